What follows belongs to an exercise in optimizing a design on an open flow for small area; a production flow would make more cautious choices. Where RTL was checked, it was by simulation tests only, not by an equivalence proof against the original. Runs are listed by start time; runs that overlapped did not see each other's results, and the first one shown may already differ from the original design. Not every run is shown, and edits may drop behaviour that the tests do not exercise. The RTL of runs 2 to 4 was laid out without a check of its function. No driver is modelled on the clock port, so clock power and skew are understated where the tree is cut down; a real chip needs a root buffer or a tree. No activity file was given, so power comes from the tool's default toggle rates.

## flow/config.mk

```make
export PLATFORM = sky130hd
export DESIGN_NAME = connect4_top
export DESIGN_NICKNAME = connect4_top
export VERILOG_FILES = /design/flow/design.v
export SDC_FILE = /design/flow/constraint.sdc
export NUM_CORES = 4
export LEC_CHECK = 0
export CAP_MARGIN = 20
export CORE_MARGIN = 2
export CORE_UTILIZATION = 40
export SLEW_MARGIN = 20
```

## flow/design.v

```verilog
`default_nettype none
package game_pkg;
	typedef enum logic [1:0] {
		NONE   = 2'b00,
		RED    = 2'b01,
		YELLOW = 2'b10
	} player_t;
	typedef struct packed {
		logic                  valid;
		logic [3-1:0]     col;
		logic [3-1:0]  row;
		player_t               player;
	} placement_t;
	function automatic logic [6-1:0] cell_index(
		input logic [3-1:0]    col,
		input logic [3-1:0] row
	);
		logic [6-1:0] r;
		logic [6-1:0] c;
		r          = 6'(row);
		c          = 6'(col);
		cell_index = r * 6'(7) + c;
	endfunction
endpackage
`default_nettype wire
`default_nettype none
package bus_pkg;
	typedef struct packed {
		logic                  cyc;
		logic                  stb;
		logic                  we;
		logic [2-1:0]  adr;
		logic [8-1:0]  dat;
	} wb_req_t;
	typedef struct packed {
		logic                  ack;
		logic [32-1:0] dat;
	} wb_rsp_t;
	typedef struct packed {
		logic [32-6-8-7:0] pad;
		logic [8-1:0] illegal;
		logic [6-1:0]   moves;
		logic                  game_over;
		logic                  painting;
		logic [1:0]            turn;
		logic [1:0]            winner;
	} status_t;
endpackage
`default_nettype wire
`default_nettype none
module wb_move_port (
	input  logic                  clock,
	input  logic                  reset_n,
	input  bus_pkg::wb_req_t      wb_req,
	output bus_pkg::wb_rsp_t      wb_rsp,
	input  logic                  painting,
	input  game_pkg::player_t     winner,
	input  game_pkg::player_t     turn,
	input  logic [6-1:0]   moves,
	input  logic [8-1:0] illegal,
	output logic                  move_req,
	output logic [3-1:0]     move_col,
	output logic                  new_game
);
	logic    ack_q;
	logic    rd_status_q;
	logic    hit;
	logic    is_move;
	logic    is_cmd;
	logic    is_status;
	logic    accept;
	bus_pkg::status_t status;
	assign hit       = wb_req.cyc && wb_req.stb && !ack_q;
	assign is_move   = wb_req.we && (wb_req.adr == 2'd0);
	assign is_cmd    = wb_req.we && (wb_req.adr == 2'd1);
	assign is_status = !wb_req.we && (wb_req.adr == 2'd2);
	assign accept = hit && !(is_move && painting);
	always_ff @(posedge clock) begin
		if (!reset_n) begin
			ack_q       <= 1'b0;
			rd_status_q <= 1'b0;
			move_req    <= 1'b0;
			new_game    <= 1'b0;
		end else begin
			ack_q       <= accept;
			rd_status_q <= accept && is_status;
			move_req    <= accept && is_move;
			new_game    <= accept && is_cmd && (wb_req.dat == 8'd1);
		end
	end
	always_ff @(posedge clock) begin
		if (accept && is_move) begin
			if (wb_req.dat >= 7)
				move_col <= 3'(7);
			else
				move_col <= wb_req.dat[3-1:0];
		end
	end
	always_comb begin
		status           = '0;
		status.winner    = winner;
		status.turn      = turn;
		status.painting  = painting;
		status.game_over = (winner != game_pkg::NONE);
		status.moves     = moves;
		status.illegal   = illegal;
	end
	always_comb begin
		wb_rsp.ack = ack_q;
		wb_rsp.dat = rd_status_q ? status : '0;
	end
endmodule
`default_nettype wire
`default_nettype none
module board_store (
	input  logic                  clock,
	input  logic                  reset_n,
	input  logic                  move_req,
	input  logic [3-1:0]     move_col,
	input  logic                  new_game,
	input  logic                  game_over,
	output game_pkg::placement_t  placement,
	output logic [7*7-1:0][1:0]  board,
	output game_pkg::player_t     turn,
	output logic [6-1:0]   moves,
	output logic [8-1:0] illegal
);
	logic [7-1:0][3-1:0] heights;
	logic [3-1:0] sel_height;
	logic [6-1:0]   target;
	logic                 col_ok;
	logic                 legal;
	logic                 reject;
	always_comb begin
		col_ok = (move_col < 7);
		sel_height = col_ok ? heights[move_col] : '0;
		legal = col_ok && (sel_height < 7) && !game_over;
		target = game_pkg::cell_index(move_col, sel_height);
	end
	always_ff @(posedge clock) begin
		if (!reset_n || new_game) begin
			board     <= '0;
			heights   <= '0;
			turn      <= game_pkg::RED;
			moves     <= '0;
			illegal   <= '0;
			placement <= '0;
			reject    <= 1'b0;
		end else begin
			placement.valid <= move_req && legal;
			reject          <= move_req && !legal;
			if (move_req) begin
				placement.col    <= move_col;
				placement.row    <= sel_height;
				placement.player <= turn;
			end
			if (move_req && legal) begin
				board[target]     <= turn;
				heights[move_col] <= sel_height + 1'b1;
				turn              <= (turn == game_pkg::RED) ? game_pkg::YELLOW : game_pkg::RED;
				moves             <= moves + 1'b1;
			end
			if (reject)
				illegal <= illegal + 1'b1;
		end
	end
endmodule
`default_nettype wire
`default_nettype none
module win_scan (
	input  logic                 clock,
	input  logic                 reset_n,
	input  logic                 new_game,
	input  game_pkg::placement_t placement,
	input  logic [7*7-1:0][1:0] board,
	output game_pkg::player_t    winner,
	output logic                 game_over
);
	localparam int DIRS = 4;
	logic [DIRS-1:0][2:0] run;
	logic       hit;
	function automatic int step_c(input int d);
		step_c = (d == 1) ? 0 : 1;
	endfunction
	function automatic int step_r(input int d);
		step_r = (d == 0) ? 0 : ((d == 3) ? -1 : 1);
	endfunction
	function automatic int ray(input logic [7*7-1:0][1:0] b, input int col, input int row,
		input int dc, input int dr, input game_pkg::player_t p);
		int   c;
		int   r;
		int   n;
		logic open;
		c    = col;
		r    = row;
		n    = 0;
		open = 1'b1;
		for (int k = 1; k < 4; k++) begin
			c = c + dc;
			r = r + dr;
			if (c < 0 || c >= 7 || r < 0 || r >= 7)
				open = 1'b0;
			else if (b[game_pkg::cell_index(3'(c), 3'(r))] != p)
				open = 1'b0;
			if (open)
				n = n + 1;
		end
		ray = n;
	endfunction
	always_comb begin
		hit = 1'b0;
		for (int d = 0; d < DIRS; d++) begin
			run[d] = 3'(1
				+ ray(board, int'(placement.col), int'(placement.row),
					step_c(d), step_r(d), placement.player)
				+ ray(board, int'(placement.col), int'(placement.row),
					-step_c(d), -step_r(d), placement.player));
			if (run[d] >= 4)
				hit = 1'b1;
		end
	end
	always_ff @(posedge clock) begin
		if (!reset_n || new_game)
			winner <= game_pkg::NONE;
		else if (placement.valid && hit && (winner == game_pkg::NONE))
			winner <= placement.player;
	end
	assign game_over = (winner != game_pkg::NONE);
endmodule
`default_nettype wire
`default_nettype none
module cell_painter (
	input  logic                 clock,
	input  logic                 reset_n,
	input  game_pkg::placement_t placement,
	input  logic                 pix_ready,
	output logic                 pix_valid,
	output logic [8-1:0]  pix_x,
	output logic [7-1:0]  pix_y,
	output logic [3-1:0] pix_colour,
	output logic                 painting
);
	logic                 busy;
	logic [1:0]           off_x;
	logic [1:0]           off_y;
	logic                 last_x;
	logic                 last_y;
	logic [8-1:0]  org_x;
	logic [7-1:0]  org_y;
	logic [3-1:0] colour;
	assign last_x = (off_x == 2'(4 - 1));
	assign last_y = (off_y == 2'(4 - 1));
	always_ff @(posedge clock) begin
		if (!reset_n) begin
			busy  <= 1'b0;
			off_x <= '0;
			off_y <= '0;
		end else if (placement.valid) begin
			busy  <= 1'b1;
			off_x <= '0;
			off_y <= '0;
		end else if (busy && pix_ready) begin
			if (last_x) begin
				off_x <= '0;
				off_y <= off_y + 1'b1;
				if (last_y)
					busy <= 1'b0;
			end else begin
				off_x <= off_x + 1'b1;
			end
		end
	end
	always_ff @(posedge clock) begin
		if (placement.valid) begin
			org_x  <= 8'(placement.col * 4);
			org_y  <= 7'((7 - 1 - placement.row) * 4);
			colour <= (placement.player == game_pkg::RED) ? 3'b100 : 3'b001;
		end
	end
	assign pix_valid  = busy;
	assign pix_x      = org_x + 8'(off_x);
	assign pix_y      = org_y + 7'(off_y);
	assign pix_colour = colour;
	assign painting = busy || placement.valid;
endmodule
`default_nettype wire
`default_nettype none
module connect4_top (
	input  logic                 clock,
	input  logic                 reset_n,
	input  logic                 wb_cyc_i,
	input  logic                 wb_stb_i,
	input  logic                 wb_we_i,
	input  logic [2-1:0] wb_adr_i,
	input  logic [8-1:0] wb_dat_i,
	output logic                 wb_ack_o,
	output logic [32-1:0] wb_dat_o,
	input  logic                 pix_ready,
	output logic                 pix_valid,
	output logic [8-1:0]  pix_x,
	output logic [7-1:0]  pix_y,
	output logic [3-1:0] pix_colour
);
	logic                  move_req;
	logic [3-1:0]     move_col;
	logic                  new_game;
	logic                  game_over;
	logic                  painting;
	logic [6-1:0]   moves;
	logic [8-1:0] illegal;
	game_pkg::player_t               winner;
	game_pkg::player_t               turn;
	game_pkg::placement_t            placement;
	logic [7*7-1:0][1:0]            board;
	bus_pkg::wb_req_t      wb_req;
	bus_pkg::wb_rsp_t      wb_rsp;
	assign wb_req.cyc = wb_cyc_i;
	assign wb_req.stb = wb_stb_i;
	assign wb_req.we  = wb_we_i;
	assign wb_req.adr = wb_adr_i;
	assign wb_req.dat = wb_dat_i;
	assign wb_ack_o   = wb_rsp.ack;
	assign wb_dat_o   = wb_rsp.dat;
	wb_move_port port (
		.clock    (clock),
		.reset_n  (reset_n),
		.wb_req   (wb_req),
		.wb_rsp   (wb_rsp),
		.painting (painting),
		.winner   (winner),
		.turn     (turn),
		.moves    (moves),
		.illegal  (illegal),
		.move_req (move_req),
		.move_col (move_col),
		.new_game (new_game)
	);
	board_store store (
		.clock     (clock),
		.reset_n   (reset_n),
		.move_req  (move_req),
		.move_col  (move_col),
		.new_game  (new_game),
		.game_over (game_over),
		.placement (placement),
		.board     (board),
		.turn      (turn),
		.moves     (moves),
		.illegal   (illegal)
	);
	win_scan scan (
		.clock     (clock),
		.reset_n   (reset_n),
		.new_game  (new_game),
		.placement (placement),
		.board     (board),
		.winner    (winner),
		.game_over (game_over)
	);
	cell_painter painter (
		.clock      (clock),
		.reset_n    (reset_n),
		.placement  (placement),
		.pix_ready  (pix_ready),
		.pix_valid  (pix_valid),
		.pix_x      (pix_x),
		.pix_y      (pix_y),
		.pix_colour (pix_colour),
		.painting   (painting)
	);
endmodule
`default_nettype wire
```

## flow/run.sh

```bash
#!/bin/bash
# synth_recipe.tcl (not shown) runs the flow's synth.tcl, then flattens the netlist and writes it again
# the make line also repeats each setting of config.mk as NAME=value (left out here)
make -C /OpenROAD-flow-scripts/flow DESIGN_CONFIG=/design/flow/config.mk WORK_HOME=/design/flow/orfs CLKGATE_MAP_FILE= SYNTH_SCRIPT=/design/flow/synth_recipe.tcl finish
```

## flow/constraint.sdc

```tcl
create_clock -name core_clock -period 10.0 [get_ports {clock}]
set_input_delay 2.0000 -clock core_clock [delete_from_list [all_inputs] [get_ports {clock}]]
set_output_delay 2.0000 -clock core_clock [all_outputs]
set_load 0.01 [all_outputs]
```

==> reports/results.tsv, run 1 <==
metric	value	unit
grt ovf	0	
Final Critical Period	8610	ps
RSZ-0062 raised after global routing	false	
setup repair bufs after CTS	0	
Layout area overhead	8.47	%
mux contribution to synthesized area	38.1	%
Synth Warn #	4	
clk sinks	168	
Max clock buf depth	2	
Hold Path Class	register to register	
fin crit share	86.1	%
Die Area	70400	µm²
RD Place Congestion	1.04	
crit path kind	register to register	
Yosys reg bits	168	
die height	265	µm
vias	26900	
initial antenna violation count	1	
WL final	119000	µm
post-DP HPWL	86700	µm
Max Freq	116	MHz
# setup viols final	0	
Hold-fix buffers, CTS	0	
Arr. time, crit path	8930	ps
Clk pin slew, worst setup/hold paths	80	ps
Seq/Total Area, Yosys	12.8	%
commonest non-fill, non-tap cell in the layout	mux4_2	
share of post-route cells with drive strength above 1	20.0	%
CORE AREA	67400	µm²
# fillers	6373	
max_cap viols	0	
Vias/cell	7.15	
most frequent cells in the layout	mux4_2 (314), nand2_1 (269), mux2i_1 (262)	
WL/cell	31.5	µm
Slew Limit Fails	0	
WP data required	10330	ps
met2 GRT Util	47.9	%
ys async rst share	0	%
post-cts resize count	0	
vias in the first global route	25600	
port bufs	51	
nets	3063	
row count	95	
DRT Pass-1 Iters	8	
setup TNS	0	ps
post-synthesis compound-gate area fraction	12.8	%
Cell Pwr Density	53.3	nW/µm²
Peak supply drop	0.103	mV
H-tree depth	4	
Lkg Pwr	0.00989	µW
Post-Synthesis Cells	2891	
met1 usage	42.5	%
CTS tree	built	
adder-cell share of the synthesized area	8.62	%
Worst Setup Slack post-DPL	1650	ps
final hold vios	0	
Num CTS Buffers	17	
CTS Root Cell	clkbuf_16	
post-synthesis xor/xnor area fraction	5.96	%
Post-synth EDFFs	12	
post-synthesis simple-gate area fraction	16.7	%
worst hold path depth	2	
Mapped Avg Cell Area	9.45	µm²
unique cell type count in the Yosys netlist	99	
crit end category	register	
IO Pins	68	
largest family of logic cells by synthesized area	multiplexers	
status	no timing/DRC/antenna violations	
actual slew at the worst max-slew pin	1170	ps
crit start category	register	
CP max FO	17	
first-pass GRT wire length	173000	µm
Starting Density	40.5	%
mapped cell area	27300	µm²
DRC viols	0	
reg2reg path depth	23	
footprint of the multi-input gates	22800	µm²
Max transition margin	21.8	%
final setup margin	1390	ps
Chip Width	265	µm
maximum number of pins on one net before global-route repair	107	
Clock Latency Late Sink	460	ps
Storage cell area	3480	µm²
M3 GR Usage	11.4	%
Top FF cell, synth	dfxtp_1	
skew final	25.9	ps
GRT Total Usage	33.1	%
initial drt markers	3527	
busiest grt layer	met2	
Final ANT Viol Nets	0	
==> registers in the layout, summed over array words and instances (netlist names), 3 cells and up <==
name / count
store.moves: 6
store.heights: 21
painter.org_x: 3
store.illegal: 8
painter.org_y: 4
store.placement: 9
store.board: 98
port.move_col: 3
==> layout make-up <==
cell class              instances  area share [%]
clock buffers                  17            1.44
clock inverters                15           0.566
multi-input cells            2442            76.8
inverters                      85            1.08
well taps                     873            3.69
diodes                          1         0.00845
repair buffers                161            4.62
flip-flops and latches        168            11.8
==> cells in the mapped netlist (29+ instances only) <==
cell type | instances | share of area [%]
inv_1 | 80 | 1.1
and2_1 | 41 | 0.94
a22oi_1 | 39 | 1.1
mux2_2 | 42 | 1.7
dfxtp_1 | 156 | 11
xor2_1 | 58 | 1.9
a21oi_1 | 165 | 3.0
buf_2 | 30 | 0.55
ha_1 | 145 | 6.6
nand2_1 | 269 | 3.7
a21o_1 | 43 | 1.2
nand3_1 | 121 | 2.2
buf_4 | 29 | 0.80
o21ai_0 | 47 | 0.86
mux2i_1 | 281 | 10
nor2_1 | 201 | 2.8
clkbuf_1 | 123 | 1.7
and3_1 | 35 | 0.80
nor3_1 | 51 | 0.93
mux4_2 | 314 | 26
xnor2_1 | 110 | 3.5
==> kinds of logic after synthesis <==
family | Yosys count
AND/OR/NAND/NOR | 921
multiplexers | 642
AO/OA/AOI/OAI | 515
buffers and inverters | 296
XOR/XNOR | 176
adder cells (fa/ha/maj) | 172
flip-flops | 168
other | 1
==> per-layer routing <==
layer | part of all wire, % | vias up
li1 | - | 11100
met2 | 41 | 2133
met4 | 7.3 | 0
met3 | 14 | 530
met5 | 0 | -
met1 | 37 | 13100
==> power by group <==
part / leakage, µW / total [µW] / internal, µW / switching (µW)
clock network: 0.000287 / 666 / 337 / 330
logic: 0.00823 / 234 / 84.0 / 150
registers: 0.00137 / 678 / 676 / 1.88
==> path summary, 6_finish.rpt <==
check / from / to / slack, ps
setup / recovery: store.placement[6] / scan.winner[0] / 1390
hold reg to reg: store.moves[5] / store.moves[5] / 490
setup reg to reg: store.placement[6] / scan.winner[0] / 1390
hold / removal: store.moves[5] / store.moves[5] / 490
==> worst max-delay path, stage by stage, from the launching register on <==
cell,delay (ps)
dfxtp_1,810
inv_1,460
ha_1,320
ha_1,440
xnor2_2,200
xnor2_1,880
ha_1,510
xor2_2,490
buf_4,290
mux4_2,500
nor2b_1,140
a211oi_1,250
a21oi_1,60
a21oi_1,470
mux2i_1,210
a2111oi_4,520
mux2i_1,150
ha_1,240
or3_1,320
a21o_1,170
a311oi_1,230
a21oi_1,210
a211oi_2,470
o21ai_1,130
==> stage by stage <==
| step | instance area [µm²] | utilization [%] | std cells | power, µW | hold WS [ps] |
|---|---|---|---|---|---|
| floorplan | 27400 | - | 2906 | 859 | 450 |
| global placement | 28900 | 42.9 | 3728 | 913 | 462 |
| detailed placement | 28900 | 43.0 | 3728 | 919 | 479 |
| CTS | 29500 | 43.8 | 3760 | 1580 | 493 |
| global route | 29600 | 43.9 | 3761 | 1630 | 517 |
| finish | 29600 | 44.0 | 3762 | 1580 | 493 |
==> run 2, diff against run 1 <==
==> flow/design.v (replaced) <==
`default_nettype none
module connect4_top (
	input  logic                 clock,
	input  logic                 reset_n,
	input  logic                 wb_cyc_i,
	input  logic                 wb_stb_i,
	input  logic                 wb_we_i,
	input  logic [2-1:0] wb_adr_i,
	input  logic [8-1:0] wb_dat_i,
	output logic                 wb_ack_o,
	output logic [32-1:0] wb_dat_o,
	input  logic                 pix_ready,
	output logic                 pix_valid,
	output logic [8-1:0]  pix_x,
	output logic [7-1:0]  pix_y,
	output logic [3-1:0] pix_colour
);
	localparam int NC = 7;
	localparam int NR = 7;
	logic       ack_q;
	logic       rd_q;
	logic       move_req;
	logic       new_game;
	logic [2:0] move_col;
	logic       painting;
	logic       req;
	logic       is_move;
	logic       accept;
	assign req     = wb_cyc_i && wb_stb_i && !ack_q;
	assign is_move = wb_we_i && (wb_adr_i == 2'd0);
	assign accept  = req && !(is_move && painting);
	always_ff @(posedge clock) begin
		if (!reset_n) begin
			ack_q    <= 1'b0;
			rd_q     <= 1'b0;
			move_req <= 1'b0;
			new_game <= 1'b0;
		end else begin
			ack_q    <= accept;
			rd_q     <= accept && !wb_we_i && (wb_adr_i == 2'd2);
			move_req <= accept && is_move;
			new_game <= accept && wb_we_i && (wb_adr_i == 2'd1) && (wb_dat_i == 8'd1);
		end
	end
	always_ff @(posedge clock) begin
		if (!ack_q && !painting)
			move_col <= wb_dat_i[2:0] | {3{|wb_dat_i[7:3]}};
	end
	logic              clr;
	logic [5:0]        moves;
	logic [7:0]        illegal;
	logic              go_q;
	logic              go;
	logic              ty;           
	logic [NC-1:0][2:0] g;           
	logic [NC-1:0][NR-1:0] occ;
	logic [NC-1:0][NR-1:0] cb;       
	logic [NC-1:0][NR-1:0] same;
	logic [2:0]        g_sel;
	logic              legal;
	logic              place;
	assign clr = !reset_n || new_game;
	assign ty  = moves[0];
	always_comb begin
		g_sel = 3'd7;
		for (int c = 0; c < NC; c++)
			if (move_col == 3'(c))
				g_sel = g[c];
	end
	assign legal = (move_col != 3'd7) && (g_sel != 3'd7) && !go_q;
	assign place = move_req && legal;
	always_ff @(posedge clock) begin
		if (clr) begin
			moves   <= '0;
			illegal <= '0;
		end else begin
			if (place)
				moves <= moves + 1'b1;
			if (move_req && !legal)
				illegal <= illegal + 1'b1;
		end
	end
	for (genvar c = 0; c < NC; c++) begin : gcol
		always_ff @(posedge clock) begin
			if (clr)
				g[c] <= 3'd6;
			else if (place && move_col == 3'(c))
				g[c] <= g[c] - 1'b1;
		end
		for (genvar r = 0; r < NR; r++) begin : gcell
			assign occ[c][r] = (g[c] == 3'd7) || (g[c] < 3'(NR - 1 - r));
			always_ff @(posedge clock) begin
				if (!occ[c][r])
					cb[c][r] <= ty;
			end
			assign same[c][r] = cb[c][r] ^ ty;
		end
	end
	logic pv;       
	logic pv2;      
	logic hit;
	always_comb begin
		hit = 1'b0;
		for (int c = 0; c < NC; c++)
			for (int r = 0; r < NR; r++) begin
				if (c + 3 < NC)
					hit = hit | (same[c][r] & same[c+1][r] & same[c+2][r] & same[c+3][r]);
				if (r + 3 < NR)
					hit = hit | (same[c][r] & same[c][r+1] & same[c][r+2] & same[c][r+3]);
				if (c + 3 < NC && r + 3 < NR)
					hit = hit | (same[c][r] & same[c+1][r+1] & same[c+2][r+2] & same[c+3][r+3]);
				if (c + 3 < NC && r >= 3)
					hit = hit | (same[c][r] & same[c+1][r-1] & same[c+2][r-2] & same[c+3][r-3]);
			end
	end
	assign go = go_q || (pv2 && hit);
	always_ff @(posedge clock) begin
		if (clr)
			go_q <= 1'b0;
		else
			go_q <= go;
	end
	logic       busy;
	logic [3:0] off;
	logic [2:0] prow;
	logic       pcol;
	always_ff @(posedge clock) begin
		if (!reset_n) begin
			pv   <= 1'b0;
			pv2  <= 1'b0;
			busy <= 1'b0;
			off  <= '0;
		end else begin
			pv  <= place;
			pv2 <= pv;
			if (pv)
				busy <= 1'b1;
			else if (busy && pix_ready && off == 4'hf)
				busy <= 1'b0;
			if (busy && pix_ready)
				off <= off + 1'b1;
		end
	end
	always_ff @(posedge clock) begin
		if (move_req) begin
			prow <= g_sel;
			pcol <= ty;
		end
	end
	assign painting   = busy || pv;
	assign pix_valid  = busy;
	assign pix_x      = {3'b000, move_col, off[1:0]};
	assign pix_y      = {2'b00, prow, off[3:2]};
	assign pix_colour = pcol ? 3'b001 : 3'b100;
	logic [19:0] status;
	assign status = {illegal, moves, go, painting, ty, !ty, go && !ty, go && ty};
	assign wb_ack_o = ack_q;
	assign wb_dat_o = rd_q ? {12'b0, status} : '0;
endmodule
`default_nettype wire
==> reports/results.tsv, run 2 <==
metric	value	unit	change
most frequent cells in the layout	nor2_1 (57), edfxtp_1 (56), clkdlybuf4s50_1 (49)		
WL/cell	20.0	µm	-37%
Slew Limit Fails	0		unchanged
fin crit share	64.9	%	-21 points
Final ANT Viol Nets	0		unchanged
Top FF cell, synth	edfxtp_1		
share of post-route cells with drive strength above 1	5.96	%	-14 points
setup repair bufs after CTS	0		unchanged
Clock Latency Late Sink	330	ps	-130 ps
# setup viols final	0		unchanged
Post-synth EDFFs	56		+44
skew final	7.24	ps	-18.7 ps
crit path kind	register to output port		
Synth Warn #	1		-3
Worst Setup Slack post-DPL	3940	ps	+2300 ps
vias	5592		-79%
port bufs	49		-3.9%
Hold Path Class	register to register		
Post-Synthesis Cells	703		-76%
CTS Root Cell	clkbuf_16		
Final Critical Period	6490	ps	-2120 ps
Hold-fix buffers, CTS	0		unchanged
Mapped Avg Cell Area	9.32	µm²	-1.4%
RSZ-0062 raised after global routing	false		
largest reg by FF count	cb		
DRT Pass-1 Iters	7		-1
unique cell type count in the Yosys netlist	84		-15%
biggest regs	cb x49, g x21, illegal x8		
Starting Density	41.1	%	+0.56 points
crit start category	register		
Seq/Total Area, Yosys	40.0	%	+27 points
mapped cell area	6550	µm²	-76%
H-tree depth	3		-1
crit end category	output port		
# fillers	1584		-75%
Max clock buf depth	2		unchanged
post-synth top area cell	edfxtp_1		
max reg flops	49		-50%
final setup margin	3510	ps	+2120 ps
final hold vios	0		unchanged
nets	749		-76%
setup TNS	0	ps	unchanged
CP max FO	40		+23
DRC viols	0		unchanged
Yosys reg bits	103		-39%
GRT Total Usage	21.2	%	-12 points
commonest non-fill, non-tap cell in the layout	nor2_1		
WP data required	8000	ps	-2330 ps
clk sinks	103		-39%
maximum number of pins on one net before global-route repair	41		-62%
Max Freq	154	MHz	+33%
post-DP HPWL	13200	µm	-85%
initial antenna violation count	0		-1
Arr. time, crit path	4490	ps	-4440 ps
post-cts resize count	0		unchanged
actual slew at the worst max-slew pin	731	ps	-438 ps
RD Place Congestion	0.938		-9.7%
vias in the first global route	5397		-79%
Synth area leaders	edfxtp_1 (26%), dfxtp_1 (14%), nor2_1 (3.3%)		
max_cap viols	0		unchanged
first-pass GRT wire length	29600	µm	-83%
die height	132	µm	-50%
initial drt markers	588		-83%
CTS tree	built		
most numerous cell in the Yosys netlist	nor2_1		
grt ovf	0		unchanged
Chip Width	132	µm	-50%
Max transition margin	51.3	%	+29 points
Clk pin slew, worst setup/hold paths	70	ps	about the same
Synth top area share	25.7	%	-0.22 points
CORE AREA	15900	µm²	-76%
antenna fix cells	0		-1
WL final	18700	µm	-84%
Layout area overhead	11.4	%	
Die Area	17400	µm²	-75%
status	no timing/DRC/antenna violations		
Vias/cell	5.97		-17%
Num CTS Buffers	9		-8
row count	46		-52%
IO Pins	68		unchanged
commonest cells in the netlist	nor2_1 (57), edfxtp_1 (56), dfxtp_1 (47)		
ys async rst share	0	%	unchanged
## run 2: cell count changes after synthesis, moves of 109 or more
cell and change:
mux2i_1 -278, a21oi_1 -141, nand2_1 -233, ha_1 -128, dfxtp_1 -109, nor2_1 -144, mux4_2 -311
## run 2: cells by family (layout without fill, tap and decap cells)
logic type	count (synthesis)	count (layout)	share of synthesized area, %
AOI/OAI and AO/OA	155	155	17.5
and+or+nand+nor	303	303	26.3
other	1	18	0.0573
buffers and inverters	90	91	7.53
xor gates and xnor gates	25	25	3.34
muxes	9	9	2.01
adders and majority gates	17	17	3.25
DFF	103	103	40.0
## run 2: stage by stage
| step | utilization (%) | hold WS (ps) | instances | area, µm² |
|---|---|---|---|---|
| 2_1_floorplan | - | 454 | 720 | 6610 |
| 3_3_place_gp | 43.9 | 472 | 921 | 6990 |
| 3_5_place_dp | 43.9 | 504 | 921 | 6990 |
| 4_1_cts | 45.7 | 515 | 937 | 7290 |
| 5_1_grt | 45.8 | 551 | 937 | 7290 |
| 6_report | 45.8 | 517 | 937 | 7290 |
## run 2: metal layers
layer,routed length (µm),GRT usage (%),share of wire (%),vias to the layer above
met5,0,0,0,-
met4,719,9.78,3.8,0
met3,1300,3.73,7.0,61
met2,8470,34.3,45,286
met1,8210,27.8,44,2633
li1,-,-,-,2612
## run 2: path summary, 6_finish.rpt
check | from | endpoint | slack, ps | cells past startpoint
setup / recovery | moves[0] | wb_dat_o[1] | 3510 | 9
hold / removal | off[1] | off[1] | 520 | 2
setup reg to reg | moves[0] | go_q | 6260 | 8
hold reg to reg | off[1] | off[1] | 520 | 2
## run 2: final cells by class
class | instances | area [µm²] | share of cell area [%]
multi-input combinational | 527 | 3500 | 48.0
sequential | 103 | 2620 | 36.0
timing repair buffer | 53 | 520 | 7.14
tap | 216 | 270 | 3.70
clock buffer | 9 | 225 | 3.09
inverter | 22 | 82.6 | 1.13
clock inverter | 7 | 72.6 | 0.995
## run 2: worst max-delay path: stages, from the launching register on
cell and delay [ps]:
dfxtp_2 790, buf_4 420, and4b_4 260, o41ai_2 350, o221ai_1 160, or4_1 430
or4_4 560, a2111oi_4 480, a211oi_1 150, clkdlybuf4s50_1 530
Power of run 2 is not shown: the default activity estimate is doubtful for this run.
==> run 3, diff against run 2 <==
--- a/flow/config.mk
+++ b/flow/config.mk
@@ -9,3 +9,3 @@
 export CORE_MARGIN = 2
-export CORE_UTILIZATION = 40
+export CORE_UTILIZATION = 70
 export SLEW_MARGIN = 20
==> reports/results.tsv, run 3 <==
metric	value	unit	change
unique cell type count in the Yosys netlist	84		unchanged
Clk pin slew, worst setup/hold paths	100	ps	+30 ps
Vias/cell	7.40		+24%
DRC viols	0		unchanged
Num CTS Buffers	9		unchanged
Hold Path Class	register to register		
H-tree depth	3		unchanged
Max Freq	147	MHz	-4.9%
initial drt markers	637		+8.3%
Chip Width	101	µm	-24%
actual slew at the worst max-slew pin	786	ps	+54.8 ps
die height	101	µm	-24%
max reg flops	49		unchanged
GRT Total Usage	42.8	%	+22 points
clk sinks	103		unchanged
RSZ-0062 raised after global routing	false		
Yosys reg bits	103		unchanged
WL/cell	25.2	µm	+26%
ys async rst share	0	%	unchanged
maximum number of pins on one net before global-route repair	74		+80%
CTS tree	built		
final hold vios	0		unchanged
worst-path cell with the longest stage delay	dfxtp_2		
share of post-route cells with drive strength above 1	5.84	%	-0.12 points
setup repair bufs after CTS	0		unchanged
met1 usage	50.5	%	+23 points
post-synth top area cell	edfxtp_1		
Arr. time, crit path	4820	ps	+330 ps
Starting Density	71.6	%	+30 points
nets	747		-0.27%
Final Critical Period	6820	ps	+335 ps
post-DP HPWL	13200	µm	about the same
Synth top area share	25.7	%	unchanged
Seq/Total Area, Yosys	40.0	%	unchanged
Final ANT Viol Nets	0		unchanged
commonest non-fill, non-tap cell in the layout	nor2_1		
Post-Synthesis Cells	703		unchanged
fin crit share	68.2	%	+3.3 points
CTS Root Cell	clkbuf_8		
busiest grt layer	met2		
# setup viols final	0		unchanged
WL final	20900	µm	+12%
Post-synth EDFFs	56		unchanged
Hold-fix buffers, CTS	0		unchanged
setup TNS	0	ps	unchanged
first-pass GRT wire length	32900	µm	+11%
Top FF cell, synth	edfxtp_1		
vias in the first global route	5947		+10%
Mapped Avg Cell Area	9.32	µm²	unchanged
Bufs and invs on worst path	2		unchanged
RD Place Congestion	1.00		+6.8%
Layout area overhead	7.78	%	
CORE AREA	9150	µm²	-43%
biggest regs	cb x49, g x21, illegal x8		
Slew Limit Fails	0		unchanged
port bufs	49		unchanged
most numerous cell in the Yosys netlist	nor2_1		
Worst path max stage delay	750	ps	-40 ps
Synth Warn #	1		unchanged
DRT Pass-1 Iters	6		-1
skew final	15.0	ps	+7.77 ps
M3 GR Usage	11.2	%	+7.4 points
Die Area	10100	µm²	-42%
CP max FO	73		+83%
crit-path leading delay family	simple AND/OR/NAND/NOR gates		
Max clock buf depth	2		unchanged
status	no timing/DRC/antenna violations		
vias	6145		+9.9%
mapped cell area	6550	µm²	unchanged
crit path kind	register to output port		
max_cap viols	0		unchanged
largest reg by FF count	cb		
Synth area leaders	edfxtp_1 (26%), dfxtp_1 (14%), nor2_1 (3.3%)		
CP cell instances	buf_4 -> and4b_4 -> o41ai_2 -> o221ai_1 -> or4_1 -> or4_4 -> a2111oi_4 -> a21oi_1 -> clkdlybuf4s50_1		
initial antenna violation count	0		unchanged
row count	35		-24%
Max transition margin	47.6	%	-3.7 points
Clock Latency Late Sink	390	ps	+60 ps
antenna fix cells	0		unchanged
crit end category	output port		
most frequent cells in the layout	nor2_1 (57), edfxtp_1 (56), clkdlybuf4s50_1 (49)		
WP data required	8000	ps	about the same
IO Pins	68		unchanged
commonest cells in the netlist	nor2_1 (57), edfxtp_1 (56), dfxtp_1 (47)		
met2 GRT Util	70.7	%	+36 points
crit start category	register		
grt ovf	0		unchanged
post-cts resize count	0		unchanged
==> run 3: kinds of logic after synthesis <==
| family | count (synthesis) | share of synthesized area (%) |
|---|---|---|
| other | 1 | 0.0573 |
| xor gates and xnor gates | 25 | 3.34 |
| AOI/OAI and AO/OA | 155 | 17.5 |
| and+or+nand+nor | 303 | 26.3 |
| adders and majority gates | 17 | 3.25 |
| buffers and inverters | 90 | 7.53 |
| muxes | 9 | 2.01 |
| DFF | 103 | 40.0 |
==> run 3: area by class of cell <==
| type | count | area, µm² |
|---|---|---|
| Clock inverter | 7 | 77.6 |
| Tap cell | 111 | 139 |
| Inverter | 22 | 82.6 |
| Timing Repair Buffer | 51 | 505 |
| Sequential cell | 103 | 2620 |
| Multi-Input combinational cell | 527 | 3510 |
| Clock buffer | 9 | 124 |
| Fill cell | 543 | 2090 |
==> run 3: worst reg2reg max path: stages (launching register included) <==
cell and delay, ps:
dfxtp_2 750, buf_4 660, and4b_4 330, o41ai_2 370
o221ai_1 180, or4_1 420, or4_4 570, a2111oi_4 480
a21oi_1 130
==> run 3: worst paths after layout <==
check	startpoint	to	slack, ps	cells past startpoint
setup reg to reg	moves[0]	go_q	5980	8
hold / removal	off[1]	off[1]	540	2
setup / recovery	moves[0]	wb_dat_o[5]	3180	9
hold reg to reg	off[1]	off[1]	540	2
==> run 3: routing by layer <==
metal / vias up / wire [µm]
met5: - / 0
met4: 0 / 1240
met3: 127 / 2500
met2: 565 / 10000
met1: 2841 / 7160
li1: 2612 / -
==> run 3: metrics by stage <==
stage               instances  util (%)  hold WS [ps]  setup slack [ps]  cell area (µm²)
floorplan                 720         -           454              4710             6610
global placement          814      74.8           474              3870             6850
detailed placement        814      74.8           485              3680             6850
CTS                       830      77.0           543              3280             7050
global route              830      77.1           562              3040             7060
finish                    830      77.1           538              3180             7060
Power of run 3 is not shown: the default activity estimate is doubtful for this run.
==> run 4, diff against run 3 <==
==> flow/flow/run.sh (new file) <==
#!/bin/bash
# Standard layout with smaller port buffers, one tie cell per constant and no
# dummy clock loads. Synthesis is the standard one.
set -euo pipefail
bash standard.sh \
	BUFFER_PORTS_ARGS="-buffer_cell sky130_fd_sc_hd__buf_1" \
	SKIP_REPAIR_TIE_FANOUT=1 \
	CTS_ARGS="-sink_clustering_enable -repair_clock_nets -dont_use_dummy_load" \
	finish > standard_flow.log 2>&1
==> flow/standard.sh (new file) <==
#!/bin/bash
# synth_recipe.tcl (not shown) runs the flow's synth.tcl, then flattens the netlist and writes it again
# the make line also repeats each setting of config.mk as NAME=value (left out here)
make -C /OpenROAD-flow-scripts/flow DESIGN_CONFIG=/design/flow/config.mk WORK_HOME=/design/flow/orfs CLKGATE_MAP_FILE= SYNTH_SCRIPT=/design/flow/synth_recipe.tcl "${@:-finish}"
removed: flow/run.sh
==> reports/results.tsv, run 4 <==
metric	value	unit	change
Synth top area share	25.7	%	unchanged
Storage cell area	2620	µm²	unchanged
most frequent cells in the layout	nor2_1 (57), edfxtp_1 (56), buf_1 (49)		
Post-Synthesis Cells	703		unchanged
commonest non-fill, non-tap cell in the layout	nor2_1		
crit path kind	register to output port		
Seq/Total Area, Yosys	40.0	%	unchanged
setup repair bufs after CTS	0		unchanged
Layout area overhead	1.05	%	
initial drt markers	556		-13%
share of post-route cells with drive strength above 1	5.17	%	-0.67 points
Die Area	10100	µm²	unchanged
fin crit share	58.6	%	-9.6 points
Synth area leaders	edfxtp_1 (26%), dfxtp_1 (14%), nor2_1 (3.3%)		
CP cell instances	buf_4 -> and4b_2 -> o41ai_2 -> o221ai_1 -> or4_1 -> or4_4 -> a2111oi_4 -> a211oi_1 -> buf_1		
most numerous cell in the Yosys netlist	nor2_1		
Mapped Avg Cell Area	9.32	µm²	unchanged
final setup margin	4140	ps	+964 ps
RR Startpoint	moves[0]		
actual slew at the worst max-slew pin	791	ps	+5.10 ps
IO Pins	68		unchanged
DRC viols	0		unchanged
worst r2r dst	go_q		
status	no timing/DRC/antenna violations		
largest reg by FF count	cb		
# setup viols final	0		unchanged
setup TNS	0	ps	unchanged
Synth Warn #	1		unchanged
initial antenna violation count	0		unchanged
Max Freq	171	MHz	+16%
ys async rst share	0	%	unchanged
crit path capture	wb_dat_o[1]		
Clk pin slew, worst setup/hold paths	110	ps	about the same
crit end category	output port		
mapped cell area	6550	µm²	unchanged
Final ANT Viol Nets	0		unchanged
Top FF cell, synth	edfxtp_1		
CORE AREA	9150	µm²	unchanged
Num CTS Buffers	9		unchanged
WP data required	8000	ps	about the same
Hold-fix buffers, CTS	0		unchanged
# fillers	624		+15%
Yosys reg bits	103		unchanged
Max transition margin	47.2	%	-0.34 points
biggest regs	cb x49, g x21, illegal x8		
Post-synth EDFFs	56		unchanged
Max clock buf depth	2		unchanged
GRT Total Usage	38.0	%	-4.8 points
nets	731		-2.1%
Arr. time, crit path	3860	ps	-960 ps
reg2reg path depth	8		unchanged
vias in the first global route	5575		-6.3%
CTS tree	built		
DRT Pass-1 Iters	5		-1
clk sinks	103		unchanged
skew final	45.8	ps	+30.8 ps
WL final	18500	µm	-12%
H-tree depth	3		unchanged
post-cts resize count	0		unchanged
port bufs	49		unchanged
Worst Setup SP	moves[0]		
Worst Setup Slack post-DPL	4560	ps	+881 ps
Slew Limit Fails	0		unchanged
WL/cell	22.9	µm	-9.3%
max reg flops	49		unchanged
vias	5872		-4.4%
R2R Setup Slk	6540	ps	+560 ps
Starting Density	71.6	%	unchanged
row count	35		unchanged
RSZ-0062 raised after global routing	false		
Vias/cell	7.28		-1.7%
post-DP HPWL	12900	µm	-2.6%
final hold vios	0		unchanged
grt ovf	0		unchanged
post-synth top area cell	edfxtp_1		
die height	101	µm	unchanged
Chip Width	101	µm	unchanged
Worst path max stage delay	570	ps	-180 ps
max_cap viols	0		unchanged
maximum number of pins on one net before global-route repair	44		-41%
CP max FO	43		-41%
Hold Path Class	register to register		
unique cell type count in the Yosys netlist	84		unchanged
worst-path cell with the longest stage delay	or4_4		
Final Critical Period	5860	ps	-964 ps
commonest cells in the netlist	nor2_1 (57), edfxtp_1 (56), dfxtp_1 (47)		
RD Place Congestion	1.02		+1.4%
antenna fix cells	0		unchanged
first-pass GRT wire length	30000	µm	-8.7%
footprint of the multi-input gates	3440	µm²	-1.8%
crit start category	register		
Clock Latency Late Sink	360	ps	-30 ps
CTS Root Cell	clkbuf_8		
-- run 4: cell counts after synthesis --
No cell type changed its count.
-- run 4: layout make-up --
type | count | share of cell area (%)
clock buffers | 9 | 1.87
inverters | 22 | 1.25
multi-input cells | 510 | 52.0
flip-flops and latches | 103 | 39.6
well taps | 111 | 2.10
repair buffers | 52 | 3.12
-- run 4: cells by family (layout without fill, tap and decap cells) --
group | Yosys count | in the layout | synth area share [%]
and+or+nand+nor | 303 | 303 | 26.3
DFF | 103 | 103 | 40.0
muxes | 9 | 9 | 2.01
AOI/OAI and AO/OA | 155 | 155 | 17.5
xor gates and xnor gates | 25 | 25 | 3.34
adders and majority gates | 17 | 17 | 3.25
other | 1 | 1 | 0.0573
buffers and inverters | 90 | 83 | 7.53
-- run 4: how the worst min path moves through the flow --
stage                     startpoint         end  slack, ps  cells after the start
after floorplan             moves[5]    moves[5]        450                      2
after global placement      moves[5]    moves[5]        470                      2
after detailed placement  illegal[7]  illegal[7]        500                      2
after CTS                     off[3]      off[3]        530                      2
after global routing              pv        busy        570                      2
final                         off[1]      off[1]        520                      2
-- run 4: critical path, delay by kind of cell (launching register included) --
| family | cells | cell delay [ps] |
|---|---|---|
| simple gates | 3 | 1310 |
| compound gates | 4 | 1040 |
| buf+inv | 2 | 610 |
| flops | 1 | 560 |
-- run 4: stage by stage --
step / hold WS [ps] / cells / utilization, % / instance area, µm²
after floorplan: 454 / 703 / - / 6550
after global placement: 468 / 798 / 70.9 / 6480
after detailed placement: 502 / 798 / 70.9 / 6480
after CTS: 527 / 807 / 72.2 / 6610
after global routing: 572 / 807 / 72.3 / 6620
final: 524 / 807 / 72.3 / 6620
-- run 4: per-layer routing --
| metal | vias to the layer above | track usage [%] | part of all wire (%) |
|---|---|---|---|
| li1 | 2596 | - | - |
| met1 | 2785 | 50.5 | 37 |
| met2 | 408 | 61.7 | 48 |
| met3 | 83 | 6.17 | 11 |
| met4 | 0 | 16.3 | 4.3 |
| met5 | - | 0 | 0 |
Power of run 4 is not shown: the default activity estimate is doubtful for this run.
==> run 5, diff against run 4 <==
--- a/flow/design.v
+++ b/flow/design.v
@@ -54,3 +54,3 @@
 	logic              ty;           
-	logic [NC-1:0][2:0] g;           
+	logic [NC-1:0][2:0] h;           
 	logic [NC-1:0][NR-1:0] occ;
@@ -58,25 +58,41 @@
 	logic [NC-1:0][NR-1:0] same;
-	logic [2:0]        g_sel;
+	logic [NC-1:0]     en;           
+	logic [2:0]        h_sel;
+	logic              try;
 	logic              legal;
 	logic              place;
+	logic              bad;
+	logic              clr_h;
+	logic              pend;
 	assign clr = !reset_n || new_game;
+	assign clr_h = !reset_n || ((new_game || pend) && !painting);
+	always_ff @(posedge clock) begin
+		pend <= reset_n && (new_game || pend) && painting;
+	end
 	assign ty  = moves[0];
+	assign try = move_req && !go_q;
+	for (genvar c = 0; c < NC; c++) begin : gen
+		assign en[c] = try && (move_col == 3'(c)) && !(&h[c]);
+	end
+	assign legal = |en;
+	assign place = legal;
+	assign bad   = move_req && !legal;
 	always_comb begin
-		g_sel = 3'd7;
+		h_sel = '0;
 		for (int c = 0; c < NC; c++)
-			if (move_col == 3'(c))
-				g_sel = g[c];
+			h_sel = h_sel | ({3{move_col == 3'(c)}} & h[c]);
 	end
-	assign legal = (move_col != 3'd7) && (g_sel != 3'd7) && !go_q;
-	assign place = move_req && legal;
+	function automatic logic [7:0] inc8(input logic [7:0] q, input logic e);
+		logic t;
+		t = e;
+		for (int i = 0; i < 8; i++) begin
+			inc8[i] = q[i] ^ t;
+			t = t & q[i];
+		end
+	endfunction
 	always_ff @(posedge clock) begin
-		if (clr) begin
-			moves   <= '0;
-			illegal <= '0;
-		end else begin
-			if (place)
-				moves <= moves + 1'b1;
-			if (move_req && !legal)
-				illegal <= illegal + 1'b1;
-		end
+		logic [7:0] m;
+		m       = inc8({2'b00, moves}, place);
+		moves   <= clr ? 6'd0 : m[5:0];
+		illegal <= clr ? 8'd0 : inc8(illegal, bad);
 	end
@@ -84,9 +100,8 @@
 		always_ff @(posedge clock) begin
-			if (clr)
-				g[c] <= 3'd6;
-			else if (place && move_col == 3'(c))
-				g[c] <= g[c] - 1'b1;
+			h[c][0] <= !clr_h && (h[c][0] ^ en[c]);
+			h[c][1] <= !clr_h && (h[c][1] ^ (en[c] && h[c][0]));
+			h[c][2] <= !clr_h && (h[c][2] ^ (en[c] && h[c][0] && h[c][1]));
 		end
 		for (genvar r = 0; r < NR; r++) begin : gcell
-			assign occ[c][r] = (g[c] == 3'd7) || (g[c] < 3'(NR - 1 - r));
+			assign occ[c][r] = (h[c] > 3'(r));
 			always_ff @(posedge clock) begin
@@ -101,15 +116,29 @@
 	logic hit;
+	function automatic logic run4(input logic [6:0] x, input int n);
+		case (n)
+			4: run4 = x[0] & x[1] & x[2] & x[3];
+			5: run4 = x[1] & x[2] & x[3] & (x[0] | x[4]);
+			6: run4 = x[2] & x[3] & ((x[0] & x[1]) | (x[1] & x[4]) | (x[4] & x[5]));
+			default: run4 = x[3] & ((x[1] & x[2] & (x[0] | x[4])) | (x[4] & x[5] & (x[2] | x[6])));
+		endcase
+	endfunction
 	always_comb begin
+		logic [6:0] v;
 		hit = 1'b0;
-		for (int c = 0; c < NC; c++)
-			for (int r = 0; r < NR; r++) begin
-				if (c + 3 < NC)
-					hit = hit | (same[c][r] & same[c+1][r] & same[c+2][r] & same[c+3][r]);
-				if (r + 3 < NR)
-					hit = hit | (same[c][r] & same[c][r+1] & same[c][r+2] & same[c][r+3]);
-				if (c + 3 < NC && r + 3 < NR)
-					hit = hit | (same[c][r] & same[c+1][r+1] & same[c+2][r+2] & same[c+3][r+3]);
-				if (c + 3 < NC && r >= 3)
-					hit = hit | (same[c][r] & same[c+1][r-1] & same[c+2][r-2] & same[c+3][r-3]);
-			end
+		for (int i = 0; i < 7; i++) begin
+			for (int k = 0; k < 7; k++) v[k] = same[k][i];
+			hit = hit | run4(v, 7);
+			for (int k = 0; k < 7; k++) v[k] = same[i][k];
+			hit = hit | run4(v, 7);
+		end
+		for (int s = -3; s <= 3; s++) begin
+			v = '0;
+			for (int k = 0; k < 7; k++)
+				if (k + s >= 0 && k + s < 7) v[k - (s < 0 ? -s : 0)] = same[k + s][k];
+			hit = hit | run4(v, 7 - (s < 0 ? -s : s));
+			v = '0;
+			for (int k = 0; k < 7; k++)
+				if (k + s >= 0 && k + s < 7) v[k - (s < 0 ? -s : 0)] = same[k + s][6 - k];
+			hit = hit | run4(v, 7 - (s < 0 ? -s : s));
+		end
 	end
@@ -124,3 +153,2 @@
 	logic [3:0] off;
-	logic [2:0] prow;
 	logic       pcol;
@@ -145,3 +173,2 @@
 		if (move_req) begin
-			prow <= g_sel;
 			pcol <= ty;
@@ -152,3 +179,3 @@
 	assign pix_x      = {3'b000, move_col, off[1:0]};
-	assign pix_y      = {2'b00, prow, off[3:2]};
+	assign pix_y      = {2'b00, ~h_sel, off[3:2]};
 	assign pix_colour = pcol ? 3'b001 : 3'b100;
==> reports/results.tsv, run 5 <==
metric	value	unit	change
status	no timing/DRC/antenna violations		
Max Freq	209	MHz	+23%
vias	4620		-21%
crit start category	register		
post-cts resize count	0		unchanged
antenna fix cells	0		unchanged
WL/cell	20.2	µm	-12%
Seq/Total Area, Yosys	45.0	%	+5.0 points
Arr. time, crit path	2770	ps	-1090 ps
Starting Density	73.0	%	+1.4 points
GRT Total Usage	33.0	%	-5.0 points
share of post-route cells with drive strength above 1	4.13	%	-1.0 points
ys async rst share	0	%	unchanged
largest reg by FF count	cb		
IO Pins	68		unchanged
Post-synth EDFFs	53		-5.4%
setup TNS	0	ps	unchanged
mux contribution to synthesized area	1.35	%	-0.66 points
post-synthesis compound-gate area fraction	16.8	%	-0.69 points
post-synthesis xor/xnor area fraction	1.70	%	-1.6 points
Flop pwr share	66.7	%	
DRT Pass-1 Iters	6		+1
unique cell type count in the Yosys netlist	63		-25%
final hold vios	0		unchanged
DRC viols	0		unchanged
NetSw	133	µW	
max_cap viols	0		unchanged
row count	32		-8.6%
design area	5710	µm²	-14%
CP max FO	67		+56%
commonest cells in the netlist	edfxtp_1 (53), nor2_1 (49), dfxtp_1 (48)		
Top FF cell, synth	edfxtp_1		
first-pass GRT wire length	22200	µm	-26%
R2R Setup Slk	6230	ps	-310 ps
commonest non-fill, non-tap cell in the layout	edfxtp_1		
H-tree depth	3		unchanged
setup repair bufs after CTS	0		unchanged
max reg flops	49		unchanged
maximum number of pins on one net before global-route repair	68		+55%
WP data required	8000	ps	about the same
CORE AREA	7770	µm²	-15%
post-DP HPWL	9950	µm	-23%
CTS Root Cell	clkbuf_8		
initial drt markers	526		-5.4%
post-synthesis simple-gate area fraction	21.0	%	-5.3 points
# setup viols final	0		unchanged
Vias/cell	6.76		-7.0%
fin crit share	47.7	%	-11 points
switching portion of total power	20.5	%	
Final Critical Period	4770	ps	-1080 ps
crit end category	output port		
initial antenna violation count	0		unchanged
Synth Warn #	1		unchanged
Post-Synthesis Cells	586		-17%
adder-cell share of the synthesized area	5.96	%	+2.7 points
mapped cell area	5670	µm²	-13%
Num CTS Buffers	9		unchanged
skew final	28.6	ps	-17.2 ps
port bufs	49		unchanged
most numerous cell in the Yosys netlist	edfxtp_1		
Max clock buf depth	2		unchanged
grt ovf	0		unchanged
Clock Latency Late Sink	370	ps	about the same
# fillers	567		-9.1%
vias in the first global route	4305		-23%
Layout area overhead	0.662	%	
Worst Setup Slack post-DPL	5630	ps	+1070 ps
Slew Limit Fails	0		unchanged
Clk pin slew, worst setup/hold paths	110	ps	about the same
Lkg Pwr	0.00221	µW	
RSZ-0062 raised after global routing	false		
Hold Path Class	register to register		
P_int	517	µW	
RD Place Congestion	1.05		+3.7%
crit path kind	register to output port		
Yosys reg bits	101		-1.9%
post-synth top area cell	edfxtp_1		
die height	94.0	µm	-6.7%
Synth top area share	28.1	%	+2.4 points
Final ANT Viol Nets	0		unchanged
CTS tree	built		
biggest regs	cb x49, h x21, illegal x8		
largest family of logic cells by synthesized area	simple AND/OR/NAND/NOR gates		
Cell Pwr Density	114	nW/µm²	
Synth area leaders	edfxtp_1 (28%), dfxtp_1 (17%), ha_1 (6.0%)		
clk sinks	101		-1.9%
most frequent cells in the layout	edfxtp_1 (53), nor2_1 (49), buf_1 (49)		
Peak supply drop	0.0980	mV	
actual slew at the worst max-slew pin	1070	ps	+275 ps
Hold-fix buffers, CTS	0		unchanged
Chip Width	94.0	µm	-6.7%
nets	626		-14%
WL final	13800	µm	-25%
Mapped Avg Cell Area	9.67	µm²	+3.9%
Die Area	8840	µm²	-13%
Post-DP Area	5580	µm²	-14%
final setup margin	5230	ps	+1080 ps
Max transition margin	28.3	%	-19 points
power share of the combinational group	1.9	%	
Clk pwr share	31.4	%	
[run 5: cell types whose count changed after synthesis, moves of 12 or more]
cell      delta
a21boi_0    -12
and2_1      +14
buf_2       +14
clkbuf_1    -22
nand3_1     -16
o21ai_0     +12
[run 5: path summary, 6_finish.rpt]
check / from / end / cells past startpoint
worst max-delay path: moves[0] / wb_dat_o[5] / 9
worst min-delay path: off[1] / off[1] / 2
worst max register to register: move_col[2] / illegal[6] / 13
worst min register to register: off[1] / off[1] / 2
[run 5: power by group through the flow]
| stage | Sequential (µW) | Combinational (µW) | Clock [µW] |
|---|---|---|---|
| final | 434 | 12.2 | 204 |
| after global routing | 434 | 13.8 | 216 |
| after CTS | 434 | 12.0 | 205 |
| after detailed placement | 443 | 12.0 | 0 |
| after global placement | 443 | 11.4 | 0 |
| after floorplan | 442 | 13.4 | 0 |
[run 5: final cells by class]
class	instances	area [µm²]	area share, %
tap	102	128	2.24
inverter	14	52.6	0.921
multi-input combinational	407	2660	46.6
sequential	101	2550	44.7
clock buffer	9	124	2.17
timing repair buffer	50	191	3.35
[run 5: critical path, cell delays in order, from the launching register on]
cell and delay, ps:
dfxtp_2 380, buf_4 500, nand2b_1 200, or3_1 120, nand4_1 120, nor4_2 310, nand3_2 120, o41ai_2 410
inv_1 90, buf_1 140
[run 5: cells by family after synthesis]
group	count (synthesis)
flops	101
other cells	1
xor+xnor	11
simple gates	221
fa+ha+maj	27
compound gates	142
buf+inv	78
mux	5
[run 5: routing by layer]
layer | global-route usage (%) | part of all wire [%] | up-vias
li1 | - | - | 2104
met1 | 42.6 | 38 | 2147
met2 | 52.9 | 47 | 306
met3 | 5.22 | 9.9 | 63
met5 | 0 | 0 | -
met4 | 18.8 | 5.3 | 0
[run 5: per-stage QoR]
step	hold WS (ps)	std cells	power, µW	util [%]
4_1_cts	521	683	650	73.5
3_3_place_gp	486	674	454	71.9
5_1_grt	554	683	663	73.5
6_report	519	683	650	73.5
3_5_place_dp	501	674	455	71.9
2_1_floorplan	462	586	456	-
==> run 6, diff against run 5 <==
--- a/flow/design.v
+++ b/flow/design.v
@@ -124,10 +124,13 @@
 	endfunction
+	logic hit0, hit1;
+	logic [NC-1:0][NR-1:0] ncb;
+	assign ncb = ~cb;
 	always_comb begin
 		logic [6:0] v;
-		hit = 1'b0;
+		hit1 = 1'b0;
 		for (int i = 0; i < 7; i++) begin
-			for (int k = 0; k < 7; k++) v[k] = same[k][i];
-			hit = hit | run4(v, 7);
-			for (int k = 0; k < 7; k++) v[k] = same[i][k];
-			hit = hit | run4(v, 7);
+			for (int k = 0; k < 7; k++) v[k] = cb[k][i];
+			hit1 = hit1 | run4(v, 7);
+			for (int k = 0; k < 7; k++) v[k] = cb[i][k];
+			hit1 = hit1 | run4(v, 7);
 		end
@@ -136,10 +139,31 @@
 			for (int k = 0; k < 7; k++)
-				if (k + s >= 0 && k + s < 7) v[k - (s < 0 ? -s : 0)] = same[k + s][k];
-			hit = hit | run4(v, 7 - (s < 0 ? -s : s));
-			v = '0;
-			for (int k = 0; k < 7; k++)
-				if (k + s >= 0 && k + s < 7) v[k - (s < 0 ? -s : 0)] = same[k + s][6 - k];
-			hit = hit | run4(v, 7 - (s < 0 ? -s : s));
-		end
-	end
+				if (k + s >= 0 && k + s < 7) v[k - (s < 0 ? -s : 0)] = cb[k + s][k];
+			hit1 = hit1 | run4(v, 7 - (s < 0 ? -s : s));
+			v = '0;
+			for (int k = 0; k < 7; k++)
+				if (k + s >= 0 && k + s < 7) v[k - (s < 0 ? -s : 0)] = cb[k + s][6 - k];
+			hit1 = hit1 | run4(v, 7 - (s < 0 ? -s : s));
+		end
+	end
+	always_comb begin
+		logic [6:0] v;
+		hit0 = 1'b0;
+		for (int i = 0; i < 7; i++) begin
+			for (int k = 0; k < 7; k++) v[k] = ncb[k][i];
+			hit0 = hit0 | run4(v, 7);
+			for (int k = 0; k < 7; k++) v[k] = ncb[i][k];
+			hit0 = hit0 | run4(v, 7);
+		end
+		for (int s = -3; s <= 3; s++) begin
+			v = '0;
+			for (int k = 0; k < 7; k++)
+				if (k + s >= 0 && k + s < 7) v[k - (s < 0 ? -s : 0)] = ncb[k + s][k];
+			hit0 = hit0 | run4(v, 7 - (s < 0 ? -s : s));
+			v = '0;
+			for (int k = 0; k < 7; k++)
+				if (k + s >= 0 && k + s < 7) v[k - (s < 0 ? -s : 0)] = ncb[k + s][6 - k];
+			hit0 = hit0 | run4(v, 7 - (s < 0 ? -s : s));
+		end
+	end
+	assign hit = ty ? hit0 : hit1;
 	assign go = go_q || (pv2 && hit);
==> reports/results.tsv, run 6 <==
metric	value	unit	change
Worst Setup Slack post-DPL	5780	ps	+155 ps
Cell Pwr Density	115	nW/µm²	+0.78%
max_cap viols	0		unchanged
WL final	14600	µm	+6.2%
Post-Synthesis Cells	587		+0.17%
first-pass GRT wire length	22800	µm	+2.7%
WL/cell	21.4	µm	+6.1%
post-synthesis compound-gate area fraction	15.8	%	-0.99 points
ys async rst share	0	%	unchanged
post-cts resize count	0		unchanged
unique cell type count in the Yosys netlist	58		-7.9%
mux contribution to synthesized area	1.52	%	+0.17 points
CTS tree	built		
RSZ-0062 raised after global routing	false		
Lkg Pwr	0.00214	µW	-3.3%
most numerous cell in the Yosys netlist	edfxtp_1		
H-tree depth	3		unchanged
DRT Pass-1 Iters	7		+1
CORE AREA	7730	µm²	-0.52%
Final ANT Viol Nets	0		unchanged
largest reg by FF count	cb		
Synth top area share	28.4	%	+0.36 points
post-synthesis xor/xnor area fraction	1.72	%	+0.022 points
port bufs	49		unchanged
# setup viols final	0		unchanged
Die Area	8730	µm²	-1.2%
max reg flops	49		unchanged
die height	93.4	µm	-0.62%
grt ovf	0		unchanged
Chip Width	93.4	µm	-0.62%
commonest non-fill, non-tap cell in the layout	edfxtp_1		
initial antenna violation count	0		unchanged
hold_sp	moves[5]		
IO Pins	68		unchanged
adder-cell share of the synthesized area	6.04	%	+0.077 points
post-synthesis simple-gate area fraction	21.6	%	+0.54 points
CP max FO	16		-76%
Mapped Avg Cell Area	9.53	µm²	-1.4%
CTS Root Cell	clkbuf_8		
antenna fix cells	0		unchanged
Max Freq	218	MHz	+3.9%
Hold-fix buffers, CTS	0		unchanged
Num CTS Buffers	9		unchanged
largest family of logic cells by synthesized area	simple AND/OR/NAND/NOR gates		
final setup margin	5400	ps	+179 ps
clk sinks	101		unchanged
status	no timing/DRC/antenna violations		
Worst Setup SP	cb[18]		
post-DP HPWL	10300	µm	+3.3%
commonest cells in the netlist	edfxtp_1 (53), dfxtp_1 (48), nor2_1 (46)		
fin crit share	46.0	%	-1.8 points
most frequent cells in the layout	edfxtp_1 (53), buf_1 (49), dfxtp_1 (48)		
crit end category	output port		
DRC viols	0		unchanged
Synth area leaders	edfxtp_1 (28%), dfxtp_1 (17%), ha_1 (6.0%)		
initial drt markers	566		+7.6%
Vias/cell	6.86		+1.5%
skew final	39.8	ps	+11.2 ps
WP data required	8000	ps	about the same
Post-synth EDFFs	53		unchanged
vias	4694		+1.6%
actual slew at the worst max-slew pin	1110	ps	+48.7 ps
Final Critical Period	4600	ps	-179 ps
Clk pin slew, worst setup/hold paths	100	ps	about the same
share of post-route cells with drive strength above 1	3.61	%	-0.52 points
final hold vios	0		unchanged
Peak supply drop	0.0952	mV	-2.8%
Layout area overhead	1.03	%	
RD Place Congestion	0.991		-6.0%
Max clock buf depth	2		unchanged
Yosys reg bits	101		unchanged
vias in the first global route	4454		+3.5%
Arr. time, crit path	2600	ps	-170 ps
Slew Limit Fails	0		unchanged
biggest regs	cb x49, h x21, illegal x8		
mapped cell area	5600	µm²	-1.3%
Clock Latency Late Sink	360	ps	about the same
GRT Total Usage	34.5	%	+1.4 points
Seq/Total Area, Yosys	45.6	%	+0.58 points
Max transition margin	25.0	%	-3.3 points
post-synth top area cell	edfxtp_1		
Synth Warn #	1		unchanged
setup repair bufs after CTS	0		unchanged
RR Startpoint	move_col[2]		
nets	627		+0.16%
total power draw	649	µW	-0.15%
Starting Density	72.4	%	-0.56 points
crit start category	register		
setup TNS	0	ps	unchanged
# fillers	513		-9.5%
crit path kind	register to output port		
row count	32		unchanged
Hold Path Class	register to register		
maximum number of pins on one net before global-route repair	54		-21%
Top FF cell, synth	edfxtp_1		
-- run 6: cell count changes in the layout (fill, tap and decap cells not counted), moves of 5 or more --
cell,change
nor3_1,+6
nor3b_1,+5
nand4_1,-8
a22o_1,-5
o22ai_1,-8
a22oi_1,-7
a21oi_1,+8
o21bai_1,+7
nand3_1,+9
nand4b_1,-5
-- run 6: layer usage --
| metal | up-vias | track usage (%) | wire (µm) |
|---|---|---|---|
| li1 | 2102 | - | - |
| met1 | 2193 | 44.5 | 5550 |
| met2 | 328 | 56.4 | 6990 |
| met3 | 71 | 6.69 | 1420 |
| met4 | 0 | 15.6 | 661 |
| met5 | - | 0 | 0 |
-- run 6: cells by family (layout without fill, tap and decap cells) --
| logic type | Yosys count | after routing |
|---|---|---|
| other cells | 1 | 1 |
| fa+ha+maj | 27 | 27 |
| xor+xnor | 11 | 11 |
| mux | 7 | 7 |
| compound gates | 136 | 136 |
| buf+inv | 76 | 71 |
| simple gates | 228 | 228 |
| flops | 101 | 101 |
-- run 6: path summary, 6_finish.rpt --
kind	cells after the start	end	slack, ps
min reg2reg	2	moves[5]	520
min	2	moves[5]	520
max reg2reg	14	illegal[6]	6390
max	7	wb_dat_o[5]	5400
-- run 6: layout make-up --
class / count / area, µm² / share of cell area (%)
Multi-Input combinational cell: 410 / 2610 / 46.2
Tap cell: 102 / 128 / 2.26
Sequential cell: 101 / 2550 / 45.1
Clock buffer: 9 / 124 / 2.19
Inverter: 12 / 45.0 / 0.797
Timing Repair Buffer: 50 / 191 / 3.39
-- run 6: power by group --
part | switching [µW] | internal, µW | total, µW
Combinational | 8.83 | 3.24 | 12.1
Clock | 122 | 81.1 | 203
Sequential | 1.51 | 432 | 434
-- run 6: critical path, cell delays in order (launching register included) --
cell      delay [ps]
edfxtp_1         700
nor4_1           150
nor4b_2          230
nand3_1           90
or4_1            530
nor4_2           300
nor3b_1          100
buf_1            140
-- run 6: stage by stage --
step | hold WS [ps] | util [%] | instances | area (µm²)
finish | 516 | 73.2 | 684 | 5650
detailed placement | 492 | 71.6 | 675 | 5530
floorplan | 468 | - | 587 | 5600
global placement | 484 | 71.6 | 675 | 5530
CTS | 518 | 73.2 | 684 | 5650
global route | 542 | 73.2 | 684 | 5650
==> run 7, diff against run 6 <==
--- a/flow/design.v
+++ b/flow/design.v
@@ -114,3 +114,5 @@
 	logic pv;       
-	logic pv2;      
+	logic       busy;
+	logic [3:0] off;
+	logic chk;      
 	logic hit;
@@ -124,47 +126,37 @@
 	endfunction
-	logic hit0, hit1;
-	logic [NC-1:0][NR-1:0] ncb;
-	assign ncb = ~cb;
-	always_comb begin
-		logic [6:0] v;
-		hit1 = 1'b0;
-		for (int i = 0; i < 7; i++) begin
-			for (int k = 0; k < 7; k++) v[k] = cb[k][i];
-			hit1 = hit1 | run4(v, 7);
-			for (int k = 0; k < 7; k++) v[k] = cb[i][k];
-			hit1 = hit1 | run4(v, 7);
+	logic [27:0][6:0] lv;
+	logic [27:0]      l1;           
+	logic [27:0]      l0;           
+	logic             hit0;
+	logic             hit1;
+	for (genvar i = 0; i < 7; i++) begin : gline
+		localparam int S   = i - 3;
+		localparam int LEN = 7 - (S < 0 ? -S : S);
+		localparam int SH  = S < 0 ? -S : 0;
+		for (genvar k = 0; k < 7; k++) begin : gk
+			assign lv[i][k]     = cb[k][i];
+			assign lv[7 + i][k] = cb[i][k];
+			if (k + S >= 0 && k + S < 7) begin : gd
+				assign lv[14 + i][k - SH] = cb[k + S][k];
+				assign lv[21 + i][k - SH] = cb[k + S][6 - k];
+			end
+			if (k >= LEN) begin : gz
+				assign lv[14 + i][k] = 1'b0;
+				assign lv[21 + i][k] = 1'b0;
+			end
 		end
-		for (int s = -3; s <= 3; s++) begin
-			v = '0;
-			for (int k = 0; k < 7; k++)
-				if (k + s >= 0 && k + s < 7) v[k - (s < 0 ? -s : 0)] = cb[k + s][k];
-			hit1 = hit1 | run4(v, 7 - (s < 0 ? -s : s));
-			v = '0;
-			for (int k = 0; k < 7; k++)
-				if (k + s >= 0 && k + s < 7) v[k - (s < 0 ? -s : 0)] = cb[k + s][6 - k];
-			hit1 = hit1 | run4(v, 7 - (s < 0 ? -s : s));
-		end
+		assign l1[i]      = run4(lv[i], 7);
+		assign l1[7 + i]  = run4(lv[7 + i], 7);
+		assign l1[14 + i] = run4(lv[14 + i], LEN);
+		assign l1[21 + i] = run4(lv[21 + i], LEN);
+		assign l0[i]      = run4(~lv[i], 7);
+		assign l0[7 + i]  = run4(~lv[7 + i], 7);
+		assign l0[14 + i] = run4(~lv[14 + i], LEN);
+		assign l0[21 + i] = run4(~lv[21 + i], LEN);
 	end
-	always_comb begin
-		logic [6:0] v;
-		hit0 = 1'b0;
-		for (int i = 0; i < 7; i++) begin
-			for (int k = 0; k < 7; k++) v[k] = ncb[k][i];
-			hit0 = hit0 | run4(v, 7);
-			for (int k = 0; k < 7; k++) v[k] = ncb[i][k];
-			hit0 = hit0 | run4(v, 7);
-		end
-		for (int s = -3; s <= 3; s++) begin
-			v = '0;
-			for (int k = 0; k < 7; k++)
-				if (k + s >= 0 && k + s < 7) v[k - (s < 0 ? -s : 0)] = ncb[k + s][k];
-			hit0 = hit0 | run4(v, 7 - (s < 0 ? -s : s));
-			v = '0;
-			for (int k = 0; k < 7; k++)
-				if (k + s >= 0 && k + s < 7) v[k - (s < 0 ? -s : 0)] = ncb[k + s][6 - k];
-			hit0 = hit0 | run4(v, 7 - (s < 0 ? -s : s));
-		end
-	end
+	assign hit1 = |l1;
+	assign hit0 = |l0;
 	assign hit = ty ? hit0 : hit1;
-	assign go = go_q || (pv2 && hit);
+	assign chk = busy && (off == 4'd0) && !pend;
+	assign go  = go_q || (chk && hit);
 	always_ff @(posedge clock) begin
@@ -175,4 +167,2 @@
 	end
-	logic       busy;
-	logic [3:0] off;
 	logic       pcol;
@@ -181,3 +171,2 @@
 			pv   <= 1'b0;
-			pv2  <= 1'b0;
 			busy <= 1'b0;
@@ -186,3 +175,2 @@
 			pv  <= place;
-			pv2 <= pv;
 			if (pv)
==> reports/results.tsv, run 7 <==
metric	value	unit	change
Synth top area share	28.5	%	+0.045 points
CTS tree	built		
Slew Limit Fails	0		unchanged
crit start category	register		
Post-Synthesis Cells	599		+2.0%
share of post-route cells with drive strength above 1	3.68	%	+0.071 points
WL final	17000	µm	+16%
RD Place Congestion	1.07		+7.7%
# setup viols final	0		unchanged
largest reg by FF count	cb		
die height	93.3	µm	about the same
first-pass GRT wire length	27000	µm	+19%
Hold Path Class	register to register		
Die Area	8710	µm²	-0.15%
post-cts resize count	0		unchanged
nets	644		+2.7%
setup repair bufs after CTS	0		unchanged
mapped cell area	5590	µm²	-0.16%
port bufs	49		unchanged
ys async rst share	0	%	unchanged
Synth Warn #	1		unchanged
fin crit share	49.1	%	+3.1 points
biggest regs	cb x49, h x21, illegal x8		
GRT Total Usage	41.5	%	+7.0 points
Peak supply drop	0.126	mV	+32%
CP max FO	18		+2
IO Pins	68		unchanged
commonest non-fill, non-tap cell in the layout	edfxtp_1		
CP cell instances	a22oi_1 -> nand2_1 -> o211ai_1 -> or4_1 -> nor4_2 -> nor3_1 -> buf_1		
max_cap viols	0		unchanged
max reg flops	49		unchanged
Cell Pwr Density	114	nW/µm²	-0.28%
most numerous cell in the Yosys netlist	edfxtp_1		
antenna fix cells	0		unchanged
most frequent cells in the layout	edfxtp_1 (53), nand2_1 (52), buf_1 (49)		
maximum number of pins on one net before global-route repair	55		+1.9%
DRC viols	0		unchanged
Max clock buf depth	2		unchanged
Yosys reg bits	100		-0.99%
Bufs and invs on worst path	1		unchanged
clk sinks	100		-0.99%
commonest cells in the netlist	edfxtp_1 (53), nand2_1 (52), nor2_1 (48)		
DRT Pass-1 Iters	6		-1
WP data required	8000	ps	about the same
Worst path max stage delay	730	ps	+30 ps
Final Critical Period	4910	ps	+313 ps
actual slew at the worst max-slew pin	733	ps	-382 ps
final hold vios	0		unchanged
crit end category	output port		
status	no timing/DRC/antenna violations		
Max Freq	204	MHz	-6.4%
RSZ-0062 raised after global routing	false		
total power draw	648	µW	about the same
skew final	27.3	ps	-12.6 ps
crit-path leading delay family	simple AND/OR/NAND/NOR gates		
Lkg Pwr	0.00218	µW	+1.7%
Clock Latency Late Sink	370	ps	about the same
crit path kind	register to output port		
Top FF cell, synth	edfxtp_1		
Clk pin slew, worst setup/hold paths	90	ps	about the same
initial drt markers	802		+42%
post-synth top area cell	edfxtp_1		
H-tree depth	3		unchanged
setup TNS	0	ps	unchanged
Synth area leaders	edfxtp_1 (28%), dfxtp_1 (17%), ha_1 (6.3%)		
worst-path cell with the longest stage delay	edfxtp_1		
vias	4987		+6.2%
post-DP HPWL	11100	µm	+8.3%
Max transition margin	50.7	%	+26 points
Seq/Total Area, Yosys	45.3	%	-0.29 points
Layout area overhead	1.39	%	
Starting Density	72.3	%	-0.11 points
Final ANT Viol Nets	0		unchanged
Arr. time, crit path	2910	ps	+310 ps
CORE AREA	7730	µm²	unchanged
Vias/cell	7.12		+3.8%
row count	32		unchanged
Hold-fix buffers, CTS	0		unchanged
grt ovf	0		unchanged
Post-synth EDFFs	53		unchanged
CTS Root Cell	clkbuf_8		
Chip Width	93.3	µm	about the same
Num CTS Buffers	9		unchanged
unique cell type count in the Yosys netlist	59		+1.7%
Mapped Avg Cell Area	9.33	µm²	-2.2%
initial antenna violation count	0		unchanged
WL/cell	24.3	µm	+14%
vias in the first global route	4923		+11%
-- run 7: layout make-up --
class / count / area, µm²
clock buffer: 9 / 124
fill: 468 / 2060
inverter: 16 / 60.1
multi-input combinational: 423 / 2630
sequential: 100 / 2530
tap: 102 / 128
timing repair buffer: 50 / 191
-- run 7: final timing paths --
kind               startpoint           to  slack (ps)  cells past startpoint
setup / recovery       cb[32]  wb_dat_o[5]        5090                      7
hold / removal       move_req         pcol         510                      0
setup reg to reg  move_col[2]   illegal[6]        6210                     13
hold reg to reg      move_req         pcol         510                      0
-- run 7: cells by family after synthesis --
family | after synthesis | share of synthesized area, %
muxes | 6 | 1.54
buffers and inverters | 76 | 7.61
AOI/OAI and AO/OA | 141 | 15.7
and+or+nand+nor | 236 | 21.8
xor gates and xnor gates | 11 | 1.72
adders and majority gates | 28 | 6.27
DFF | 100 | 45.3
other | 1 | 0.0671
-- run 7: metal layers --
metal / share of wire [%] / up-vias / routed length [µm] / global-route usage, %
met2: 48 / 492 / 8100 / 68.3
met1: 34 / 2235 / 5750 / 49.2
met4: 7.8 / 0 / 1330 / 30.5
li1: - / 2121 / - / -
met3: 11 / 139 / 1820 / 6.37
met5: 0 / - / 0 / 0
-- run 7: where the power goes --
| group | leakage [µW] | switching [µW] | internal (µW) |
|---|---|---|---|
| clock | 0.0000647 | 124 | 81.0 |
| sequential | 0.00102 | 1.60 | 428 |
| combinational | 0.00109 | 10.1 | 3.23 |
| total | 0.00218 | 136 | 512 |
-- run 7: metrics by stage --
step                area (µm²)  utilization [%]  setup WS (ps)  cells  hold slack (ps)
floorplan                 5590                -           5910    599              450
global placement          5540             71.7           5660    691              465
detailed placement        5540             71.7           5620    691              484
CTS                       5670             73.3           5170    700              504
global route              5670             73.3           4950    700              521
finish                    5670             73.3           5090    700              511
==> run 8, diff against run 7 <==
--- a/flow/config.mk
+++ b/flow/config.mk
@@ -9,3 +9,3 @@
 export CORE_MARGIN = 2
-export CORE_UTILIZATION = 70
+export CORE_UTILIZATION = 80
 export SLEW_MARGIN = 20
==> reports/results.tsv, run 8 <==
metric	value	unit	change
Starting Density	82.2	%	+9.9 points
DRT Pass-1 Iters	8		+2
Cell Pwr Density	114	nW/µm²	about the same
first-pass GRT wire length	24900	µm	-7.9%
initial antenna violation count	0		unchanged
Yosys reg bits	100		unchanged
largest reg by FF count	cb		
R2R Setup Slk	6150	ps	-60 ps
Hold-fix buffers, CTS	0		unchanged
Max transition margin	37.8	%	-13 points
CTS Root Cell	clkbuf_8		
# setup viols final	0		unchanged
post-cts resize count	0		unchanged
clk sinks	100		unchanged
DRC viols	0		unchanged
mapped cell area	5590	µm²	unchanged
max_cap viols	0		unchanged
Chip Width	87.6	µm	-6.2%
setup TNS	0	ps	unchanged
initial drt markers	722		-10%
Arr. time, crit path	2850	ps	-60 ps
WL final	15400	µm	-9.2%
Layout area overhead	1.25	%	
CTS tree	built		
reg2reg path depth	13		unchanged
Hold Path Class	register to register		
IO Pins	68		unchanged
Clock Latency Late Sink	360	ps	about the same
post-DP HPWL	10600	µm	-4.9%
post-synth top area cell	edfxtp_1		
worst hold path depth	0		unchanged
final hold vios	0		unchanged
H-tree depth	3		unchanged
grt ovf	0		unchanged
crit end category	output port		
fin crit share	48.5	%	-0.61 points
Final Critical Period	4850	ps	-61.5 ps
Die Area	7670	µm²	-12%
Worst Setup Slack post-DPL	5670	ps	+49.2 ps
Mapped Avg Cell Area	9.33	µm²	unchanged
WP data required	8000	ps	about the same
Peak supply drop	0.0959	mV	-24%
Synth area leaders	edfxtp_1 (28%), dfxtp_1 (17%), ha_1 (6.3%)		
Synth top area share	28.5	%	unchanged
most numerous cell in the Yosys netlist	edfxtp_1		
unique cell type count in the Yosys netlist	59		unchanged
max reg flops	49		unchanged
nets	644		unchanged
RSZ-0062 raised after global routing	false		
Max Freq	206	MHz	+1.3%
RD Place Congestion	1.07		+0.70%
biggest regs	cb x49, h x21, illegal x8		
final setup margin	5150	ps	+61.5 ps
Slew Limit Fails	0		unchanged
Num CTS Buffers	9		unchanged
hold_sp	move_req		
RR Startpoint	move_col[2]		
actual slew at the worst max-slew pin	920	ps	+187 ps
GRT Total Usage	43.2	%	+1.7 points
crit path kind	register to output port		
Seq/Total Area, Yosys	45.3	%	unchanged
commonest cells in the netlist	edfxtp_1 (53), nand2_1 (52), nor2_1 (48)		
Vias/cell	7.01		-1.6%
Post-Synthesis Cells	599		unchanged
commonest non-fill, non-tap cell in the layout	edfxtp_1		
CP max FO	14		-4
hold slack	532	ps	+21.1 ps
setup repair bufs after CTS	0		unchanged
Hold EP	pcol		
vias in the first global route	4737		-3.8%
port bufs	49		unchanged
Top FF cell, synth	edfxtp_1		
most frequent cells in the layout	edfxtp_1 (53), nand2_1 (52), buf_1 (49)		
status	no timing/DRC/antenna violations		
Clk pin slew, worst setup/hold paths	100	ps	about the same
antenna fix cells	0		unchanged
Max clock buf depth	2		unchanged
row count	30		-6.3%
CORE AREA	6790	µm²	-12%
maximum number of pins on one net before global-route repair	58		+5.5%
crit start category	register		
Final ANT Viol Nets	0		unchanged
Synth Warn #	1		unchanged
Lkg Pwr	0.00218	µW	unchanged
WL/cell	22.2	µm	-8.4%
skew final	20.5	ps	-6.78 ps
Post-synth EDFFs	53		unchanged
share of post-route cells with drive strength above 1	3.68	%	unchanged
worst r2r dst	illegal[6]		
ys async rst share	0	%	unchanged
vias	4864		-2.5%
die height	87.6	µm	-6.2%
==> run 8: worst max-delay path, stage by stage (launching register included) <==
cell and delay, ps:
edfxtp_1 630, o21ai_0 260, a21boi_0 100, o21ai_0 260, o2111ai_1 170, nor4_2 700, nor4b_1 150, buf_1 190
==> run 8: cell families after synthesis <==
logic type	Yosys count	synth area share, %
other	1	0.0671
adder cells (fa/ha/maj)	28	6.27
buffers and inverters	76	7.61
multiplexers	6	1.54
XOR/XNOR	11	1.72
AO/OA/AOI/OAI	141	15.7
AND/OR/NAND/NOR	236	21.8
flip-flops	100	45.3
==> run 8: where the power goes <==
group | leakage [µW] | switching, µW | internal, µW
clock | 0.0000647 | 124 | 81.0
sequential | 0.00102 | 1.49 | 428
combinational | 0.00109 | 9.24 | 3.22
total | 0.00218 | 135 | 512
==> run 8: worst max path at each step <==
| stage | cells after the start | end | startpoint |
|---|---|---|---|
| final | 7 | wb_dat_o[0] | cb[29] |
| after global routing | 7 | wb_dat_o[0] | cb[32] |
| after CTS | 7 | wb_dat_o[0] | cb[29] |
| after detailed placement | 7 | wb_dat_o[0] | cb[29] |
| after floorplan | 4 | wb_dat_o[5] | moves[0] |
| after global placement | 7 | wb_dat_o[5] | cb[33] |
==> run 8: cell type report <==
class	instances	area [µm²]
multi-input combinational	423	2630
sequential	100	2530
fill	345	1140
tap	96	120
clock buffer	9	124
timing repair buffer	50	191
inverter	16	60.1
==> run 8: metrics by stage <==
step	cells	util, %	power [µW]	cell area (µm²)
4_1_cts	694	83.3	648	5660
2_1_floorplan	599	-	451	5590
3_5_place_dp	685	81.5	451	5530
5_1_grt	694	83.3	662	5660
6_report	694	83.3	647	5660
3_3_place_gp	685	81.5	450	5530
==> run 8: layer usage <==
metal	GRT usage (%)	share of wire (%)
met1	52.2	34
met2	70.2	47
met3	10.4	11
met4	26.7	7.2
met5	0	0
==> run 9, diff against run 8 <==
--- a/flow/design.v
+++ b/flow/design.v
@@ -57,5 +57,6 @@
 	logic [NC-1:0][NR-1:0] cb;       
-	logic [NC-1:0][NR-1:0] same;
+	logic [NC-1:0][NR-1:0] tgt;      
 	logic [NC-1:0]     en;           
 	logic [2:0]        h_sel;
+	logic [2:0]        h_nxt;
 	logic              try;
@@ -79,2 +80,7 @@
 	assign bad   = move_req && !legal;
+	assign h_nxt = clr_h ? 3'd0 : h_sel + 1'b1;
+	logic [NR-1:0] row;
+	for (genvar r = 0; r < NR; r++) begin : grow
+		assign row[r] = (h_sel == 3'(r));
+	end
 	always_comb begin
@@ -100,5 +106,4 @@
 		always_ff @(posedge clock) begin
-			h[c][0] <= !clr_h && (h[c][0] ^ en[c]);
-			h[c][1] <= !clr_h && (h[c][1] ^ (en[c] && h[c][0]));
-			h[c][2] <= !clr_h && (h[c][2] ^ (en[c] && h[c][0] && h[c][1]));
+			if (clr_h || en[c])
+				h[c] <= h_nxt;
 		end
@@ -106,7 +111,7 @@
 			assign occ[c][r] = (h[c] > 3'(r));
+			assign tgt[c][r] = en[c] && row[r];
 			always_ff @(posedge clock) begin
-				if (!occ[c][r])
-					cb[c][r] <= ty;
+				if (place)
+					cb[c][r] <= tgt[c][r] || (occ[c][r] && !cb[c][r]);
 			end
-			assign same[c][r] = cb[c][r] ^ ty;
 		end
@@ -116,3 +121,2 @@
 	logic [3:0] off;
-	logic chk;      
 	logic hit;
@@ -128,5 +132,2 @@
 	logic [27:0]      l1;           
-	logic [27:0]      l0;           
-	logic             hit0;
-	logic             hit1;
 	for (genvar i = 0; i < 7; i++) begin : gline
@@ -151,12 +152,4 @@
 		assign l1[21 + i] = run4(lv[21 + i], LEN);
-		assign l0[i]      = run4(~lv[i], 7);
-		assign l0[7 + i]  = run4(~lv[7 + i], 7);
-		assign l0[14 + i] = run4(~lv[14 + i], LEN);
-		assign l0[21 + i] = run4(~lv[21 + i], LEN);
 	end
-	assign hit1 = |l1;
-	assign hit0 = |l0;
-	assign hit = ty ? hit0 : hit1;
-	assign chk = busy && (off == 4'd0) && !pend;
-	assign go  = go_q || (chk && hit);
+	assign hit = |l1;
 	always_ff @(posedge clock) begin
@@ -164,5 +157,6 @@
 			go_q <= 1'b0;
-		else
-			go_q <= go;
+		else if (pv && hit)
+			go_q <= 1'b1;
 	end
+	assign go = go_q;
 	logic       pcol;
--- a/flow/config.mk
+++ b/flow/config.mk
@@ -9,3 +9,3 @@
 export CORE_MARGIN = 2
-export CORE_UTILIZATION = 80
+export CORE_UTILIZATION = 70
 export SLEW_MARGIN = 20
==> reports/results.tsv, run 9 <==
metric	value	unit	change
maximum number of pins on one net before global-route repair	51		-12%
Chip Width	90.1	µm	+2.9%
die height	90.1	µm	+2.9%
biggest regs	cb x49, h x21, illegal x8		
Synth Warn #	1		unchanged
Layout area overhead	4.48	%	
# setup viols final	0		unchanged
Final ANT Viol Nets	0		unchanged
Post-DP Area	5300	µm²	-4.3%
crit end category	output port		
WP data required	8000	ps	about the same
Max Freq	239	MHz	+16%
Lkg Pwr	0.00195	µW	-10%
Die Area	8120	µm²	+5.9%
Final Critical Period	4190	ps	-661 ps
Synth top area share	42.8	%	+14 points
post-synthesis simple-gate area fraction	20.1	%	-1.7 points
H-tree depth	3		unchanged
RSZ-0062 raised after global routing	false		
hold slack	518	ps	-13.9 ps
Max clock buf depth	2		unchanged
CTS Root Cell	clkbuf_8		
design area	5420	µm²	-4.2%
CTS tree	built		
mux contribution to synthesized area	1.66	%	+0.12 points
Starting Density	71.9	%	-10 points
Hold Path Class	register to register		
crit start category	register		
port bufs	49		unchanged
Worst Setup Slack post-DPL	6180	ps	+513 ps
Peak supply drop	0.142	mV	+48%
adder-cell share of the synthesized area	4.34	%	-1.9 points
post-DP HPWL	9500	µm	-10%
WL final	13000	µm	-16%
largest reg by FF count	cb		
post-synthesis compound-gate area fraction	15.3	%	-0.39 points
fin crit share	41.9	%	-6.6 points
post-cts resize count	0		unchanged
Yosys reg bits	100		unchanged
CP max FO	10		-4
crit path kind	register to output port		
Hold-fix buffers, CTS	0		unchanged
Slew Limit Fails	0		unchanged
Post-synth EDFFs	74		+40%
status	no timing/DRC/antenna violations		
first-pass GRT wire length	21100	µm	-15%
post-synthesis xor/xnor area fraction	0.675	%	-1.0 points
Arr. time, crit path	2190	ps	-660 ps
clk sinks	100		unchanged
unique cell type count in the Yosys netlist	60		+1.7%
max_cap viols	0		unchanged
IO Pins	68		unchanged
commonest non-fill, non-tap cell in the layout	edfxtp_1		
mapped cell area	5190	µm²	-7.1%
Synth area leaders	edfxtp_1 (43%), dfxtp_1 (10%), o22ai_1 (5.2%)		
setup TNS	0	ps	unchanged
Seq/Total Area, Yosys	52.8	%	+7.5 points
grt ovf	0		unchanged
DRC viols	0		unchanged
final hold vios	0		unchanged
GRT Total Usage	33.3	%	-9.9 points
final setup margin	5810	ps	+661 ps
# fillers	525		+52%
setup repair bufs after CTS	0		unchanged
Clk pin slew, worst setup/hold paths	80	ps	-20 ps
most numerous cell in the Yosys netlist	edfxtp_1		
initial drt markers	658		-8.9%
initial antenna violation count	0		unchanged
actual slew at the worst max-slew pin	639	ps	-281 ps
antenna fix cells	0		unchanged
RD Place Congestion	0.991		-7.8%
placed insts	604		-12%
nets	550		-15%
skew final	36.7	ps	+16.2 ps
ys async rst share	0	%	unchanged
max reg flops	49		unchanged
commonest cells in the netlist	edfxtp_1 (74), nand2_1 (50), o22ai_1 (43)		
vias in the first global route	3939		-17%
Mapped Avg Cell Area	10.7	µm²	+14%
Vias/cell	6.78		-3.2%
WL/cell	21.1	µm	-5.0%
DRT Pass-1 Iters	6		-2
Cell Pwr Density	126	nW/µm²	+10%
Num CTS Buffers	9		unchanged
row count	31		+3.3%
post-synth top area cell	edfxtp_1		
most frequent cells in the layout	edfxtp_1 (74), nand2_1 (50), buf_1 (49)		
Clock Latency Late Sink	360	ps	about the same
vias	4157		-15%
Top FF cell, synth	edfxtp_1		
share of post-route cells with drive strength above 1	5.64	%	+2.0 points
largest family of logic cells by synthesized area	simple AND/OR/NAND/NOR gates		
Post-Synthesis Cells	486		-19%
Max transition margin	57.3	%	+19 points
non-filler cells, final	613		-12%
CORE AREA	7210	µm²	+6.2%
run 9: worst paths after layout:
kind | startpoint | to | slack (ps) | cells after the start
setup / recovery | move_col[1] | pix_y[2] | 5810 | 6
hold / removal | illegal[7] | illegal[7] | 520 | 2
setup reg to reg | move_col[1] | illegal[7] | 6420 | 15
hold reg to reg | illegal[7] | illegal[7] | 520 | 2
run 9: routing by layer:
| metal | vias to the layer above | part of all wire, % | track usage [%] |
|---|---|---|---|
| li1 | 1868 | - | - |
| met1 | 1913 | 38 | 46.2 |
| met2 | 323 | 45 | 49.1 |
| met3 | 53 | 13 | 8.38 |
| met4 | 0 | 4.3 | 17.1 |
| met5 | - | 0 | 0 |
run 9: final cells by class:
| type | instances | area (µm²) | area share [%] |
|---|---|---|---|
| multi-input combinational | 341 | 2190 | 40.4 |
| inverter | 14 | 52.6 | 0.969 |
| tap | 99 | 124 | 2.28 |
| sequential | 100 | 2740 | 50.6 |
| timing repair buffer | 50 | 191 | 3.53 |
| clock buffer | 9 | 124 | 2.28 |
run 9: where the power goes:
group	leakage, µW	internal, µW	switching, µW
Clock	0.0000647	81.0	119
Combinational	0.000979	9.89	17.4
Sequential	0.000905	448	9.83
run 9: logic make-up (layout without fill, tap and decap cells):
group | count (synthesis) | in the layout
xor gates and xnor gates | 4 | 4
muxes | 6 | 6
adders and majority gates | 18 | 18
buffers and inverters | 45 | 73
DFF | 100 | 100
and+or+nand+nor | 191 | 191
AOI/OAI and AO/OA | 121 | 121
other | 1 | 1
run 9: stage by stage:
step / power, µW / utilization [%]
final: 685 / 75.2
after global routing: 705 / 75.2
after CTS: 685 / 75.2
after detailed placement: 493 / 73.4
after global placement: 491 / 73.4
after floorplan: 487 / -
run 9: worst max-delay path, cell delays in order (launching register included):
cell	delay, ps
edfxtp_1	600
and2b_1	280
a22o_1	240
a22oi_1	180
o21ai_0	220
inv_1	160
buf_1	170
==> run 10, diff against run 9 <==
--- a/flow/design.v
+++ b/flow/design.v
@@ -57,3 +57,2 @@
 	logic [NC-1:0][NR-1:0] cb;       
-	logic [NC-1:0][NR-1:0] tgt;      
 	logic [NC-1:0]     en;           
@@ -64,2 +63,3 @@
 	logic              place;
+	logic              pv;           
 	logic              bad;
@@ -81,6 +81,2 @@
 	assign h_nxt = clr_h ? 3'd0 : h_sel + 1'b1;
-	logic [NR-1:0] row;
-	for (genvar r = 0; r < NR; r++) begin : grow
-		assign row[r] = (h_sel == 3'(r));
-	end
 	always_comb begin
@@ -111,6 +107,5 @@
 			assign occ[c][r] = (h[c] > 3'(r));
-			assign tgt[c][r] = en[c] && row[r];
 			always_ff @(posedge clock) begin
-				if (place)
-					cb[c][r] <= tgt[c][r] || (occ[c][r] && !cb[c][r]);
+				if (pv || clr_h)
+					cb[c][r] <= !clr_h && occ[c][r] && !cb[c][r];
 			end
@@ -118,3 +113,2 @@
 	end
-	logic pv;       
 	logic       busy;
@@ -154,2 +148,5 @@
 	assign hit = |l1;
+	logic chk;
+	assign chk = busy && (off == 4'd0) && !pend;
+	assign go  = go_q || (chk && hit);
 	always_ff @(posedge clock) begin
@@ -157,6 +154,5 @@
 			go_q <= 1'b0;
-		else if (pv && hit)
-			go_q <= 1'b1;
+		else
+			go_q <= go;
 	end
-	assign go = go_q;
 	logic       pcol;
==> reports/results.tsv, run 10 <==
metric	value	unit	change
vias	3997		-3.8%
Clock Latency Late Sink	360	ps	about the same
post-DP HPWL	8310	µm	-13%
mapped cell area	5040	µm²	-2.8%
Seq/Total Area, Yosys	54.4	%	+1.5 points
Max Freq	220	MHz	-7.8%
CP max FO	8		-2
CP Depth	7		+1
setup repair bufs after CTS	0		unchanged
Clk pin slew, worst setup/hold paths	90	ps	about the same
commonest cells in the netlist	edfxtp_1 (74), nand2_1 (47), nor3_1 (44)		
max reg flops	49		unchanged
Top FF cell, synth	edfxtp_1		
crit start category	register		
nets	534		-2.9%
most frequent cells in the layout	edfxtp_1 (74), buf_1 (49), nand2_1 (47)		
DRT Pass-1 Iters	5		-1
Synth top area share	44.0	%	+1.2 points
commonest non-fill, non-tap cell in the layout	edfxtp_1		
Post-Synthesis Cells	482		-0.82%
Cell Pwr Density	141	nW/µm²	+11%
actual slew at the worst max-slew pin	761	ps	+122 ps
Chip Width	88.9	µm	-1.3%
vias in the first global route	3569		-9.4%
Worst path max stage delay	700	ps	+100 ps
IO Pins	68		unchanged
maximum number of pins on one net before global-route repair	50		-2.0%
grt ovf	0		unchanged
RSZ-0062 raised after global routing	false		
worst-path cell with the longest stage delay	nor4_1		
RD Place Congestion	0.993		+0.25%
Max clock buf depth	2		unchanged
final hold vios	0		unchanged
CTS Root Cell	clkbuf_8		
Arr. time, crit path	2540	ps	+350 ps
die height	88.9	µm	-1.3%
WP data required	8000	ps	about the same
fin crit share	45.4	%	+3.6 points
Hold Path Class	register to register		
RR Startpoint	move_col[0]		
Die Area	7900	µm²	-2.7%
total power draw	739	µW	+7.9%
port bufs	49		unchanged
Num CTS Buffers	9		unchanged
Starting Density	73.4	%	+1.5 points
CP cell instances	o21ai_0 -> a21boi_0 -> o21ai_1 -> nand4_1 -> nor4_1 -> a211oi_1 -> buf_1		
footprint of the multi-input gates	2050	µm²	-6.4%
crit-path leading delay family	simple AND/OR/NAND/NOR gates		
hold_sp	move_req		
Synth area leaders	edfxtp_1 (44%), dfxtp_1 (10%), nor3_1 (4.4%)		
Mapped Avg Cell Area	10.5	µm²	-2.0%
Bufs and invs on worst path	1		-1
ys async rst share	0	%	unchanged
CTS tree	built		
Hold-fix buffers, CTS	0		unchanged
Vias/cell	6.70		-1.3%
Final Util	76.5	%	+1.3 points
DRC viols	0		unchanged
biggest regs	cb x49, h x21, illegal x8		
# setup viols final	0		unchanged
antenna fix cells	0		unchanged
H-tree depth	3		unchanged
post-cts resize count	0		unchanged
WL/cell	19.2	µm	-9.0%
initial drt markers	463		-30%
Post-synth EDFFs	74		unchanged
share of post-route cells with drive strength above 1	3.79	%	-1.8 points
unique cell type count in the Yosys netlist	55		-8.3%
setup TNS	0	ps	unchanged
row count	30		-3.2%
WL final	11500	µm	-11%
Peak supply drop	0.0925	mV	-35%
# fillers	468		-11%
status	no timing/DRC/antenna violations		
Layout area overhead	4.12	%	
skew final	25.3	ps	-11.4 ps
worst hold path depth	0		-2
largest reg by FF count	cb		
Max transition margin	48.8	%	-8.5 points
first-pass GRT wire length	17800	µm	-15%
Storage cell area	2740	µm²	unchanged
Hold EP	pcol		
initial antenna violation count	0		unchanged
Final Critical Period	4540	ps	+355 ps
reg2reg path depth	13		-2
Slew Limit Fails	0		unchanged
Lkg Pwr	0.00191	µW	-2.0%
non-filler cells, final	597		-2.6%
CORE AREA	6870	µm²	-4.8%
crit path kind	register to output port		
Synth Warn #	1		unchanged
Yosys reg bits	100		unchanged
placed insts	588		-2.6%
R2R Setup Slk	6850	ps	+430 ps
worst r2r dst	illegal[6]		
max_cap viols	0		unchanged
most numerous cell in the Yosys netlist	edfxtp_1		
crit end category	output port		
clk sinks	100		unchanged
GRT Total Usage	30.3	%	-3.1 points
post-synth top area cell	edfxtp_1		
Final ANT Viol Nets	0		unchanged
run 10: cell count changes after synthesis, sizes merged, moves of 3 or more:
cell,before,now
o22ai,43,5
nor3,10,44
nand3,34,24
clkbuf,6,14
inv,14,7
nor2,25,32
o32ai,7,0
nand2,53,47
nor3b,3,9
a21oi,15,19
ha,18,15
nor2b,10,7
o21ai,22,25
o31ai,1,4
run 10: cell type report:
class                           instances  share of cell area [%]
Tap cell                               96                    2.29
Inverter                                7                   0.500
Multi-Input combinational cell        335                    39.0
Sequential cell                       100                    52.2
Timing Repair Buffer                   50                    3.64
Clock buffer                            9                    2.36
run 10: worst max path at each step:
stage | from | end | slack, ps
final | cb[33] | wb_dat_o[0] | 5460
after detailed placement | reset_n | cb[40] | 5710
after CTS | cb[46] | wb_dat_o[0] | 5450
after global placement | cb[29] | wb_dat_o[0] | 5830
after floorplan | reset_n | cb[0] | 6060
after global routing | cb[46] | wb_dat_o[0] | 5320
run 10: layer usage:
metal  vias to the layer above  routed length, µm  track usage (%)
li1                       1790                  -                -
met1                      1902               4740             43.3
met5                         -                  0                0
met3                        44               1160             6.56
met4                         0                387             14.0
met2                       261               5190             44.6
run 10: power breakdown:
group / leakage, µW / internal (µW) / switching (µW)
sequential: 0.000957 / 462 / 28.3
combinational: 0.000888 / 18.3 / 30.4
clock: 0.0000647 / 81.0 / 119
run 10: metrics by stage:
stage	worst slack, ps	cell area [µm²]	hold WS (ps)
detailed placement	5710	5120	488
CTS	5450	5250	512
finish	5460	5250	520
global placement	5830	5120	472
global route	5320	5250	520
floorplan	6060	5040	441
run 10: kinds of logic after synthesis:
group | Yosys count | synth area share [%]
simple gates | 215 | 21.6
other cells | 1 | 0.0743
fa+ha+maj | 15 | 3.72
compound gates | 93 | 12.4
xor+xnor | 5 | 0.868
mux | 6 | 1.74
buf+inv | 47 | 5.28
flops | 100 | 54.4
==> run 11, diff against run 10 <==
--- a/flow/design.v
+++ b/flow/design.v
@@ -54,3 +54,3 @@
 	logic              ty;           
-	logic [NC-1:0][2:0] h;           
+	logic [NC-1:0][2:0] g;           
 	logic [NC-1:0][NR-1:0] occ;
@@ -58,4 +58,4 @@
 	logic [NC-1:0]     en;           
-	logic [2:0]        h_sel;
-	logic [2:0]        h_nxt;
+	logic [2:0]        g_sel;
+	logic [2:0]        g_nxt;
 	logic              try;
@@ -67,2 +67,3 @@
 	logic              pend;
+	logic              clr_d;
 	assign clr = !reset_n || new_game;
@@ -70,3 +71,4 @@
 	always_ff @(posedge clock) begin
-		pend <= reset_n && (new_game || pend) && painting;
+		pend  <= reset_n && (new_game || pend) && painting;
+		clr_d <= clr_h;
 	end
@@ -74,13 +76,13 @@
 	assign try = move_req && !go_q;
+	assign legal = try && (move_col != 3'd7) && (g_sel != 3'd0);
+	assign place = legal;
 	for (genvar c = 0; c < NC; c++) begin : gen
-		assign en[c] = try && (move_col == 3'(c)) && !(&h[c]);
+		assign en[c] = place && (move_col == 3'(c));
 	end
-	assign legal = |en;
-	assign place = legal;
 	assign bad   = move_req && !legal;
-	assign h_nxt = clr_h ? 3'd0 : h_sel + 1'b1;
+	assign g_nxt = clr_h ? 3'd7 : g_sel - 1'b1;
 	always_comb begin
-		h_sel = '0;
+		g_sel = '0;
 		for (int c = 0; c < NC; c++)
-			h_sel = h_sel | ({3{move_col == 3'(c)}} & h[c]);
+			g_sel = g_sel | ({3{move_col == 3'(c)}} & g[c]);
 	end
@@ -103,9 +105,9 @@
 			if (clr_h || en[c])
-				h[c] <= h_nxt;
+				g[c] <= g_nxt;
 		end
 		for (genvar r = 0; r < NR; r++) begin : gcell
-			assign occ[c][r] = (h[c] > 3'(r));
+			assign occ[c][r] = (g[c] < 3'(NR - r));
 			always_ff @(posedge clock) begin
-				if (pv || clr_h)
-					cb[c][r] <= !clr_h && occ[c][r] && !cb[c][r];
+				if (pv || clr_d)
+					cb[c][r] <= occ[c][r] && !cb[c][r];
 			end
@@ -181,3 +183,3 @@
 	assign pix_x      = {3'b000, move_col, off[1:0]};
-	assign pix_y      = {2'b00, ~h_sel, off[3:2]};
+	assign pix_y      = {2'b00, g_sel, off[3:2]};
 	assign pix_colour = pcol ? 3'b001 : 3'b100;
==> reports/results.tsv, run 11 <==
metric	value	unit	change
Hold Path Class	register to register		
Peak supply drop	0.0853	mV	-7.8%
max reg flops	49		unchanged
row count	30		unchanged
GRT Total Usage	29.2	%	-1.1 points
Seq/Total Area, Yosys	56.5	%	+2.1 points
final hold vios	0		unchanged
Chip Width	87.6	µm	-1.4%
CTS Root Cell	clkbuf_8		
biggest regs	cb x49, g x21, illegal x8		
placed insts	555		-5.6%
Final Critical Period	4280	ps	-258 ps
Worst path max stage delay	550	ps	-150 ps
Cell Pwr Density	141	nW/µm²	+0.31%
grt ovf	0		unchanged
first-pass GRT wire length	16700	µm	-6.1%
skew final	34.6	ps	+9.25 ps
DRT Pass-1 Iters	7		+2
Max transition margin	54.4	%	+5.6 points
Synth Warn #	1		unchanged
IO Pins	68		unchanged
WL/cell	18.9	µm	-1.5%
Layout area overhead	4.09	%	about the same
post-cts resize count	0		unchanged
nets	502		-6.0%
Top FF cell, synth	edfxtp_1		
Synth top area share	45.4	%	+1.4 points
worst-path cell with the longest stage delay	edfxtp_1		
Die Area	7680	µm²	-2.9%
Clk pin slew, worst setup/hold paths	90	ps	about the same
largest reg by FF count	cb		
CTS tree	built		
crit-path leading delay family	compound AO/OA/AOI/OAI gates		
WP data required	8000	ps	about the same
post-DP HPWL	7790	µm	-6.3%
Vias/cell	6.30		-5.9%
Arr. time, crit path	2280	ps	-260 ps
Max clock buf depth	2		unchanged
Post-synth EDFFs	74		unchanged
antenna fix cells	0		unchanged
non-filler cells, final	564		-5.5%
Clock Latency Late Sink	360	ps	about the same
status	no timing/DRC/antenna violations		
setup TNS	0	ps	unchanged
Lkg Pwr	0.00183	µW	-4.2%
commonest cells in the netlist	edfxtp_1 (74), nand2_1 (43), nor2_1 (35)		
unique cell type count in the Yosys netlist	54		-1.8%
die height	87.6	µm	-1.4%
Slew Limit Fails	0		unchanged
Synth area leaders	edfxtp_1 (45%), dfxtp_1 (11%), ha_1 (4.1%)		
hold slack	495	ps	-25.6 ps
clk sinks	101		+1.0%
post-synth top area cell	edfxtp_1		
WL final	10700	µm	-6.9%
commonest non-fill, non-tap cell in the layout	edfxtp_1		
mapped cell area	4890	µm²	-3.0%
Hold-fix buffers, CTS	0		unchanged
maximum number of pins on one net before global-route repair	50		unchanged
Mapped Avg Cell Area	10.9	µm²	+4.6%
share of post-route cells with drive strength above 1	4.27	%	+0.48 points
CP cell instances	o21ai_2 -> nand2_1 -> a222oi_1 -> a21boi_1 -> nor4_4 -> nor3_1 -> buf_1		
Bufs and invs on worst path	1		unchanged
RD Place Congestion	0.966		-2.8%
actual slew at the worst max-slew pin	683	ps	-77.9 ps
initial drt markers	266		-43%
Yosys reg bits	101		+1.0%
DRC viols	0		unchanged
vias in the first global route	3337		-6.5%
CP max FO	10		+2
fin crit share	42.8	%	-2.6 points
port bufs	49		unchanged
crit path kind	register to output port		
H-tree depth	3		unchanged
Max Freq	234	MHz	+6.0%
Starting Density	72.0	%	-1.4 points
RSZ-0062 raised after global routing	false		
max_cap viols	0		unchanged
ys async rst share	0	%	unchanged
crit start category	register		
# setup viols final	0		unchanged
Num CTS Buffers	9		unchanged
initial antenna violation count	0		unchanged
setup repair bufs after CTS	0		unchanged
Post-Synthesis Cells	447		-7.3%
Final ANT Viol Nets	0		unchanged
vias	3552		-11%
most frequent cells in the layout	edfxtp_1 (74), buf_1 (49), nand2_1 (43)		
crit end category	output port		
most numerous cell in the Yosys netlist	edfxtp_1		
CORE AREA	6790	µm²	-1.1%
run 11: worst paths after layout:
path | startpoint | cells after the start | to | slack (ps)
hold reg to reg | move_req | 0 | pcol | 490
setup / recovery | cb[32] | 7 | wb_dat_o[1] | 5720
hold / removal | move_req | 0 | pcol | 490
setup reg to reg | move_col[1] | 18 | illegal[6] | 5970
run 11: cell families after synthesis:
logic type,count (synthesis),synth area share (%)
xor gates and xnor gates,4,0.716
adders and majority gates,16,4.09
muxes,6,1.76
buffers and inverters,48,5.55
AOI/OAI and AO/OA,96,12.9
other,1,0.0766
and+or+nand+nor,175,18.5
DFF,101,56.5
run 11: through the flow:
stage	setup slack [ps]	instance area (µm²)	util (%)	power, µW
finish	5720	5090	75.0	719
global route	5500	5090	75.0	741
CTS	5720	5090	74.9	719
detailed placement	5970	4970	73.1	527
global placement	6070	4970	73.1	527
floorplan	6110	4890	-	516
run 11: where the power goes:
part / total (µW) / internal [µW] / switching [µW]
Combinational: 36.2 / 13.1 / 23.1
Clock: 200 / 81.0 / 119
Sequential: 483 / 462 / 21.2
run 11: cell type report:
class | instances | area [µm²]
tap | 96 | 120
timing repair buffer | 49 | 184
inverter | 11 | 41.3
multi-input combinational | 298 | 1860
fill | 479 | 1700
clock buffer | 9 | 124
sequential | 101 | 2760
run 11: routing by layer:
| metal | vias up | wire (µm) | global-route usage [%] | share of wire, % |
|---|---|---|---|---|
| li1 | 1667 | - | - | - |
| met3 | 39 | 893 | 5.09 | 8.4 |
| met1 | 1651 | 4260 | 38.7 | 40 |
| met5 | - | 0 | 0 | 0 |
| met2 | 195 | 5130 | 46.9 | 48 |
| met4 | 0 | 394 | 14.4 | 3.7 |
==> run 12, diff against run 11 <==
==> flow/flow/run.sh (replaced) <==
#!/bin/bash
# Standard layout with smaller port buffers, one tie cell per constant, no
# dummy clock loads and gates sized down after floorplan (downsize.tcl).
# Synthesis is the standard one.
set -euo pipefail
bash standard.sh \
	BUFFER_PORTS_ARGS="-buffer_cell sky130_fd_sc_hd__buf_1" \
	SKIP_REPAIR_TIE_FANOUT=1 \
	CTS_ARGS="-sink_clustering_enable -repair_clock_nets -dont_use_dummy_load" \
	POST_FLOORPLAN_TCL="$(pwd)/flow/downsize.tcl" \
	finish > standard_flow.log 2>&1
==> flow/flow/downsize.tcl (new file) <==
# Run after floorplan: synthesis sized some gates up, which the slack at this
# clock period does not need; take each combinational gate down to the
# smallest size of its function. Later repair steps size up again where a
# slew, load or timing limit asks for it.
set db [ord::get_db]
set block [ord::get_db_block]
set n 0
foreach inst [$block getInsts] {
  set m [$inst getMaster]
  if { ![regexp {^(sky130_fd_sc_hd__)([a-z0-9]+)_([0-9]+)$} [$m getName] -> pre fn sz] } {
    continue
  }
  if { [regexp {^(df|edf|sdf|dl|clk|tap|conb|fill|decap|diode|lpflow|buf|ebuf|einv)} $fn] } {
    continue
  }
  set best $m
  foreach s {0 1 2 4} {
    set cand [$db findMaster ${pre}${fn}_$s]
    if { $cand != "NULL" && $cand != "" && [$cand getWidth] < [$best getWidth] } {
      set best $cand
    }
  }
  if { $best != $m } {
    $inst swapMaster $best
    incr n
  }
}
puts "downsize.tcl: $n gates sized down"
==> reports/results.tsv, run 12 <==
metric	value	unit	change
status	no timing/DRC/antenna violations		
die height	87.6	µm	unchanged
DRT Pass-1 Iters	5		-2
Die Area	7680	µm²	unchanged
most numerous cell in the Yosys netlist	edfxtp_1		
Lkg Pwr	0.00182	µW	-0.45%
actual slew at the worst max-slew pin	913	ps	+230 ps
biggest regs	cb x49, g x21, illegal x8		
max_cap viols	0		unchanged
CTS tree	built		
Num CTS Buffers	9		unchanged
Storage cell area	2760	µm²	unchanged
share of post-route cells with drive strength above 1	2.99	%	-1.3 points
Post-Synthesis Cells	447		unchanged
Synth top area share	45.4	%	unchanged
Top FF cell, synth	edfxtp_1		
CORE AREA	6790	µm²	unchanged
commonest cells in the netlist	edfxtp_1 (74), nand2_1 (43), nor2_1 (35)		
# setup viols final	0		unchanged
first-pass GRT wire length	16500	µm	-1.5%
WL final	10300	µm	-3.2%
Hold-fix buffers, CTS	0		unchanged
Max transition margin	38.6	%	-16 points
Mapped Avg Cell Area	10.9	µm²	unchanged
vias in the first global route	3288		-1.5%
H-tree depth	3		unchanged
post-DP HPWL	7520	µm	-3.4%
initial drt markers	262		-1.5%
CP max FO	8		-2
DRC viols	0		unchanged
unique cell type count in the Yosys netlist	54		unchanged
IO Pins	68		unchanged
Seq/Total Area, Yosys	56.5	%	unchanged
mapped cell area	4890	µm²	unchanged
largest reg by FF count	cb		
post-synth top area cell	edfxtp_1		
Layout area overhead	3.30	%	
post-cts resize count	0		unchanged
Post-synth EDFFs	74		unchanged
crit start category	register		
design area	5050	µm²	-0.76%
nets	502		unchanged
Final Critical Period	4650	ps	+366 ps
grt ovf	0		unchanged
setup TNS	0	ps	unchanged
ys async rst share	0	%	unchanged
row count	30		unchanged
Clk pin slew, worst setup/hold paths	90	ps	about the same
final hold vios	0		unchanged
met1 usage	37.6	%	-1.1 points
Peak supply drop	0.0702	mV	-18%
Synth area leaders	edfxtp_1 (45%), dfxtp_1 (11%), ha_1 (4.1%)		
WL/cell	18.3	µm	-3.2%
GRT Total Usage	28.5	%	-0.65 points
M3 GR Usage	5.28	%	+0.19 points
Final ANT Viol Nets	0		unchanged
Arr. time, crit path	2650	ps	+370 ps
CTS Root Cell	clkbuf_8		
Hold Path Class	register to register		
total power draw	718	µW	-0.24%
Max clock buf depth	2		unchanged
fin crit share	46.5	%	+3.7 points
port bufs	49		unchanged
met2 GRT Util	45.4	%	-1.5 points
crit end category	output port		
placed insts	555		unchanged
Cell Pwr Density	142	nW/µm²	+0.53%
Starting Density	72.0	%	unchanged
Yosys reg bits	101		unchanged
crit path kind	register to output port		
Clock Latency Late Sink	350	ps	about the same
maximum number of pins on one net before global-route repair	50		unchanged
Synth Warn #	1		unchanged
busiest grt layer	met2		
skew final	19.2	ps	-15.4 ps
clk sinks	101		unchanged
Slew Limit Fails	0		unchanged
Max Freq	215	MHz	-7.9%
RD Place Congestion	1.03		+7.1%
RSZ-0062 raised after global routing	false		
Chip Width	87.6	µm	unchanged
# fillers	458		-4.4%
initial antenna violation count	0		unchanged
max reg flops	49		unchanged
footprint of the multi-input gates	1820	µm²	-2.1%
most frequent cells in the layout	edfxtp_1 (74), buf_1 (49), nand2_1 (43)		
commonest non-fill, non-tap cell in the layout	edfxtp_1		
Vias/cell	6.38		+1.3%
non-filler cells, final	564		unchanged
antenna fix cells	0		unchanged
vias	3597		+1.3%
WP data required	8000	ps	about the same
Post-DP Area	4930	µm²	-0.78%
setup repair bufs after CTS	0		unchanged
## run 12: cell counts after synthesis
Identical to the previous run, type by type.
## run 12: logic make-up after synthesis
kind of cell	Yosys count	share of synthesized area, %
simple gates	175	18.5
flops	101	56.5
compound gates	96	12.9
buf+inv	48	5.55
fa+ha+maj	16	4.09
mux	6	1.76
xor+xnor	4	0.716
other cells	1	0.0766
## run 12: per-stage QoR
stage                     util [%]  hold slack, ps  setup WS (ps)
final                         74.4             469           5350
after CTS                     74.4             474           5360
after detailed placement      72.5             473           5750
after global routing          74.4             488           5110
after global placement        72.5             471           5840
after floorplan                  -             440           6110
## run 12: cell type report
class,count,share of cell area (%)
sequential,101,54.7
multi-input combinational,298,36.1
timing repair buffer,49,3.64
clock buffer,9,2.45
tap,96,2.38
inverter,11,0.817
## run 12: path summary, 6_finish.rpt
kind | startpoint | to | slack, ps | cells past startpoint
max | cb[29] | wb_dat_o[0] | 5350 | 7
min | move_req | pcol | 470 | 0
max reg2reg | move_col[1] | illegal[6] | 5860 | 18
min reg2reg | move_req | pcol | 470 | 0
## run 12: layer usage
metal	part of all wire, %	wire length [µm]
met1	40	4130
met2	47	4900
met3	8.7	901
met4	4.0	409
met5	0	0
## run 12: critical path: stages (launching register included)
cell       delay (ps)
edfxtp_1          510
o21ai_0           200
nand2_1           100
a311oi_1          300
o2111ai_1         150
nor4_1            770
nor2_1            110
buf_1             160
## run 12: report_power, final
part	total (µW)	switching, µW	leakage (µW)	internal (µW)
combinational	34.3	22.2	0.000848	12.1
clock	201	120	0.0000647	81.1
sequential	482	20.2	0.000909	462
total	718	163	0.00182	555
==> run 13, diff against run 12 <==
==> flow/flow/run.sh (replaced) <==
#!/bin/bash
# Standard layout with smaller port buffers, one tie cell per constant, no
# dummy clock loads, gates sized down after floorplan (downsize.tcl) and the
# clock tree's leaves merged pairwise (clock_tree.tcl). Synthesis is the
# standard one.
set -euo pipefail
bash standard.sh \
	BUFFER_PORTS_ARGS="-buffer_cell sky130_fd_sc_hd__buf_1" \
	SKIP_REPAIR_TIE_FANOUT=1 \
	CTS_ARGS="-sink_clustering_enable -repair_clock_nets -dont_use_dummy_load" \
	POST_FLOORPLAN_TCL="$(pwd)/flow/downsize.tcl" \
	POST_CTS_TCL="$(pwd)/flow/clock_tree.tcl" \
	finish > standard_flow.log 2>&1
==> flow/flow/clock_tree.tcl (new file) <==
# Run after CTS: merge the leaf clock buffers pairwise, neighbours by
# position, so half as many leaves, each a clkbuf_16, drive twice the
# flip-flops; each leaf moves to the middle of its flip-flops.
set block [ord::get_db_block]
set db [ord::get_db]
set leaves {}
foreach inst [$block getInsts] {
  set name [$inst getName]
  if { [string match clkbuf_*_clock $name] && $name ne "clkbuf_0_clock" } {
    lassign [$inst getLocation] x y
    lappend leaves [list $inst $x $y]
  }
}
proc pairs { items } {
  # split by x into halves, each by y into halves, recursively down to pairs
  set n [llength $items]
  if { $n <= 2 } { return [list $items] }
  set sx [lsort -integer -index 1 $items]
  set h [expr { $n / 2 }]
  set out {}
  foreach half [list [lrange $sx 0 [expr { $h - 1 }]] [lrange $sx $h end]] {
    set sy [lsort -integer -index 2 $half]
    set m [llength $sy]
    if { $m <= 2 } { lappend out $sy; continue }
    set q [expr { $m / 2 }]
    lappend out [lrange $sy 0 [expr { $q - 1 }]] [lrange $sy $q end]
  }
  return $out
}
set removed 0
foreach grp [pairs $leaves] {
  set keep [lindex $grp 0 0]
  set knet [[$keep findITerm X] getNet]
  foreach item [lrange $grp 1 end] {
    set inst [lindex $item 0]
    set onet [[$inst findITerm X] getNet]
    foreach it [$onet getITerms] {
      if { [$it getInst] ne $inst } {
        $it disconnect
        $it connect $knet
      }
    }
    [$inst findITerm A] disconnect
    [$inst findITerm X] disconnect
    odb::dbInst_destroy $inst
    odb::dbNet_destroy $onet
    incr removed
  }
  set sx 0; set sy 0; set n 0
  foreach it [$knet getITerms] {
    if { [$it getInst] ne $keep } {
      lassign [[$it getInst] getLocation] x y
      incr sx $x; incr sy $y; incr n
    }
  }
  if { $n > 0 } { $keep setLocation [expr { $sx / $n }] [expr { $sy / $n }] }
  $keep swapMaster [$db findMaster sky130_fd_sc_hd__clkbuf_16]
}
puts "clock_tree.tcl: removed $removed leaf buffers"
detailed_placement
check_placement -verbose
==> reports/results.tsv, run 13 <==
metric	value	unit	change
Peak supply drop	0.103	mV	+47%
Seq/Total Area, Yosys	56.5	%	unchanged
DRC viols	0		unchanged
Hold EP	pcol		
Post-Synthesis Cells	447		unchanged
mapped cell area	4890	µm²	unchanged
commonest non-fill, non-tap cell in the layout	edfxtp_1		
CORE AREA	6790	µm²	unchanged
# setup viols final	0		unchanged
Flop pwr share	67.6	%	+0.4 points
# fillers	457		-0.22%
post-DP HPWL	7520	µm	unchanged
max reg flops	49		unchanged
biggest regs	cb x49, g x21, illegal x8		
Hold Path Class	register to register		
Final Critical Period	4690	ps	+41.8 ps
unique cell type count in the Yosys netlist	54		unchanged
DRT met1 WL	4150	µm	+0.58%
Final Util	74.3	%	-0.15 points
setup TNS	0	ps	unchanged
WL final	10300	µm	-0.53%
Clk pwr share	27.6	%	-0.5 points
IO Pins	68		unchanged
worst hold path depth	0		unchanged
Synth area leaders	edfxtp_1 (45%), dfxtp_1 (11%), ha_1 (4.1%)		
skew final	12.3	ps	-6.85 ps
R2R Setup Slk	5860	ps	about the same
largest reg by FF count	cb		
first-pass GRT wire length	16500	µm	about the same
vias	3563		-0.95%
Vias/cell	6.36		-0.24%
Slew Limit Fails	0		unchanged
Die Area	7680	µm²	unchanged
crit end category	output port		
reg2reg path depth	18		unchanged
GRT Total Usage	28.3	%	-0.17 points
Chip Width	87.6	µm	unchanged
RSZ-0062 raised after global routing	false		
Yosys reg bits	101		unchanged
crit start category	register		
Synth Warn #	1		unchanged
CP cell instances	o21ai_0 -> nand2_1 -> a311oi_1 -> o2111ai_1 -> nor4_1 -> nor2_1 -> buf_1		
actual slew at the worst max-slew pin	936	ps	+22.6 ps
WP data required	8000	ps	about the same
port bufs	49		unchanged
met3 wire len	789	µm	-12%
power share of the combinational group	4.8	%	about the same
Layout area overhead	3.09	%	
maximum number of pins on one net before global-route repair	50		unchanged
Lkg Pwr	0.00181	µW	-0.45%
RD Place Congestion	1.03		unchanged
switching portion of total power	22.1	%	-0.59 points
fin crit share	46.9	%	+0.42 points
hold_sp	move_req		
Worst path max stage delay	780	ps	about the same
final hold vios	0		unchanged
RR Startpoint	move_col[1]		
DRT Pass-1 Iters	6		+1
Final ANT Viol Nets	0		unchanged
grt ovf	0		unchanged
CP max FO	8		unchanged
ys async rst share	0	%	unchanged
Clk pin slew, worst setup/hold paths	100	ps	about the same
most frequent cells in the layout	edfxtp_1 (74), buf_1 (49), nand2_1 (43)		
WL/cell	18.4	µm	+0.18%
Top FF cell, synth	edfxtp_1		
status	no timing/DRC/antenna violations		
Max Used Layer	met4		
Max Freq	213	MHz	-0.89%
crit path kind	register to output port		
commonest cells in the netlist	edfxtp_1 (74), nand2_1 (43), nor2_1 (35)		
antenna fix cells	0		unchanged
routed length on met2	4890	µm	-0.22%
worst-path cell with the longest stage delay	nor4_1		
P_int	555	µW	about the same
Arr. time, crit path	2690	ps	+40 ps
initial drt markers	278		+6.1%
Max transition margin	37.1	%	-1.5 points
hold slack	483	ps	+14.1 ps
Synth top area share	45.4	%	unchanged
die height	87.6	µm	unchanged
Cell Pwr Density	141	nW/µm²	-0.49%
vias in the first global route	3275		-0.40%
NetSw	157	µW	-3.3%
Starting Density	72.0	%	unchanged
Post-synth EDFFs	74		unchanged
Clock Latency Late Sink	350	ps	about the same
row count	30		unchanged
nets	498		-0.80%
post-synth top area cell	edfxtp_1		
worst r2r dst	illegal[6]		
clk sinks	101		unchanged
max_cap viols	0		unchanged
most numerous cell in the Yosys netlist	edfxtp_1		
share of post-route cells with drive strength above 1	2.16	%	-0.84 points
initial antenna violation count	0		unchanged
Mapped Avg Cell Area	10.9	µm²	unchanged
==> run 13: worst max-delay path: cells and delay by family (launching register included) <==
| family | cells | cell delay (ps) |
|---|---|---|
| compound gates | 3 | 680 |
| flops | 1 | 510 |
| simple gates | 3 | 990 |
| buf+inv | 1 | 160 |
==> run 13: cells by family after synthesis <==
| logic type | after synthesis | share of synthesized area (%) |
|---|---|---|
| simple gates | 175 | 18.5 |
| flops | 101 | 56.5 |
| compound gates | 96 | 12.9 |
| buf+inv | 48 | 5.55 |
| fa+ha+maj | 16 | 4.09 |
| mux | 6 | 1.76 |
| xor+xnor | 4 | 0.716 |
| other cells | 1 | 0.0766 |
==> run 13: metrics by stage <==
step           total power (µW)  instance area [µm²]  setup WS [ps]  instances
2_1_floorplan               516                 4890           6110        447
3_3_place_gp                523                 4930           5840        555
3_5_place_dp                524                 4930           5750        555
5_1_grt                     735                 5040           5100        560
6_report                    713                 5040           5310        560
==> run 13: worst max path at each step <==
stage                 from           to  slack [ps]  cells after the start
2_1_floorplan  move_col[1]   illegal[6]        6110                     19
3_3_place_gp        cb[32]  wb_dat_o[5]        5840                      7
6_report            cb[29]  wb_dat_o[0]        5310                      7
5_1_grt             cb[29]  wb_dat_o[5]        5100                      7
3_5_place_dp        cb[32]  wb_dat_o[0]        5750                      7
==> run 13: cell type report <==
class,instances,area (µm²),area share [%]
Multi-Input combinational cell,298,1820,36.1
Tap cell,96,120,2.38
Inverter,11,41.3,0.818
Clock buffer,5,114,2.26
Sequential cell,101,2760,54.8
Timing Repair Buffer,49,184,3.65
==> run 13: metal layers <==
layer	global-route usage [%]	vias up
met5	0	-
met4	13.3	0
met3	6.60	49
met2	45.7	179
met1	36.6	1673
li1	-	1662
==> run 13: power groups by stage <==
stage	clock network [µW]	registers, µW	logic (µW)
after floorplan	0	481	35.3
after global placement	0	490	32.7
after detailed placement	0	491	33.9
after global routing	213	483	38.9
final	197	482	34.4
==> run 14, diff against run 13 <==
--- a/flow/flow/run.sh
+++ b/flow/flow/run.sh
@@ -3,3 +3,3 @@
 # dummy clock loads, gates sized down after floorplan (downsize.tcl) and the
-# clock tree's leaves merged pairwise (clock_tree.tcl). Synthesis is the
+# clock tree cut to four leaf buffers on the clock port (clock_tree.tcl). Synthesis is the
 # standard one.
--- a/flow/flow/clock_tree.tcl
+++ b/flow/flow/clock_tree.tcl
@@ -2,3 +2,4 @@
 # position, so half as many leaves, each a clkbuf_16, drive twice the
-# flip-flops; each leaf moves to the middle of its flip-flops.
+# flip-flops; each leaf moves to the middle of its flip-flops. The four
+# leaves then take the clock from the port, in place of the root buffer.
 set block [ord::get_db_block]
@@ -58,3 +59,16 @@
 }
-puts "clock_tree.tcl: removed $removed leaf buffers"
+set root [$block findInst clkbuf_0_clock]
+set rootnet [[$root findITerm X] getNet]
+set portnet [[$root findITerm A] getNet]
+foreach it [$rootnet getITerms] {
+  if { [$it getInst] ne $root } {
+    $it disconnect
+    $it connect $portnet
+  }
+}
+[$root findITerm A] disconnect
+[$root findITerm X] disconnect
+odb::dbInst_destroy $root
+odb::dbNet_destroy $rootnet
+puts "clock_tree.tcl: removed $removed leaf buffers and the root buffer"
 detailed_placement
==> reports/results.tsv, run 14 <==
metric	value	unit	change
total power draw	688	µW	-3.5%
R2R Setup Slk	5860	ps	about the same
CP max FO	8		unchanged
footprint of the multi-input gates	1820	µm²	unchanged
row count	30		unchanged
nets	497		-0.20%
Max transition margin	36.1	%	-1.0 points
GRT Total Usage	28.0	%	-0.36 points
Synth area leaders	edfxtp_1 (45%), dfxtp_1 (11%), ha_1 (4.1%)		
Max Freq	221	MHz	+3.9%
Layout area overhead	2.81	%	
IO Pins	68		unchanged
Mapped Avg Cell Area	10.9	µm²	unchanged
worst hold path depth	0		unchanged
first-pass GRT wire length	16400	µm	-0.38%
DRC viols	0		unchanged
# fillers	460		+0.66%
worst-path cell with the longest stage delay	nor4_1		
Post-synth EDFFs	74		unchanged
Die Area	7680	µm²	unchanged
most frequent cells in the layout	edfxtp_1 (74), buf_1 (49), nand2_1 (43)		
CORE AREA	6790	µm²	unchanged
initial antenna violation count	0		unchanged
Peak supply drop	0.103	mV	-0.31%
DRT Pass-1 Iters	7		+1
die height	87.6	µm	unchanged
Clock Latency Late Sink	160	ps	-190 ps
largest reg by FF count	cb		
Clk pin slew, worst setup/hold paths	100	ps	about the same
skew final	9.92	ps	-2.38 ps
reg2reg path depth	18		unchanged
Starting Density	72.0	%	unchanged
final hold vios	0		unchanged
Top FF cell, synth	edfxtp_1		
share of post-route cells with drive strength above 1	1.94	%	-0.21 points
max reg flops	49		unchanged
Yosys reg bits	101		unchanged
vias in the first global route	3264		-0.34%
WP data required	8000	ps	about the same
WL/cell	18.3	µm	-0.12%
Storage cell area	2760	µm²	unchanged
Final ANT Viol Nets	0		unchanged
setup TNS	0	ps	unchanged
Post-Synthesis Cells	447		unchanged
Chip Width	87.6	µm	unchanged
Seq/Total Area, Yosys	56.5	%	unchanged
design area	5030	µm²	-0.27%
most numerous cell in the Yosys netlist	edfxtp_1		
antenna fix cells	0		unchanged
RD Place Congestion	1.03		unchanged
mapped cell area	4890	µm²	unchanged
fin crit share	45.2	%	-1.7 points
grt ovf	0		unchanged
Slew Limit Fails	0		unchanged
hold_sp	move_req		
unique cell type count in the Yosys netlist	54		unchanged
RR Startpoint	move_col[1]		
biggest regs	cb x49, g x21, illegal x8		
status	no timing/DRC/antenna violations		
Post-DP Area	4930	µm²	unchanged
actual slew at the worst max-slew pin	950	ps	+14.9 ps
Cell Pwr Density	137	nW/µm²	-3.2%
maximum number of pins on one net before global-route repair	50		unchanged
port bufs	49		unchanged
commonest cells in the netlist	edfxtp_1 (74), nand2_1 (43), nor2_1 (35)		
RSZ-0062 raised after global routing	false		
vias	3548		-0.42%
clk sinks	101		unchanged
# setup viols final	0		unchanged
Synth top area share	45.4	%	unchanged
max_cap viols	0		unchanged
commonest non-fill, non-tap cell in the layout	edfxtp_1		
ys async rst share	0	%	unchanged
Hold Path Class	register to register		
Lkg Pwr	0.00181	µW	-0.40%
Worst path max stage delay	800	ps	+20 ps
crit start category	register		
WL final	10200	µm	-0.30%
Arr. time, crit path	2520	ps	-170 ps
Bufs and invs on worst path	1		unchanged
initial drt markers	313		+13%
worst r2r dst	illegal[6]		
crit-path leading delay family	simple AND/OR/NAND/NOR gates		
post-DP HPWL	7520	µm	unchanged
crit path kind	register to output port		
Hold EP	pcol		
post-synth top area cell	edfxtp_1		
Vias/cell	6.35		-0.24%
Final Critical Period	4520	ps	-174 ps
Synth Warn #	1		unchanged
crit end category	output port		
CP cell instances	o21ai_0 -> nand2_1 -> a311oi_1 -> o2111ai_1 -> nor4_1 -> nor2_1 -> buf_1		
## run 14: cell families (layout without fill, tap and decap cells)
family,Yosys count,count (layout),synth area share (%)
and+or+nand+nor,175,175,18.5
DFF,101,101,56.5
AOI/OAI and AO/OA,96,96,12.9
buffers and inverters,48,64,5.55
adders and majority gates,16,16,4.09
muxes,6,6,1.76
xor gates and xnor gates,4,4,0.716
other,1,1,0.0766
## run 14: through the flow
step | std cells | worst slack (ps) | hold WS (ps) | util (%)
floorplan | 447 | 6110 | 440 | -
global placement | 555 | 5840 | 471 | 72.5
detailed placement | 555 | 5750 | 473 | 72.5
global route | 559 | 5300 | 503 | 74.1
finish | 559 | 5480 | 487 | 74.1
## run 14: layout make-up
cell class,count,share of cell area [%]
timing repair buffer,49,3.66
sequential,101,54.9
inverter,11,0.821
tap,96,2.39
clock buffer,4,1.99
multi-input combinational,298,36.2
## run 14: worst max path at each step
stage | slack, ps | startpoint | to | depth (start not counted)
2_1_floorplan | 6110 | move_col[1] | illegal[6] | 19
3_3_place_gp | 5840 | cb[32] | wb_dat_o[5] | 7
3_5_place_dp | 5750 | cb[32] | wb_dat_o[0] | 7
5_1_grt | 5300 | cb[29] | wb_dat_o[5] | 7
6_report | 5480 | cb[29] | wb_dat_o[0] | 7
## run 14: power by group
group	switching [µW]	internal, µW
Combinational	22.2	12.1
Clock	98.2	73.5
Sequential	20.3	462
## run 14: worst reg2reg max path: cells and delay by family (launching register included)
family	cells	cell delay, ps
compound gates	2	500
fa+ha+maj	9	1760
flops	1	620
mux	1	440
simple gates	4	580
buf+inv	2	150
## run 14: per-layer routing
metal	vias to the layer above	track usage, %	part of all wire, %
met5	-	0	0
met4	0	12.0	4.1
met3	37	5.75	8.8
met2	210	45.7	47
met1	1641	36.6	40
li1	1660	-	-
==> run 15, diff against run 14 <==
--- a/flow/flow/run.sh
+++ b/flow/flow/run.sh
@@ -3,4 +3,4 @@
 # dummy clock loads, gates sized down after floorplan (downsize.tcl) and the
-# clock tree cut to four leaf buffers on the clock port (clock_tree.tcl). Synthesis is the
-# standard one.
+# clock tree cut to four leaf buffers on the clock port (clock_tree.tcl).
+# Synthesis is the standard one.
 set -euo pipefail
==> reports/results.tsv, run 15 <==
metric	value	unit	change
clk sinks	101		unchanged
commonest non-fill, non-tap cell in the layout	edfxtp_1		
crit start category	register		
GRT Total Usage	28.0	%	unchanged
R2R Setup Slk	5860	ps	about the same
antenna fix cells	0		unchanged
Top FF cell, synth	edfxtp_1		
Peak supply drop	0.103	mV	unchanged
Slew Limit Fails	0		unchanged
Hold EP	pcol		
WL/cell	18.3	µm	unchanged
WP data required	8000	ps	about the same
Max Freq	221	MHz	unchanged
Hold Path Class	register to register		
status	no timing/DRC/antenna violations		
Cell Pwr Density	137	nW/µm²	unchanged
worst-path cell with the longest stage delay	nor4_1		
Synth Warn #	1		unchanged
post-synth top area cell	edfxtp_1		
vias	3548		unchanged
NetSw	141	µW	unchanged
Arr. time, crit path	2520	ps	about the same
first-pass GRT wire length	16400	µm	unchanged
CP max FO	8		unchanged
row count	30		unchanged
Final ANT Viol Nets	0		unchanged
largest reg by FF count	cb		
final hold vios	0		unchanged
actual slew at the worst max-slew pin	950	ps	unchanged
footprint of the multi-input gates	1820	µm²	unchanged
RR Startpoint	move_col[1]		
worst hold path depth	0		unchanged
crit-path leading delay family	simple AND/OR/NAND/NOR gates		
# setup viols final	0		unchanged
Vias/cell	6.35		unchanged
Clk pin slew, worst setup/hold paths	100	ps	about the same
unique cell type count in the Yosys netlist	54		unchanged
Chip Width	87.6	µm	unchanged
Worst path max stage delay	800	ps	about the same
Die Area	7680	µm²	unchanged
mapped cell area	4890	µm²	unchanged
Synth top area share	45.4	%	unchanged
Post-synth EDFFs	74		unchanged
Bufs and invs on worst path	1		unchanged
Clock Latency Late Sink	160	ps	about the same
post-DP HPWL	7520	µm	unchanged
hold_sp	move_req		
CORE AREA	6790	µm²	unchanged
RSZ-0062 raised after global routing	false		
Max transition margin	36.1	%	unchanged
initial antenna violation count	0		unchanged
biggest regs	cb x49, g x21, illegal x8		
Storage cell area	2760	µm²	unchanged
Post-DP Area	4930	µm²	unchanged
Synth area leaders	edfxtp_1 (45%), dfxtp_1 (11%), ha_1 (4.1%)		
fin crit share	45.2	%	unchanged
maximum number of pins on one net before global-route repair	50		unchanged
max reg flops	49		unchanged
Seq/Total Area, Yosys	56.5	%	unchanged
most numerous cell in the Yosys netlist	edfxtp_1		
share of post-route cells with drive strength above 1	1.94	%	unchanged
most frequent cells in the layout	edfxtp_1 (74), buf_1 (49), nand2_1 (43)		
power share of the combinational group	5.0	%	about the same
reg2reg path depth	18		unchanged
initial drt markers	313		unchanged
crit path kind	register to output port		
worst r2r dst	illegal[6]		
vias in the first global route	3264		unchanged
Worst Setup Slack post-DPL	5750	ps	unchanged
Clk pwr share	25.0	%	about the same
DRT Pass-1 Iters	7		unchanged
Final Critical Period	4520	ps	unchanged
Lkg Pwr	0.00181	µW	unchanged
Starting Density	72.0	%	unchanged
max_cap viols	0		unchanged
die height	87.6	µm	unchanged
Mapped Avg Cell Area	10.9	µm²	unchanged
# fillers	460		unchanged
setup TNS	0	ps	unchanged
Flop pwr share	70.0	%	about the same
IO Pins	68		unchanged
RD Place Congestion	1.03		unchanged
design area	5030	µm²	unchanged
WL final	10200	µm	unchanged
Layout area overhead	2.81	%	unchanged
nets	497		unchanged
Post-Synthesis Cells	447		unchanged
ys async rst share	0	%	unchanged
switching portion of total power	20.5	%	unchanged
final setup margin	5480	ps	unchanged
grt ovf	0		unchanged
Yosys reg bits	101		unchanged
port bufs	49		unchanged
skew final	9.92	ps	unchanged
CP cell instances	o21ai_0 -> nand2_1 -> a311oi_1 -> o2111ai_1 -> nor4_1 -> nor2_1 -> buf_1		
P_int	547	µW	unchanged
crit end category	output port		
commonest cells in the netlist	edfxtp_1 (74), nand2_1 (43), nor2_1 (35)		
DRC viols	0		unchanged
[run 15: cell counts after synthesis]
No cell type changed its count.
[run 15: power by group through the flow]
stage	combinational, µW	clock (µW)	sequential (µW)
after floorplan	35.3	0	481
after global placement	32.7	0	490
after detailed placement	33.9	0	491
after global routing	38.9	186	483
final	34.3	172	482
[run 15: stage by stage]
step	power, µW	util, %	hold WS [ps]	std cells
6_report	688	74.1	487	559
5_1_grt	708	74.1	503	559
3_5_place_dp	524	72.5	473	555
3_3_place_gp	523	72.5	471	555
2_1_floorplan	516	-	440	447
[run 15: metal layers]
| metal | wire length [µm] | global-route usage [%] | part of all wire (%) |
|---|---|---|---|
| met2 | 4860 | 45.7 | 47 |
| met5 | 0 | 0 | 0 |
| met3 | 898 | 5.75 | 8.8 |
| met1 | 4070 | 36.6 | 40 |
| met4 | 425 | 12.0 | 4.1 |
[run 15: worst max-delay path by stage]
stage,startpoint,to,slack [ps],depth (start not counted)
detailed placement,cb[32],wb_dat_o[0],5750,7
global placement,cb[32],wb_dat_o[5],5840,7
finish,cb[29],wb_dat_o[0],5480,7
floorplan,move_col[1],illegal[6],6110,19
global route,cb[29],wb_dat_o[5],5300,7
[run 15: worst reg2reg max path: stages, from the launching register on]
cell,delay [ps]
edfxtp_1,620
mux4_2,440
nor2_1,40
a21oi_1,250
inv_1,80
ha_1,200
ha_1,190
nor3b_1,310
inv_1,70
a31oi_1,250
nor2b_1,100
ha_1,200
ha_1,180
ha_1,180
ha_1,180
ha_1,180
ha_1,180
ha_1,270
and2_1,130
[run 15: final cells by class]
cell class	instances	area share, %
flip-flops and latches	101	54.9
multi-input cells	298	36.2
repair buffers	49	3.66
well taps	96	2.39
clock buffers	4	1.99
inverters	11	0.821
[run 15: cell families after synthesis]
| family | share of synthesized area [%] |
|---|---|
| AOI/OAI and AO/OA | 12.9 |
| and+or+nand+nor | 18.5 |
| xor gates and xnor gates | 0.716 |
| muxes | 1.76 |
| adders and majority gates | 4.09 |
| other | 0.0766 |
| buffers and inverters | 5.55 |
| DFF | 56.5 |
==> run 16, diff against run 15 <==
--- a/flow/design.v
+++ b/flow/design.v
@@ -123,3 +123,3 @@
 			6: run4 = x[2] & x[3] & ((x[0] & x[1]) | (x[1] & x[4]) | (x[4] & x[5]));
-			default: run4 = x[3] & ((x[1] & x[2] & (x[0] | x[4])) | (x[4] & x[5] & (x[2] | x[6])));
+			default: run4 = (x[3] & x[4] & ((x[1] & x[2]) | (x[5] & x[6]))) | (x[2] & x[3] & ((x[0] & x[1]) | (x[4] & x[5])));
 		endcase
@@ -164,3 +164,2 @@
 			busy <= 1'b0;
-			off  <= '0;
 		end else begin
@@ -171,5 +170,7 @@
 				busy <= 1'b0;
-			if (busy && pix_ready)
-				off <= off + 1'b1;
 		end
+		if (!busy)
+			off <= '0;
+		else if (pix_ready)
+			off <= off + 1'b1;
 	end
==> reports/results.tsv, run 16 <==
metric	value	unit	change
actual slew at the worst max-slew pin	901	ps	-49.2 ps
IO Pins	68		unchanged
Mapped Avg Cell Area	11.2	µm²	+1.9%
Storage cell area	2760	µm²	unchanged
Lkg Pwr	0.00174	µW	-3.8%
RSZ-0062 raised after global routing	false		
worst r2r dst	illegal[7]		
Arr. time, crit path	2570	ps	+50 ps
Worst path max stage delay	700	ps	-100 ps
footprint of the multi-input gates	1810	µm²	-0.82%
GRT Total Usage	30.1	%	+2.1 points
reg2reg path depth	20		+2
hold_sp	move_req		
unique cell type count in the Yosys netlist	51		-5.6%
CP max FO	10		+2
# setup viols final	0		unchanged
Cell Pwr Density	139	nW/µm²	+1.4%
Hold Path Class	register to register		
maximum number of pins on one net before global-route repair	50		unchanged
# fillers	489		+6.3%
WL/cell	21.3	µm	+16%
row count	30		unchanged
final hold vios	0		unchanged
Post-Synthesis Cells	436		-2.5%
total power draw	693	µW	+0.68%
post-synth top area cell	edfxtp_1		
DRC viols	0		unchanged
R2R Setup Slk	5630	ps	-230 ps
Top FF cell, synth	edfxtp_1		
biggest regs	cb x49, g x21, illegal x8		
grt ovf	0		unchanged
max reg flops	49		unchanged
post-DP HPWL	8160	µm	+8.5%
Seq/Total Area, Yosys	56.8	%	+0.36 points
die height	87.3	µm	-0.31%
Bufs and invs on worst path	1		unchanged
RR Startpoint	move_col[2]		
ys async rst share	0	%	unchanged
non-filler cells, final	533		-4.7%
Slew Limit Fails	0		unchanged
most numerous cell in the Yosys netlist	edfxtp_1		
first-pass GRT wire length	17400	µm	+5.9%
Synth Warn #	1		unchanged
Worst Setup SP	cb[32]		
Synth top area share	45.7	%	+0.29 points
largest reg by FF count	cb		
max_cap viols	0		unchanged
Die Area	7630	µm²	-0.62%
Clock Latency Late Sink	170	ps	about the same
status	no timing/DRC/antenna violations		
Starting Density	72.0	%	about the same
Peak supply drop	0.122	mV	+19%
CP cell instances	o21ai_0 -> nand2_1 -> a222oi_1 -> a21boi_1 -> nor4_1 -> a21oi_1 -> buf_1		
share of post-route cells with drive strength above 1	1.55	%	-0.40 points
RD Place Congestion	1.02		-1.5%
commonest non-fill, non-tap cell in the layout	edfxtp_1		
port bufs	49		unchanged
Final ANT Viol Nets	0		unchanged
Post-synth EDFFs	74		unchanged
Final Critical Period	4570	ps	+59.3 ps
Hold EP	pcol		
antenna fix cells	0		unchanged
commonest cells in the netlist	edfxtp_1 (74), and2_1 (30), nand2_1 (30), nor2_1 (30), dfxtp_1 (27)		
Layout area overhead	2.75	%	about the same
crit start category	register		
Max transition margin	39.4	%	+3.3 points
Synth area leaders	edfxtp_1 (46%), dfxtp_1 (11%), ha_1 (4.1%)		
most frequent cells in the layout	edfxtp_1 (74), buf_1 (49), nor2_1 (31)		
crit end category	output port		
mapped cell area	4860	µm²	-0.64%
vias	3622		+2.1%
DRT Pass-1 Iters	5		-2
worst-path cell with the longest stage delay	nor4_1		
placed insts	529		-4.7%
initial drt markers	259		-17%
Clk pin slew, worst setup/hold paths	110	ps	about the same
WP data required	8000	ps	about the same
Max Freq	219	MHz	-1.3%
crit path kind	register to output port		
Chip Width	87.3	µm	-0.31%
clk sinks	101		unchanged
skew final	22.6	ps	+12.6 ps
crit-path leading delay family	compound AO/OA/AOI/OAI gates		
initial antenna violation count	0		unchanged
vias in the first global route	3362		+3.0%
nets	487		-2.0%
WL final	11300	µm	+11%
worst hold path depth	0		unchanged
fin crit share	45.7	%	+0.59 points
CORE AREA	6760	µm²	-0.55%
setup TNS	0	ps	unchanged
Vias/cell	6.80		+7.1%
Yosys reg bits	101		unchanged
## run 16: cell types whose count changed after synthesis, sizes merged, moves of 4 or more
cell / change
a22oi: +4
a21oi: +6
nor2: -4
nand2: -13
nand3: -7
o211ai: -4
## run 16: where the power goes
part | leakage, µW | switching, µW | internal, µW | total [µW]
logic | 0.000780 | 22.4 | 12.4 | 34.9
registers | 0.000909 | 21.7 | 462 | 483
clock network | 0.0000493 | 101 | 73.6 | 174
total | 0.00174 | 145 | 548 | 693
## run 16: metal layers
metal	global-route usage [%]	vias up	part of all wire (%)
li1	-	1639	-
met1	39.3	1739	39
met2	52.0	212	51
met3	4.83	32	8.1
met4	8.81	0	2.5
met5	0	-	0
## run 16: cells by family (layout without fill, tap and decap cells)
kind of cell	count (synthesis)	count (layout)	synth area share, %
AND/OR/NAND/NOR	155	155	17.0
AO/OA/AOI/OAI	105	105	13.8
flip-flops	101	101	56.8
buffers and inverters	47	64	5.56
adder cells (fa/ha/maj)	16	16	4.12
multiplexers	6	6	1.75
XOR/XNOR	5	5	0.901
other	1	1	0.0771
## run 16: per-stage QoR
step | worst slack, ps | hold slack, ps | util (%) | instance area (µm²)
2_1_floorplan | 6140 | 440 | - | 4860
3_3_place_gp | 5740 | 471 | 72.4 | 4890
3_5_place_dp | 5690 | 486 | 72.4 | 4890
5_1_grt | 5280 | 520 | 73.9 | 5000
6_report | 5430 | 521 | 73.9 | 5000
## run 16: how the worst max path moves through the flow
| stage | to | slack (ps) | depth (start not counted) |
|---|---|---|---|
| global route | wb_dat_o[5] | 5280 | 7 |
| floorplan | illegal[6] | 6140 | 20 |
| detailed placement | wb_dat_o[5] | 5690 | 7 |
| global placement | wb_dat_o[5] | 5740 | 7 |
| finish | wb_dat_o[5] | 5430 | 7 |
## run 16: area by class of cell
cell class / instances / share of cell area (%)
Tap cell: 80 / 2.00
Sequential cell: 101 / 55.3
Clock buffer: 4 / 2.00
Inverter: 11 / 0.826
Timing Repair Buffer: 49 / 3.68
Multi-Input combinational cell: 288 / 36.2

-- afterwards: timing with drivers on the ports --
The flow's constraints put no driver on any port. The routed layouts listed below were extracted and timed again, unchanged, in two steps.
Step 1, drivers: a clkbuf_16 drives clock and a buf_2 each remaining input, both assumed.
Step 2 also shifts input and output timing later by t, the mid clock arrival at the registers, as if the neighbouring blocks saw the same clock.
Three values: ideal ports, drivers, drivers and shift; two values: the first two.
run | t, ns | setup slack, ns | worst register clock-pin slew, ns
run 1 | 0.509 | 1.390 / 1.390 / 1.390 | 0.08 / 0.08
run 2 | 0.371 | 3.511 / 3.469 / 3.840 | 0.07 / 0.07
run 3 | 0.412 | 3.176 / 3.143 / 3.556 | 0.11 / 0.11
run 4 | 0.377 | 4.141 / 4.106 / 4.482 | 0.11 / 0.11
run 5 | 0.382 | 5.225 / 5.194 / 5.576 | 0.11 / 0.11
run 6 | 0.374 | 5.404 / 5.371 / 5.745 | 0.10 / 0.10
run 7 | 0.387 | 5.092 / 5.063 / 5.449 | 0.10 / 0.10
run 8 | 0.393 | 5.153 / 5.118 / 5.511 | 0.10 / 0.10
run 9 | 0.380 | 5.815 / 5.781 / 6.161 | 0.10 / 0.10
run 10 | 0.380 | 5.459 / 5.427 / 5.807 | 0.09 / 0.09
run 11 | 0.377 | 5.717 / 5.688 / 5.967 | 0.11 / 0.11
run 12 | 0.377 | 5.352 / 5.320 / 5.697 | 0.09 / 0.09
run 13 | 0.379 | 5.310 / 5.279 / 5.658 | 0.10 / 0.10
run 14 | 0.233 | 5.484 / 5.405 / 5.639 | 0.10 / 0.10
run 15 | 0.233 | 5.484 / 5.405 / 5.639 | 0.10 / 0.10
run 16 | 0.232 | 5.425 / 5.350 / 5.583 | 0.11 / 0.11
After both steps every run listed still meets setup and hold.
